This is an optimization exercise on Yosys and OpenROAD, whose aim is small area, not a production implementation.
The RTL was checked by simulation tests, not by an equivalence proof against the original design.
The runs stand in the order in which they began. Some may have run side by side, so a run need not build on the results above it, and the first need not be the original design.
The series may have gaps, and a smaller design here may also do less where the tests do not look.
Power and IR drop assume default switching activity.

==> flow/design.v <==
module mem_req_buffer #(
    parameter int width_words_p = 4,
    parameter int depth_p       = 4
) (
    input  logic                        clk,
    input  logic                        nreset,
    input  logic                        up_valid_i,
    output logic                        up_ready_o,
    input  logic                        up_we_i,
    input  logic [31:0]                 up_addr_i,
    input  logic [32*width_words_p-1:0] up_wdata_i,
    output logic                        up_valid_o,
    output logic [32*width_words_p-1:0] up_data_o,
    output logic                        dn_valid_o,
    input  logic                        dn_ready_i,
    output logic                        dn_we_o,
    output logic [31:0]                 dn_addr_o,
    output logic [32*width_words_p-1:0] dn_wdata_o,
    input  logic                        dn_valid_i,
    input  logic [32*width_words_p-1:0] dn_data_i
);
    localparam int data_w_lp = 32 * width_words_p;
    localparam int off_w_lp  = $clog2(width_words_p * 4);
    localparam int idx_w_lp  = $clog2(depth_p);
    localparam int ptr_w_lp  = idx_w_lp + 1;
    function automatic logic same_block(input logic [31:0] a, input logic [31:0] b);
        same_block = (a[31:off_w_lp] == b[31:off_w_lp]);
    endfunction
    logic [depth_p-1:0]   ent_we_q, ent_we_d;
    logic [depth_p-1:0][31:0]          ent_addr_q;
    logic [depth_p-1:0][31:0]          ent_addr_d;
    logic [depth_p-1:0][data_w_lp-1:0] ent_wdata_q;
    logic [depth_p-1:0][data_w_lp-1:0] ent_wdata_d;
    logic [ptr_w_lp-1:0]  wr_ptr_q, wr_ptr_d;
    logic [ptr_w_lp-1:0]  rd_ptr_q, rd_ptr_d;
    logic                 rd_pending_q, rd_pending_d;
    logic                 dn_busy_q, dn_busy_d;
    logic                 dn_is_rd_q, dn_is_rd_d;
    logic                 up_valid_q, up_valid_d;
    logic [data_w_lp-1:0] up_data_q, up_data_d;
    logic [ptr_w_lp-1:0]  count_s;
    logic                 empty_s;
    logic                 full_s;
    logic [idx_w_lp-1:0]  rd_idx_s;
    logic [idx_w_lp-1:0]  wr_idx_s;
    logic                 accept_s;
    logic                 issue_s;
    logic                 push_s;
    logic                 coal_s;
    logic                 rsp_rd_s;
    logic [depth_p-1:0][idx_w_lp-1:0]  slot_s;
    logic [depth_p-1:0]   fwd_match_s;
    logic                 fwd_hit_s;
    logic [data_w_lp-1:0] fwd_data_s;
    assign count_s  = wr_ptr_q - rd_ptr_q;
    assign empty_s  = (wr_ptr_q == rd_ptr_q);
    assign full_s   = (count_s == ptr_w_lp'(depth_p));
    assign rd_idx_s = rd_ptr_q[idx_w_lp-1:0];
    assign wr_idx_s = wr_ptr_q[idx_w_lp-1:0];
    assign up_ready_o = ~full_s & ~rd_pending_q & ~nreset;
    assign accept_s   = up_valid_i & up_ready_o;
    assign dn_valid_o = ~empty_s & ~dn_busy_q;
    assign issue_s    = dn_valid_o & dn_ready_i;
    assign rsp_rd_s   = dn_valid_i & dn_busy_q & dn_is_rd_q;
    assign dn_we_o    = ent_we_q[rd_idx_s];
    assign dn_addr_o  = ent_addr_q[rd_idx_s];
    assign dn_wdata_o = ent_wdata_q[rd_idx_s];
    assign up_valid_o = up_valid_q;
    assign up_data_o  = up_data_q;
    always_comb begin
        fwd_data_s = {data_w_lp{1'b0}};
        for (int i = 0; i < depth_p; i++) begin
            slot_s[i]      = idx_w_lp'(rd_ptr_q + ptr_w_lp'(i));
            fwd_match_s[i] = (ptr_w_lp'(i) < count_s) & ent_we_q[slot_s[i]]
                             & same_block(ent_addr_q[slot_s[i]], up_addr_i);
            fwd_data_s     = fwd_match_s[i] ? ent_wdata_q[slot_s[i]] : fwd_data_s;
        end
        fwd_hit_s = |fwd_match_s;
    end
    assign coal_s = 1'b0;
    assign push_s = accept_s & (up_we_i ? ~coal_s : ~fwd_hit_s);
    always_comb begin
        ent_we_d    = ent_we_q;
        ent_addr_d  = ent_addr_q;
        ent_wdata_d = ent_wdata_q;
        if (push_s) begin
            ent_we_d[wr_idx_s]    = up_we_i;
            ent_addr_d[wr_idx_s]  = up_addr_i;
            ent_wdata_d[wr_idx_s] = up_wdata_i;
            wr_ptr_d              = wr_ptr_q + ptr_w_lp'(1);
        end
        else begin
            wr_ptr_d = wr_ptr_q;
        end
        if (issue_s) begin
            rd_ptr_d   = rd_ptr_q + ptr_w_lp'(1);
            dn_busy_d  = 1'b1;
            dn_is_rd_d = ~ent_we_q[rd_idx_s];
        end else if (dn_valid_i & dn_busy_q) begin
            rd_ptr_d   = rd_ptr_q;
            dn_busy_d  = 1'b0;
            dn_is_rd_d = dn_is_rd_q;
        end else begin
            rd_ptr_d   = rd_ptr_q;
            dn_busy_d  = dn_busy_q;
            dn_is_rd_d = dn_is_rd_q;
        end
        if (rsp_rd_s) begin
            up_valid_d   = 1'b1;
            up_data_d    = dn_data_i;
            rd_pending_d = 1'b0;
        end else if (accept_s & (up_we_i | fwd_hit_s)) begin
            up_valid_d   = 1'b1;
            up_data_d    = up_we_i ? {data_w_lp{1'b0}} : fwd_data_s;
            rd_pending_d = rd_pending_q;
        end else if (accept_s) begin
            up_valid_d   = 1'b0;
            up_data_d    = {data_w_lp{1'b0}};
            rd_pending_d = 1'b1;
        end else begin
            up_valid_d   = 1'b0;
            up_data_d    = {data_w_lp{1'b0}};
            rd_pending_d = rd_pending_q;
        end
    end
    always_ff @(posedge clk) begin
        if (nreset) begin
            ent_we_q     <= {depth_p{1'b0}};
            for (int i = 0; i < depth_p; i++) begin
                ent_addr_q[i]  <= 32'h0000_0000;
                ent_wdata_q[i] <= {data_w_lp{1'b0}};
            end
            wr_ptr_q     <= {ptr_w_lp{1'b0}};
            rd_ptr_q     <= {ptr_w_lp{1'b0}};
            rd_pending_q <= 1'b0;
            dn_busy_q    <= 1'b0;
            dn_is_rd_q   <= 1'b0;
            up_valid_q   <= 1'b0;
            up_data_q    <= {data_w_lp{1'b0}};
        end else begin
            ent_we_q     <= ent_we_d;
            ent_addr_q   <= ent_addr_d;
            ent_wdata_q  <= ent_wdata_d;
            wr_ptr_q     <= wr_ptr_d;
            rd_ptr_q     <= rd_ptr_d;
            rd_pending_q <= rd_pending_d;
            dn_busy_q    <= dn_busy_d;
            dn_is_rd_q   <= dn_is_rd_d;
            up_valid_q   <= up_valid_d;
            up_data_q    <= up_data_d;
        end
    end
endmodule
==> flow/run.sh <==
#!/bin/bash
# synth_recipe.tcl (not shown) runs the flow's synth.tcl, then flattens the netlist and writes it again
# the make line also repeats each setting of config.mk as NAME=value (left out here)
make -C /OpenROAD-flow-scripts/flow DESIGN_CONFIG=/design/flow/config.mk WORK_HOME=/design/flow/orfs CLKGATE_MAP_FILE= SYNTH_SCRIPT=/design/flow/synth_recipe.tcl finish
==> flow/config.mk <==
export PLATFORM = sky130hd
export DESIGN_NAME = mem_req_buffer
export DESIGN_NICKNAME = mem_req_buffer
export VERILOG_FILES = /design/flow/design.v
export SDC_FILE = /design/flow/constraint.sdc
export NUM_CORES = 4
export LEC_CHECK = 0
export CAP_MARGIN = 20
export CORE_MARGIN = 2
export CORE_UTILIZATION = 40
export SLEW_MARGIN = 20
==> flow/constraint.sdc <==
create_clock -name core_clock -period 8.0 [get_ports {clk}]
set_input_delay 1.6000 -clock core_clock [delete_from_list [all_inputs] [get_ports {clk}]]
set_output_delay 1.6000 -clock core_clock [all_outputs]
set_load 0.01 [all_outputs]
==> results.txt, run 1 <==
status=no timing/DRC/antenna violations; H-tree depth=3; Post-Syn Area=0.04621 mm²; register bit total from synthesis=782; min-delay src=ent_addr_q[66]; Pre-Repair DR Iteration Count=7; LEAKAGE=17.49 nW; Synth cell types=69; root buffer cell=clkbuf_16; Core ar.=0.1145 mm²; Nets=~4,600; gate count after technology mapping=approximately 4,000; Post-Route Utilization=48.75%; cts bufs inserted=91; io pins=a little under 600; die area=0.1183 mm²; worst-margin pin slew=1040 ps; post-route cell area=between 0.05 and 0.06 mm²; Worst VDD drop=about 190 µV; Critical Path Slowest Stage Cell=a2111oi_0; CP peak stage delay=~860 ps; most frequent CP cell=nand4_1; asr flop ratio synth=0%; IO buf count=585; Startpoint Class=flop; hold_buf cts=0; ys flop type=dfxtp_1; wire per inst=28.53 µm; crit path kind=flop to flop; via/cell ratio=6.569; post-synth top area share=between 30% and 40%; Row Count=between 100 and 150; starting density of the core=40.35%; CP max FO=between 50 and 60; GR Overflow Total=0; overall die height=343.9 µm; share of cells above drive strength 1=between 15 and 20%; CP Cell Sequence=ha_4 > mux4_2 > xnor2_1 > nand4_1 > a2111oi_0 > nand4_1 > o2111ai_4 > a211o_4 > buf_12 > a22o_1; Critical path origin=rd_ptr_q[1]; RSZ-0062 raised after global routing=false; final number of setup-violating endpoints=0; CTS clk-pin slew, worst paths=60 ps; kind of end point of the critical path=flop; synth cell count leaders=dfxtp_1 (782), a22o_1 (642), mux4_2 (602); Synth warnings=1; 1st-iter DRT viols=about 3,700; post-CTS setup buffer count=0; max cap viols=0; WL final=167,400 µm; skew final=slightly below 30 ps; GPL Wtd Cong=~0.96; Placement Cell Area=around 0.053 mm²; Final Hold Fails=0; vias in the first global route=around 37,000; Detail Route Antenna Nets=0; Avg Inst Size Synth=~12 µm²; post-DP HPWL=100,500 µm; TNS Setup=0 ps; initial antenna violation count=30; Hold WC Path Type=flop to flop; post-CTS sizing=0; WHS=473.2 ps; WHS Path Cells=1; Achievable Freq=0.1674 GHz; Worst R2R Path Depth=10; routed vias=roughly 39,000; CTS max path bufs=3; pwr/cell area=228.9 mW/mm²; Max Transition Viols Final=0; largest net degree at the start of global routing=170; CP Data Arrival Time=6590 ps; final period utilization=74.66%; Synth Net Count=4,275; Post-route DRC=0; Area Overhead vs Synth=20.80%; first-pass GRT wire length=248,600 µm; EDFF count, synth=0; post-route minimum period=about 6000 ps; gr usage total=27.55%; clock latency (worst-skew pair)=690 ps; post-synth top area cell=dfxtp_1; worst rel slew slack=between 30% and 40%; top post-synthesis cells by area=dfxtp_1 (34%), mux4_2 (29%), a22o_1 (12%); CP required=8620 ps; Die W=343.9 µm; sequential element share of the synthesized area=33.88%; count leader, synth=dfxtp_1; clock tree from TritonCTS=done; clock sinks=782; r2r startpoint=rd_ptr_q[1]
==> report_power, final <==
group	switching (W)	internal (W)	total (W)
logic	0.00215	0.00185	0.00400
registers	0.000270	0.00410	0.00437
clock network	0.00181	0.00260	0.00441
==> layer usage <==
layer / GRT usage, % / part of all wire [%]
met1: 37.86 / 41
met2: 43.05 / 47
met3: 5.747 / 9.0
met4: 9.891 / 3.3
met5: 0 / 0.13
==> per-stage QoR <==
step	cells	worst slack, ps	total power (W)
after detailed placement	5683	1889	0.008457
after CTS	5852	2051	0.01287
final	5868	2027	0.01278
after global routing	5866	1758	0.01329
after global placement	5683	1904	0.008423
after floorplan	3973	3251	0.007273
==> cell families (layout without fill, tap and decap cells) <==
logic type | Yosys count | after routing | share of synthesized area [%]
AO/OA/AOI/OAI | 1386 | 1386 | 22.68
flip-flops | 782 | 782 | 33.88
multiplexers | 688 | 688 | 31.24
buffers and inverters | 593 | 960 | 6.030
AND/OR/NAND/NOR | 414 | 414 | 3.975
XOR/XNOR | 102 | 102 | 1.963
adder cells (fa/ha/maj) | 8 | 8 | 0.2329
other | 0 | 16 | 0
==> worst max-delay path, delay by kind of cell (launching register included) <==
kind / cells / cell delay [ps]
buffers and inverters: 1 / 400
AND/OR/NAND/NOR: 2 / 550
flip-flops: 1 / 760
XOR/XNOR: 1 / 370
multiplexers: 1 / 620
AO/OA/AOI/OAI: 4 / 2240
adder cells (fa/ha/maj): 1 / 830
==> cell type report <==
| class | instances | area, µm² |
|---|---|---|
| antenna | 16 | 40.04 |
| clock buffer | 132 | 2641 |
| clock inverter | 37 | 509.2 |
| fill | 10240 | 58680 |
| inverter | 143 | 536.8 |
| multi-input combinational | 2598 | 27890 |
| sequential | 782 | 15660 |
| tap | 1512 | 1892 |
| timing repair buffer | 648 | 6645 |
==> layout by cell type (no fill, tap or decap), types with 19 or more instances in the layout <==
master             n
nand3_1           19
dfxtp_1          780
mux4_2           602
buf_12            25
mux2i_1           74
a22o_1           642
xnor2_1           93
nand2_1          286
o211ai_1         137
nand4_1           29
clkbuf_8          21
buf_4             37
clkbuf_1          20
a2bb2oi_1        132
inv_1            140
o21ai_0          133
clkdlybuf4s50_1  585
a21oi_1          278
clkbuf_16         91
==> final timing paths <==
| kind | to | slack [ps] |
|---|---|---|
| worst max-delay path | ent_wdata_q[282] | 2030 |
| worst min-delay path | ent_addr_q[66] | 470 |
| worst max register to register | ent_wdata_q[282] | 2030 |
| worst min register to register | ent_addr_q[66] | 470 |
==> registers in the layout, indices dropped and copies added, names as in the netlist <==
| register | cells |
|---|---|
| up_data_q | 128 |
| dn_is_rd_q | 1 |
| rd_ptr_q | 3 |
| wr_ptr_q | 3 |
| up_valid_q | 1 |
| ent_wdata_q | 512 |
| ent_addr_q | 128 |
| ent_we_q | 4 |
| dn_busy_q | 1 |
| rd_pending_q | 1 |
==> inputs of run 2 (changes only) <==
==> flow/design.v (replaced) <==
module mem_req_buffer #(
    parameter int width_words_p = 4,
    parameter int depth_p       = 4
) (
    input  logic                        clk,
    input  logic                        nreset,
    input  logic                        up_valid_i,
    output logic                        up_ready_o,
    input  logic                        up_we_i,
    input  logic [31:0]                 up_addr_i,
    input  logic [32*width_words_p-1:0] up_wdata_i,
    output logic                        up_valid_o,
    output logic [32*width_words_p-1:0] up_data_o,
    output logic                        dn_valid_o,
    input  logic                        dn_ready_i,
    output logic                        dn_we_o,
    output logic [31:0]                 dn_addr_o,
    output logic [32*width_words_p-1:0] dn_wdata_o,
    input  logic                        dn_valid_i,
    input  logic [32*width_words_p-1:0] dn_data_i
);
    localparam int data_w_lp = 32 * width_words_p;
    localparam int off_w_lp  = $clog2(width_words_p * 4);
    localparam int n_lp      = 4;
    logic [n_lp-1:0]                 ent_we_q;
    logic [n_lp-1:0][31:0]           ent_addr_q;
    logic [n_lp-1:0][data_w_lp-1:0]  ent_data_q;
    logic [n_lp-1:0]                 vld_q;
    logic [n_lp-1:0]                 wr_oh_q;
    logic [n_lp-1:0]                 rd_oh_q;
    logic [n_lp-1:0]                 up_sel_q;
    logic                            rd_pending_q;
    logic                            busy_q;
    logic                            is_rd_q;
    logic                            up_valid_q;
    logic                 full_s, empty_s;
    logic                 accept_s, issue_s, rsp_s, push_s, hit_s;
    logic [n_lp-1:0]      match_s, sel_s;
    logic [data_w_lp-1:0] wdata_in_s;
    assign full_s  = &vld_q;
    assign empty_s = ~|vld_q;
    assign up_ready_o = ~full_s & ~rd_pending_q & ~nreset;
    assign accept_s   = up_valid_i & up_ready_o;
    assign dn_valid_o = ~empty_s & ~busy_q;
    assign issue_s    = dn_valid_o & dn_ready_i;
    assign rsp_s      = dn_valid_i & busy_q & is_rd_q;
    assign up_valid_o = up_valid_q;
    always_comb begin
        dn_we_o    = 1'b0;
        dn_addr_o  = '0;
        dn_wdata_o = '0;
        up_data_o  = '0;
        for (int k = 0; k < n_lp; k++) begin
            dn_we_o    = dn_we_o    | (rd_oh_q[k] & ent_we_q[k]);
            dn_addr_o  = dn_addr_o  | ({32{rd_oh_q[k]}} & ent_addr_q[k]);
            dn_wdata_o = dn_wdata_o | ({data_w_lp{rd_oh_q[k]}} & ent_data_q[k]);
            up_data_o  = up_data_o  | ({data_w_lp{up_sel_q[k]}} & ent_data_q[k]);
        end
    end
    always_comb begin
        for (int k = 0; k < n_lp; k++) begin
            logic [31:0] a;
            a          = ent_addr_q[k];
            match_s[k] = vld_q[k] & ent_we_q[k] & (a[31:off_w_lp] == up_addr_i[31:off_w_lp]);
        end
        for (int k = 0; k < n_lp; k++) begin
            logic open;
            open     = 1'b1;
            sel_s[k] = match_s[k];
            for (int d = 1; d < n_lp; d++) begin
                open     = open & ~wr_oh_q[(k + d) % n_lp];
                sel_s[k] = sel_s[k] & ~(open & match_s[(k + d) % n_lp]);
            end
        end
        hit_s = |match_s;
    end
    assign push_s     = accept_s & (up_we_i | ~hit_s);
    assign wdata_in_s = rd_pending_q ? dn_data_i : up_wdata_i;
    always_ff @(posedge clk) begin
        for (int k = 0; k < n_lp; k++) begin
            if (wr_oh_q[k] & accept_s) begin
                ent_we_q[k]   <= up_we_i;
                ent_addr_q[k] <= up_addr_i;
            end
            if (wr_oh_q[k] & (accept_s | rsp_s))
                ent_data_q[k] <= wdata_in_s;
        end
        up_sel_q <= rsp_s ? wr_oh_q : ({n_lp{~up_we_i}} & sel_s);
        if (issue_s)
            is_rd_q <= ~dn_we_o;
    end
    always_ff @(posedge clk) begin
        if (nreset) begin
            vld_q        <= '0;
            wr_oh_q      <= n_lp'(1);
            rd_oh_q      <= n_lp'(1);
            rd_pending_q <= 1'b0;
            busy_q       <= 1'b0;
            up_valid_q   <= 1'b0;
        end else begin
            if (push_s) begin
                vld_q   <= vld_q | wr_oh_q;
                wr_oh_q <= {wr_oh_q[n_lp-2:0], wr_oh_q[n_lp-1]};
            end
            if (issue_s) begin
                vld_q   <= (push_s ? (vld_q | wr_oh_q) : vld_q) & ~rd_oh_q;
                rd_oh_q <= {rd_oh_q[n_lp-2:0], rd_oh_q[n_lp-1]};
                busy_q  <= 1'b1;
            end else if (dn_valid_i) begin
                busy_q  <= 1'b0;
            end
            if (rsp_s)
                rd_pending_q <= 1'b0;
            else if (accept_s & ~up_we_i & ~hit_s)
                rd_pending_q <= 1'b1;
            up_valid_q <= rsp_s | (accept_s & (up_we_i | hit_s));
        end
    end
endmodule
==> run 2 against run 1 <==
Effect of this change: clock skew decreased by 11 ps; synthesized area decreased by 37%; cell count decreased by 39%; final area decreased by 32%; wire length decreased by 43%; global-route usage decreased by 3.1 points; non-clock buffer count decreased by 38; clock power decreased by 28%; power decreased by 33%; worst setup slack improved by 760 ps; critical endpoint is now up_data_o[109].
==> results.txt, run 2 <==
status=no timing/DRC/antenna violations; routed vias=20,900 (-46%); io pins=586 (unchanged); Worst R2R Path Depth=5 (-5); EDFF count, synth=645 (+645); Post-route DRC=0 (unchanged); final period utilization=65.14% (-9.5 points); IO buf count=585 (unchanged); Most flops, register=ent_data_q; WL final=95,570 µm (-43%); share of cells above drive strength 1=10.85% (-8.8 points); GR Overflow Total=0 (unchanged); flip-flop count of the largest register after layout=512 (unchanged); Synth warnings=1 (unchanged); GR peak layer=met2; overall die height=273.6 µm (-20%); cts bufs inserted=73 (-20%); ys flop type=edfxtp_1; Max Transition Viols Final=0 (unchanged); 1st-iter DRT viols=2,160 (-42%); kind of end point of the critical path=output pin; gr usage total=24.49% (-3.1 points); Hold WC Path Type=flop to flop; CP required=6400 ps (-2220 ps); Detail Route Antenna Nets=0 (unchanged); Critical Path Slowest Stage Cell=buf_4; die area=0.07485 mm² (-37%); H-tree depth=3 (unchanged); final number of setup-violating endpoints=0 (unchanged); GPL Wtd Cong=0.8153 (-15%); clock sinks=664 (-15%); Final Hold Fails=0 (unchanged); Startpoint Class=flop; Post-Syn Area=0.02907 mm² (-37%); CP max FO=79 (+34%); met1 GRT Util=32.74% (-5.1 points); met3 Usage GRT=4.333% (-1.4 points); skew final=18.48 ps (-11.01 ps); Post-Route Utilization=53.25% (+4.5 points); CTS max path bufs=3 (unchanged); Achievable Freq=0.1919 GHz (+15%); most frequent cells in the layout=edfxtp_1 (645), clkdlybuf4s50_1 (585), a22oi_1 (578), nand2_1 (301), mux2_2 (128); CP Cell Sequence=buf_4 > a22oi_1 > nand2_1 > clkdlybuf4s50_1; Nets=2,885 (-37%); gate count after technology mapping=2,054 (-48%); vias in the first global route=21,050 (-43%); largest net degree at the start of global routing=148 (-13%); clock tree from TritonCTS=done; Pre-Repair DR Iteration Count=6 (-1); top flop regs=ent_data_q: 512 flops, ent_addr_q: 128 flops; CTS clk-pin slew, worst paths=60 ps (about the same); commonest non-fill, non-tap cell in the layout=edfxtp_1; Core ar.=0.07173 mm² (-37%); LEAKAGE=12.96 nW (-26%); initial antenna violation count=2 (-93%); synth cell count leaders=edfxtp_1 (645), a22oi_1 (578), nand2_1 (301); Avg Inst Size Synth=14.15 µm² (+22%); first-pass GRT wire length=136,800 µm (-45%); worst-margin pin slew=1180 ps (+140.0 ps); crit path kind=flop to output pin; post-DP HPWL=59,030 µm (-41%); post-synth top area share=66.63% (+33 points); post-synth top area cell=edfxtp_1; CP Data Arrival Time=3610 ps (-2980 ps); total power=0.008600 W (-33%); Row Count=98 (-21%); Synth cell types=39 (-43%); flop-to-flop setup slack=5130 ps (+3100 ps); CP bufs+invs=2 (+1); count leader, synth=edfxtp_1; WHS Path Cells=2 (+1); worst rel slew slack=21.31% (-9.3 points); CP peak stage delay=980 ps (+120 ps); RSZ-0062 raised after global routing=false; post-route minimum period=5211 ps (-761.8 ps); pwr/cell area=225.2 mW/mm² (-1.6%); hold_buf cts=0 (unchanged); via/cell ratio=5.809 (-12%); asr flop ratio synth=0% (unchanged); max cap viols=0 (unchanged); register bit total from synthesis=664 (-15%); Synth Net Count=2,348 (-45%); top post-synthesis cells by area=edfxtp_1 (67%), a22oi_1 (15%), mux2_2 (5.0%); GRT met2 Usage=40.53% (-2.5 points); clock latency (worst-skew pair)=620 ps (-70 ps); Worst VDD drop=139.1 µV (-27%); wire per inst=26.56 µm (-6.9%); starting density of the core=40.53% (+0.17 points); post-CTS setup buffer count=0 (unchanged); Die W=273.6 µm (-20%); stages on the worst setup path=4 (-6); sequential element share of the synthesized area=67.93% (+34 points); Area Overhead vs Synth=31.38%; root buffer cell=clkbuf_16; post-CTS sizing=0 (unchanged); delay-heaviest family, CP=buffers and inverters
run 2: changes by cell type in the layout (fill, tap and decap cells not counted), sizes merged, moves of 135 or more:
cell,change
dfxtp,-763
inv,-135
a21oi,-269
a22o,-641
edfxtp,+645
a22oi,+574
mux4,-602
run 2: final cells by class:
| cell class | instances | area (µm²) |
|---|---|---|
| Clock inverter | 46 | 384.1 |
| Multi-Input combinational cell | 1236 | 8781 |
| Inverter | 6 | 22.52 |
| Tap cell | 950 | 1189 |
| Sequential cell | 664 | 19780 |
| Clock buffer | 83 | 1864 |
| Fill cell | 5934 | 33540 |
| Timing Repair Buffer | 610 | 6163 |
| Antenna cell | 3 | 7.507 |
run 2: path summary, 6_finish.rpt:
kind | startpoint | to
hold reg to reg | wr_oh_q[1] | up_sel_q[0]
setup reg to reg | rd_pending_q | ent_data_q[408]
hold / removal | wr_oh_q[1] | up_sel_q[0]
setup / recovery | up_sel_q[2] | up_data_o[109]
run 2: cells by family after synthesis:
logic type,after synthesis,share of synthesized area (%)
buf+inv,154,1.988
compound gates,604,15.55
flops,664,67.93
mux,131,5.062
xor+xnor,112,3.374
simple gates,389,6.095
run 2: metrics by stage:
stage,instance area (µm²),std cells,setup WS [ps],setup TNS (ps),hold slack [ps]
floorplan,29070,2054,-536.1,-205850,460.0
global placement,35890,3464,2860,0,477.9
detailed placement,35890,3464,2852,0,467.3
CTS,38140,3593,2728,0,475.8
global route,38190,3597,2688,0,520.1
finish,38190,3598,2789,0,478.5
run 2: worst reg2reg max path, delay by kind of cell (launching register included):
kind / cells / cell delay (ps)
buffers and inverters: 1 / 630
AND/OR/NAND/NOR: 4 / 1230
flip-flops: 1 / 550
run 2: power breakdown:
| part | internal (W) | switching (W) | total (W) |
|---|---|---|---|
| clock network | 0.00179 | 0.00138 | 0.00317 |
| logic | 0.000618 | 0.000706 | 0.00132 |
| registers | 0.00400 | 0.000107 | 0.00410 |
run 2: per-layer routing:
layer	routed length, µm	share of wire, %
met5	0	0
met2	46840	49
met1	38530	40
met4	3100	3.2
met3	7097	7.4
==> inputs of run 3 (changes only) <==
==> flow/flow/run.sh (new file) <==
#!/bin/bash
# Standard ORFS layout, with plain buf_1 port buffers and no CTS dummy loads.
set -euo pipefail
export BUFFER_PORTS_ARGS="-buffer_cell sky130_fd_sc_hd__buf_1"
export CTS_ARGS="-sink_clustering_enable -repair_clock_nets -dont_use_dummy_load"
bash standard.sh > standard_flow.log 2>&1
==> flow/standard.sh (new file) <==
#!/bin/bash
# synth_recipe.tcl (not shown) runs the flow's synth.tcl, then flattens the netlist and writes it again
# the make line also repeats each setting of config.mk as NAME=value (left out here)
make -C /OpenROAD-flow-scripts/flow DESIGN_CONFIG=/design/flow/config.mk WORK_HOME=/design/flow/orfs CLKGATE_MAP_FILE= SYNTH_SCRIPT=/design/flow/synth_recipe.tcl "${@:-finish}"
removed: flow/run.sh
==> run 3 against run 2 <==
Effect of this change: still clean on timing, DRC and antenna; clock power fell by 11%; hold slack improved by 2.4 ps; wire length fell by 5.0%; core utilization fell by 5.8 points; sequential share of layout area rose by 6.3 points; sequential cell count did not move; register-to-register slack got worse by 290 ps; via count fell by 0.40%; critical path type unchanged; critical endpoint unchanged.
==> results.txt, run 3 <==
initial antenna violation count=0 (-2); post-DP HPWL=57,110 µm (-3.3%); Post-route DRC=0 (unchanged); worst-margin pin slew=1162 ps (-18.50 ps); Pre-Repair DR Iteration Count=6 (unchanged); cts bufs inserted=73 (unchanged); Nets=2,889 (+0.14%); ys flop type=edfxtp_1; RSZ-0062 raised after global routing=false; simple-gate share of the synthesized area=6.095% (unchanged); reg2reg end=ent_data_q[245]; crit path to=up_data_o[109]; via/cell ratio=5.876 (+1.1%); register bit total from synthesis=664 (unchanged); IO buf count=585 (unchanged); post-CTS sizing=0 (unchanged); Synth cell types=39 (unchanged); routed vias=20,820 (-0.40%); post-synth top area cell=edfxtp_1; mux cell area share after synthesis=5.062% (unchanged); top flop regs=ent_data_q: 512 flops, ent_addr_q: 128 flops; count leader, synth=edfxtp_1; hold_buf cts=0 (unchanged); r2r startpoint=vld_q[1]; Max Transition Viols Final=0 (unchanged); CP max FO=66 (-16%); clock sinks=664 (unchanged); met3 Usage GRT=4.184% (-0.15 points); Achievable Freq=0.2132 GHz (+11%); Final Hold Fails=0 (unchanged); post-CTS setup buffer count=0 (unchanged); GR Overflow Total=0 (unchanged); skew final=69.48 ps (+51.01 ps); die area=0.07485 mm² (unchanged); Hold WC Path Type=flop to flop; largest net degree at the start of global routing=102 (-31%); top post-synthesis cells by area=edfxtp_1 (67%), a22oi_1 (15%), mux2_2 (5.0%); root buffer cell=clkbuf_16; post-synth top area share=66.63% (unchanged); flip-flop count of the largest register after layout=512 (unchanged); sequential element share of the synthesized area=67.93% (unchanged); clock tree from TritonCTS=done; GR peak layer=met2; Critical path origin=up_sel_q[0]; wire per inst=25.62 µm (-3.6%); worst rel slew slack=22.55% (+1.2 points); n_diodes=0 (-3); pre-CTS setup slack=3249 ps (+397.7 ps); GRT met2 Usage=39.23% (-1.3 points); overall die height=273.6 µm (unchanged); total power=0.007895 W (-8.2%); Avg Inst Size Synth=14.15 µm² (unchanged); post-synthesis xor/xnor area fraction=3.374% (unchanged); met1 GRT Util=30.84% (-1.9 points); Row Count=98 (unchanged); crit path kind=flop to output pin; kind of end point of the critical path=output pin; final number of setup-violating endpoints=0 (unchanged); LEAKAGE=11.22 nW (-13%); flop-to-flop setup slack=4840 ps (-290 ps); Startpoint Class=flop; asr flop ratio synth=0% (unchanged); most frequent cells in the layout=edfxtp_1 (645), buf_1 (585), a22oi_1 (578), nand2_1 (301), mux2_2 (128); Most flops, register=ent_data_q; largest family of logic cells by synthesized area=compound AO/OA/AOI/OAI gates; H-tree depth=3 (unchanged); EDFF count, synth=645 (unchanged); Worst R2R Path Depth=6 (+1); CP Data Arrival Time=3090 ps (-520 ps); Compound-Gate Fraction of Synth Area=15.55% (unchanged); Post-Syn Area=0.02907 mm² (unchanged); Synth warnings=1 (unchanged); clock latency (worst-skew pair)=620 ps (about the same); post-route minimum period=4690 ps (-521.8 ps); vias in the first global route=20,430 (-3.0%); Area Overhead vs Synth=17.05%; pwr/cell area=232.0 mW/mm² (+3.0%); io pins=586 (unchanged); Detail Route Antenna Nets=0 (unchanged); gr usage total=23.19% (-1.3 points); Core ar.=0.07173 mm² (unchanged); Worst VDD drop=130.7 µV (-6.1%); final setup margin=3310 ps (+521.8 ps); WL final=90,760 µm (-5.0%); max cap viols=0 (unchanged); Die W=273.6 µm (unchanged); share of cells above drive strength 1=10.18% (-0.67 points); gate count after technology mapping=2,054 (unchanged); 1st-iter DRT viols=1,991 (-7.8%); CTS max path bufs=3 (unchanged); CTS clk-pin slew, worst paths=50 ps (about the same); first-pass GRT wire length=130,400 µm (-4.7%); final period utilization=58.62% (-6.5 points); synth cell count leaders=edfxtp_1 (645), a22oi_1 (578), nand2_1 (301); starting density of the core=40.53% (unchanged); Synth Net Count=2,348 (unchanged); GPL Wtd Cong=0.8592 (+5.4%); CP required=6400 ps (about the same); Adder-Cell Fraction of Synth Area=0% (unchanged); status=no timing/DRC/antenna violations; commonest non-fill, non-tap cell in the layout=edfxtp_1
run 3: kinds of logic (layout without fill, tap and decap cells):
group / count (synthesis) / count (layout)
multiplexers: 131 / 131
AND/OR/NAND/NOR: 389 / 389
flip-flops: 664 / 664
XOR/XNOR: 112 / 112
buffers and inverters: 154 / 693
AO/OA/AOI/OAI: 604 / 604
run 3: cell type report:
class / count / area, µm²
fillers: 6386 / 37700
flip-flops and latches: 664 / 19780
multi-input cells: 1236 / 8781
repair buffers: 614 / 2426
clock buffers: 73 / 1827
well taps: 950 / 1189
inverters: 6 / 22.52
run 3: metrics by stage:
stage	hold slack [ps]	setup TNS (ps)	area [µm²]	utilization, %	instances
2_1_floorplan	460.0	-205850	29070	-	2054
3_3_place_gp	470.6	0	32200	44.89	3470
3_5_place_dp	474.0	0	32200	44.89	3470
5_1_grt	509.1	0	34030	47.44	3543
4_1_cts	483.1	0	34030	47.44	3543
6_report	480.9	0	34030	47.44	3543
run 3: how the worst min path moves through the flow:
| stage | start | endpoint | slack, ps | cells after the start |
|---|---|---|---|---|
| after floorplan | wr_oh_q[1] | up_sel_q[0] | 460 | 2 |
| after global placement | wr_oh_q[1] | up_sel_q[0] | 470 | 2 |
| after detailed placement | wr_oh_q[1] | up_sel_q[0] | 470 | 2 |
| after CTS | wr_oh_q[1] | up_sel_q[0] | 480 | 2 |
| after global routing | wr_oh_q[1] | up_sel_q[0] | 510 | 2 |
| final | wr_oh_q[1] | up_sel_q[0] | 480 | 2 |
run 3: metal layers:
layer	routed length, µm	part of all wire, %
met1	36180	40
met2	45590	50
met3	7039	7.8
met4	1950	2.1
met5	0	0
run 3: worst max-delay path: stages (launching register included):
cell and delay [ps]:
dfxtp_4 1000, buf_4 830, a22oi_1 230, nand2_1 200, buf_1 180
run 3: report_power, final:
part           internal, W  switching, W  leakage (nW)
Clock              0.00160       0.00121         0.900
Combinational     0.000305      0.000683          4.28
Sequential         0.00400      0.000104          6.04
==> inputs of run 4 (changes only) <==
==> flow/flow/run.sh (replaced) <==
#!/bin/bash
# Standard ORFS layout, with plain buf_1 port buffers and a clock tree of
# clkbuf_8 buffers over larger sink clusters, without CTS dummy loads.
set -euo pipefail
export BUFFER_PORTS_ARGS="-buffer_cell sky130_fd_sc_hd__buf_1"
export CTS_ARGS="-sink_clustering_enable -repair_clock_nets -dont_use_dummy_load -buf_list sky130_fd_sc_hd__clkbuf_8 -sink_clustering_size 14 -sink_clustering_max_diameter 60"
bash standard.sh > standard_flow.log 2>&1
--- a/flow/config.mk
+++ b/flow/config.mk
@@ -7,5 +7,5 @@
 export LEC_CHECK = 0
 export CAP_MARGIN = 20
 export CORE_MARGIN = 2
-export CORE_UTILIZATION = 40
+export CORE_UTILIZATION = 55
 export SLEW_MARGIN = 20
==> run 4 against run 3 <==
Effect of this change: still clean on timing, DRC and antenna; sequential share of layout area is 2.5 points higher; hold slack improved by 22 ps; first-iteration DRC count decreased by 0.25%; largest cell class unchanged.
==> results.txt, run 4 <==
status=no timing/DRC/antenna violations; top flop regs=ent_data_q: 512 flops, ent_addr_q: 128 flops; clock power share=24.5% (-11 points); internal power=0.004897 W (-17%); Sw Pwr=0.001824 W (-8.6%); sequential element share of the synthesized area=67.93% (unchanged); Avg Inst Size Synth=14.15 µm² (unchanged); gr usage total=30.13% (+6.9 points); Nets=2,864 (-0.87%); via/cell ratio=6.351 (+8.1%); crit path kind=flop to output pin; worst rel slew slack=22.94% (+0.39 points); skew final=44.36 ps (-25.12 ps); post-DP HPWL=52,680 µm (-7.8%); EDFF count, synth=645 (unchanged); Pre-Repair DR Iteration Count=5 (-1); max cap viols=0 (unchanged); starting density of the core=55.43% (+15 points); Area Overhead vs Synth=12.29%; H-tree depth=2 (-1); initial antenna violation count=1 (+1); Post-Syn Area=0.02907 mm² (unchanged); Die W=233.9 µm (-15%); pre-CTS setup slack=3010 ps (-239.0 ps); 1st-iter DRT viols=1,986 (-0.25%); ys flop type=edfxtp_1; Startpoint Class=flop; CP required=6400 ps (about the same); post-CTS sizing=0 (unchanged); post-synth top area cell=edfxtp_1; Worst VDD drop=137.4 µV (+5.1%); switching part of the total=27.14% (+1.9 points); Post-Route Utilization=62.24% (+15 points); hold_buf cts=0 (unchanged); Detail Route Antenna Nets=0 (unchanged); final setup margin=3188 ps (-122.1 ps); synth cell count leaders=edfxtp_1 (645), a22oi_1 (578), nand2_1 (301); met1 GRT Util=40.99% (+10 points); share of cells above drive strength 1=9.307% (-0.87 points); pwr/cell area=205.9 mW/mm² (-11%); Most flops, register=ent_data_q; top post-synthesis cells by area=edfxtp_1 (67%), a22oi_1 (15%), mux2_2 (5.0%); asr flop ratio synth=0% (unchanged); clock latency (worst-skew pair)=680 ps (+60 ps); final period utilization=60.15% (+1.5 points); CTS clk-pin slew, worst paths=100 ps (+50 ps); CTS max path bufs=3 (unchanged); Achievable Freq=0.2078 GHz (-2.5%); GR Overflow Total=0 (unchanged); Synth cell types=39 (unchanged); final number of setup-violating endpoints=0 (unchanged); largest net degree at the start of global routing=129 (+26%); post-CTS setup buffer count=0 (unchanged); Hold WC Path Type=flop to flop; Gate power share=14.2% (+1.7 points); most frequent cells in the layout=edfxtp_1 (645), buf_1 (585), a22oi_1 (578), nand2_1 (301), mux2_2 (128); Core ar.=0.05245 mm² (-27%); first-pass GRT wire length=122,400 µm (-6.1%); Final Hold Fails=0 (unchanged); count leader, synth=edfxtp_1; CP max FO=71 (+7.6%); kind of end point of the critical path=output pin; IO buf count=585 (unchanged); RSZ-0062 raised after global routing=false; fillers=4,077 (-36%); Placement Cell Area=0.03188 mm² (-0.99%); vias in the first global route=19,790 (-3.1%); GRT met2 Usage=48.36% (+9.1 points); n_diodes=0 (unchanged); met3 Usage GRT=5.229% (+1.0 points); Max Transition Viols Final=0 (unchanged); CP Data Arrival Time=3210 ps (+120 ps); Synth Net Count=2,348 (unchanged); commonest non-fill, non-tap cell in the layout=edfxtp_1; routed vias=20,680 (-0.66%); Synth warnings=1 (unchanged); clock sinks=664 (unchanged); gate count after technology mapping=2,054 (unchanged); flip-flop count of the largest register after layout=512 (unchanged); root buffer cell=clkbuf_8; GR peak layer=met2; WL final=85,770 µm (-5.5%); post-route cell area=0.03264 mm² (-4.1%); LEAKAGE=10.69 nW (-4.7%); GPL Wtd Cong=0.8576 (-0.19%); Post-route DRC=0 (unchanged); register bit total from synthesis=664 (unchanged); wire per inst=26.34 µm (+2.8%); WHS=502.5 ps (+21.58 ps); post-synth top area share=66.63% (unchanged); io pins=586 (unchanged); cts bufs inserted=54 (-26%); worst-margin pin slew=1156 ps (-5.902 ps); Row Count=84 (-14%); post-route minimum period=4812 ps (+122.1 ps); sequential share of power=61.3% (+9.3 points); clock tree from TritonCTS=done; die area=0.05471 mm² (-27%); overall die height=233.9 µm (-15%)
==> run 4: cell counts after synthesis <==
No cell type changed its count.
==> run 4: cells by family after synthesis <==
logic type	after synthesis	synth area share [%]
AOI/OAI and AO/OA	604	15.55
xor gates and xnor gates	112	3.374
buffers and inverters	154	1.988
and+or+nand+nor	389	6.095
DFF	664	67.93
muxes	131	5.062
==> run 4: worst max-delay path, stage by stage (launching register included) <==
cell and delay [ps]:
dfxtp_4 1050, buf_4 830, a22oi_1 180, nand2_1 160, buf_1 220
==> run 4: cell type report <==
class                   count  area [µm²]  area share [%]
inverters                   6       22.52         0.06899
multi-input cells        1236        8791           26.93
well taps                 688       860.8           2.637
repair buffers            608        2444           7.486
flip-flops and latches    664       19780           60.60
clock buffers              54       743.2           2.277
==> run 4: worst paths after layout <==
| check | from | end | slack, ps | depth (start not counted) |
|---|---|---|---|---|
| worst max-delay path | rd_oh_q[1] | dn_addr_o[10] | 3190 | 4 |
| worst min-delay path | wr_oh_q[1] | up_sel_q[0] | 500 | 2 |
| worst max register to register | vld_q[0] | ent_data_q[44] | 4540 | 6 |
| worst min register to register | wr_oh_q[1] | up_sel_q[0] | 500 | 2 |
==> run 4: metal layers <==
metal  part of all wire, %  up-vias
met1                    39    10440
met5                 0.012        -
met3                   7.9      156
met2                    49      934
li1                      -     9148
met4                   4.3        2
==> run 4: power groups by stage <==
stage	Clock [W]	Sequential [W]	Combinational (W)
floorplan	0	0.00413	0.000560
global placement	0	0.00419	0.000943
detailed placement	0	0.00420	0.000952
CTS	0.00168	0.00412	0.000956
global route	0.00179	0.00414	0.00103
finish	0.00165	0.00412	0.000956
==> run 4: metrics by stage <==
step / instances / TNS (ps) / power, W
after floorplan: 2054 / -205850 / 0.004691
final: 3256 / 0 / 0.006721
after CTS: 3255 / 0 / 0.006754
after detailed placement: 3201 / 0 / 0.005150
after global routing: 3256 / 0 / 0.006953
after global placement: 3201 / 0 / 0.005133
==> inputs of run 5 (changes only) <==
==> flow/flow/run.sh (replaced) <==
#!/bin/bash
# Standard ORFS layout, with plain buf_1 port buffers and a clock tree of
# clkbuf_8 buffers over larger sink clusters, without CTS dummy loads.
set -euo pipefail
export BUFFER_PORTS_ARGS="-buffer_cell sky130_fd_sc_hd__buf_1"
export CTS_ARGS="-sink_clustering_enable -repair_clock_nets -dont_use_dummy_load -buf_list sky130_fd_sc_hd__clkbuf_8 -sink_clustering_size 17 -sink_clustering_max_diameter 60"
bash standard.sh > standard_flow.log 2>&1
--- a/flow/config.mk
+++ b/flow/config.mk
@@ -7,5 +7,5 @@
 export LEC_CHECK = 0
 export CAP_MARGIN = 20
 export CORE_MARGIN = 2
-export CORE_UTILIZATION = 55
+export CORE_UTILIZATION = 65
 export SLEW_MARGIN = 20
==> run 5 against run 4 <==
Effect of this change: critical path depth unchanged; via count is 1.4% higher; clock skew increased by 7.0 ps; final area is 0.59% lower; sequential power hardly changed; combinational power down 0.6%; first-iteration DRC count is 30% higher; fmax is 2.0% lower; worst setup slack lost 99 ps; sequential cell count is the same.
==> results.txt, run 5 <==
clock sinks=664 (unchanged); asr flop ratio synth=0% (unchanged); count leader, synth=edfxtp_1; Synth cell types=39 (unchanged); routed vias=20,980 (+1.4%); Synth Net Count=2,348 (unchanged); top post-synthesis cells by area=edfxtp_1 (67%), a22oi_1 (15%), mux2_2 (5.0%); skew final=51.40 ps (+7.035 ps); CP max FO=71 (unchanged); post-CTS setup buffer count=0 (unchanged); Area Overhead vs Synth=11.63%; post-synth top area cell=edfxtp_1; Startpoint Class=flop; kind of end point of the critical path=output pin; EDFF count, synth=645 (unchanged); Most flops, register=ent_data_q; met1 GRT Util=47.07% (+6.1 points); Non-Filler Instances=3,160 (-2.9%); synth cell count leaders=edfxtp_1 (645), a22oi_1 (578), nand2_1 (301); post-CTS sizing=0 (unchanged); GR peak layer=met2; Detail Route Antenna Nets=0 (unchanged); final number of setup-violating endpoints=0 (unchanged); worst-margin pin slew=1175 ps (+19.55 ps); Core ar.=0.04422 mm² (-16%); ys flop type=edfxtp_1; Post-route DRC=0 (unchanged); IO buf count=585 (unchanged); Post-Syn Area=0.02907 mm² (unchanged); gr usage total=34.66% (+4.5 points); most frequent cells in the layout=edfxtp_1 (645), buf_1 (585), a22oi_1 (578), nand2_1 (301), mux2_2 (128); CTS max path bufs=3 (unchanged); cts bufs inserted=47 (-13%); dpl cells=3,106 (-3.0%); post-synth top area share=66.63% (unchanged); CTS clk-pin slew, worst paths=110 ps (about the same); CP Data Arrival Time=3310 ps (+100 ps); WL final=82,980 µm (-3.3%); vias in the first global route=20,540 (+3.8%); GRT met2 Usage=56.55% (+8.2 points); gate count after technology mapping=2,054 (unchanged); wire per inst=26.26 µm (-0.31%); Final Hold Fails=0 (unchanged); top flop regs=ent_data_q: 512 flops, ent_addr_q: 128 flops; clock latency (worst-skew pair)=680 ps (about the same); max cap viols=0 (unchanged); share of cells above drive strength 1=9.094% (-0.21 points); root buffer cell=clkbuf_8; GPL Wtd Cong=0.9001 (+5.0%); GR Overflow Total=0 (unchanged); Achievable Freq=0.2036 GHz (-2.0%); overall die height=215.5 µm (-7.9%); commonest non-fill, non-tap cell in the layout=edfxtp_1; Synth warnings=1 (unchanged); Die W=215.5 µm (-7.9%); fillers=3,006 (-26%); register bit total from synthesis=664 (unchanged); LEAKAGE=10.65 nW (-0.39%); final period utilization=61.38% (+1.2 points); TNS Setup=0 ps (unchanged); RSZ-0062 raised after global routing=false; sequential element share of the synthesized area=67.93% (unchanged); Storage cell area=0.01978 mm² (unchanged); pwr/cell area=203.2 mW/mm² (-1.3%); worst rel slew slack=21.64% (-1.3 points); Avg Inst Size Synth=14.15 µm² (unchanged); met3 Usage GRT=5.920% (+0.69 points); io pins=586 (unchanged); WHS=496.0 ps (-6.485 ps); Worst VDD drop=166.6 µV (+21%); initial antenna violation count=6 (+5); post-DP HPWL=51,640 µm (-2.0%); Pre-Repair DR Iteration Count=5 (unchanged); post-route minimum period=4911 ps (+98.98 ps); H-tree depth=2 (unchanged); Nets=2,858 (-0.21%); first-pass GRT wire length=121,500 µm (-0.77%); hold_buf cts=0 (unchanged); largest net degree at the start of global routing=129 (unchanged); 1st-iter DRT viols=2,575 (+30%); Max Transition Viols Final=0 (unchanged); die area=0.04643 mm² (-15%); Hold WC Path Type=flop to flop; Placement Cell Area=0.03177 mm² (-0.35%); CP required=6400 ps (about the same); crit path kind=flop to output pin; starting density of the core=65.74% (+10 points); post-route cell area=0.03245 mm² (-0.59%); status=no timing/DRC/antenna violations; flip-flop count of the largest register after layout=512 (unchanged); Row Count=77 (-8.3%); via/cell ratio=6.638 (+4.5%); area of the multi-input gates=0.008786 mm² (about the same); clock tree from TritonCTS=done
## run 5: cell counts after synthesis
No cell type changed its count.
## run 5: worst max-delay path, stage by stage (launching register included)
cell and delay (ps):
dfxtp_4 1020, buf_4 860, a22oi_1 210, nand2_1 170
buf_1 270
## run 5: cell families after synthesis
kind of cell    synth area share (%)
flops                          67.93
compound gates                 15.55
simple gates                   6.095
buf+inv                        1.988
mux                            5.062
xor+xnor                       3.374
## run 5: routing by layer
layer / part of all wire (%) / up-vias
met4: 4.1 / 0
met1: 37 / 10410
li1: - / 9138
met3: 9.6 / 162
met5: 0 / -
met2: 49 / 1267
## run 5: report_power, final
group	leakage (nW)	switching [W]	internal, W
logic	4.27	0.000643	0.000307
registers	6.04	0.000128	0.00399
clock network	0.338	0.000999	0.000528
total	10.6	0.00177	0.00482
## run 5: cell type report
type | instances | area share [%]
well taps | 592 | 2.282
clock buffers | 47 | 1.993
multi-input cells | 1236 | 27.07
diodes | 6 | 0.04627
inverters | 6 | 0.06940
repair buffers | 609 | 7.576
flip-flops and latches | 664 | 60.96
## run 5: worst paths after layout
kind | depth (start not counted) | endpoint | startpoint | slack [ps]
hold reg to reg | 2 | up_sel_q[0] | wr_oh_q[1] | 500
setup / recovery | 4 | dn_wdata_o[71] | rd_oh_q[2] | 3090
setup reg to reg | 5 | ent_data_q[418] | rd_pending_q | 4840
hold / removal | 2 | up_sel_q[0] | wr_oh_q[1] | 500
## run 5: per-stage QoR
| stage | worst slack [ps] | utilization, % | total power (W) |
|---|---|---|---|
| 6_report | 3089 | 73.39 | 0.006593 |
| 5_1_grt | 2987 | 73.39 | 0.006800 |
| 4_1_cts | 3119 | 73.31 | 0.006595 |
| 3_5_place_dp | 3523 | 71.84 | 0.005133 |
| 3_3_place_gp | 3230 | 71.78 | 0.005108 |
| 2_1_floorplan | -536.1 | - | 0.004691 |
==> inputs of run 6 (changes only) <==
--- a/flow/design.v
+++ b/flow/design.v
@@ -53,9 +53,13 @@
         for (int k = 0; k < n_lp; k++) begin
             dn_we_o    = dn_we_o    | (rd_oh_q[k] & ent_we_q[k]);
             dn_addr_o  = dn_addr_o  | ({32{rd_oh_q[k]}} & ent_addr_q[k]);
+        end
+        for (int k = 0; k < n_lp - 1; k++) begin
             dn_wdata_o = dn_wdata_o | ({data_w_lp{rd_oh_q[k]}} & ent_data_q[k]);
             up_data_o  = up_data_o  | ({data_w_lp{up_sel_q[k]}} & ent_data_q[k]);
         end
+        dn_wdata_o = ~(~dn_wdata_o & ({data_w_lp{~rd_oh_q[n_lp-1]}} | ent_data_q[n_lp-1]));
+        up_data_o  = ~(~up_data_o  & ({data_w_lp{~up_sel_q[n_lp-1]}} | ent_data_q[n_lp-1]));
     end
     always_comb begin
         for (int k = 0; k < n_lp; k++) begin
@@ -83,7 +87,7 @@
                 ent_addr_q[k] <= up_addr_i;
             end
             if (wr_oh_q[k] & (accept_s | rsp_s))
-                ent_data_q[k] <= wdata_in_s;
+                ent_data_q[k] <= (k == n_lp - 1) ? ~wdata_in_s : wdata_in_s;
         end
         up_sel_q <= rsp_s ? wr_oh_q : ({n_lp{~up_we_i}} & sel_s);
         if (issue_s)
==> flow/flow/run.sh (replaced) <==
#!/bin/bash
# The standard synthesis with ABC on an area script, then the standard ORFS
# layout with buf_1 port buffers and a clkbuf_8 clock tree without dummy loads.
set -euo pipefail
W=$PWD
export MY_ABC_SCRIPT=$W/flow/area.abc
cat $W/flow/abc_override.tcl $W/synth_recipe.tcl > $W/my_synth.tcl
sed "s#SYNTH_SCRIPT=[^ ]*#SYNTH_SCRIPT=$W/my_synth.tcl#" $W/standard.sh > $W/my_standard.sh
grep -q "SYNTH_SCRIPT=$W/my_synth.tcl" $W/my_standard.sh
bash $W/my_standard.sh synth > $W/synth_flow.log 2>&1
export BUFFER_PORTS_ARGS="-buffer_cell sky130_fd_sc_hd__buf_1"
export CTS_ARGS="-sink_clustering_enable -repair_clock_nets -dont_use_dummy_load -buf_list sky130_fd_sc_hd__clkbuf_8 -sink_clustering_size 16 -sink_clustering_max_diameter 60"
bash $W/standard.sh > $W/standard_flow.log 2>&1
==> flow/flow/abc_override.tcl (new file) <==
# Run ABC on an area-oriented script (flow/area.abc) instead of the flow's
# speed script; everything else in the synthesis is the standard flow's own.
proc abc {args} {
  set i [lsearch -exact $args -script]
  if {$i >= 0} { lset args [expr {$i + 1}] $::env(MY_ABC_SCRIPT) }
  set i [lsearch -exact $args -D]
  if {$i >= 0} { set args [lreplace $args $i [expr {$i + 1}]] }
  puts "abc (area script): $args"
  yosys abc {*}$args
}
==> flow/flow/area.abc (new file) <==
&get -n
&st
&dch -f
&nf -a -R 1000
&put
==> run 6 against run 5 <==
Effect of this change: non-clock buffer count grew 3; synthesized area down 5.0%; still clean on timing, DRC and antenna; synthesized cell count down 13%; sequential share of layout area is 1.9 points higher.
==> results.txt, run 6 <==
status=no timing/DRC/antenna violations; post-synth top area cell=edfxtp_1; worst-margin pin slew=1107 ps (-68.30 ps); pwr/cell area=194.4 mW/mm² (-4.3%); Synth cell types=36 (-7.7%); Detail Route Antenna Nets=0 (unchanged); LEAKAGE=9.232 nW (-13%); worst rel slew slack=26.19% (+4.6 points); Synth Net Count=2,078 (-11%); sequential element share of the synthesized area=71.48% (+3.5 points); Worst VDD drop=177.5 µV (+6.5%); CP required=6400 ps (about the same); Area Overhead vs Synth=13.83%; Critical path origin=up_sel_q[0]; Synth warnings=1 (unchanged); CTS max path bufs=3 (unchanged); starting density of the core=65.87% (+0.13 points); Startpoint Class=flop; delay-heaviest family, CP=buffers and inverters; CP Cell Sequence=buf_4 > a222oi_1 > o21ai_0 > buf_1; EDFF count, synth=645 (unchanged); skew final=55.50 ps (+4.106 ps); stages on the worst setup path=4 (unchanged); WL final=80,030 µm (-3.6%); CTS clk-pin slew, worst paths=100 ps (about the same); post-synth top area share=70.10% (+3.5 points); Adder-Cell Fraction of Synth Area=0% (unchanged); gate count after technology mapping=1,784 (-13%); Compound-Gate Fraction of Synth Area=17.72% (+2.2 points); fillers=2,757 (-8.3%); Most flops, register=ent_data_q; gr usage total=35.34% (+0.68 points); wire per inst=26.71 µm (+1.7%); Post-Syn Area=0.02763 mm² (-5.0%); Storage cell area=0.01978 mm² (about the same); r2r startpoint=rd_pending_q; synth cell count leaders=edfxtp_1 (645), a222oi_1 (288), o21ai_0 (271); overall die height=210.2 µm (-2.5%); share of cells above drive strength 1=3.640% (-5.5 points); post-DP HPWL=50,950 µm (-1.3%); cts bufs inserted=49 (+4.3%); top post-synthesis cells by area=edfxtp_1 (70%), a222oi_1 (10%), o21ai_0 (4.9%); commonest non-fill, non-tap cell in the layout=edfxtp_1; largest net degree at the start of global routing=87 (-33%); routed vias=20,890 (-0.39%); 1st-iter DRT viols=3,750 (+46%); first-pass GRT wire length=117,700 µm (-3.1%); final number of setup-violating endpoints=0 (unchanged); CP Data Arrival Time=3180 ps (-130 ps); post-CTS sizing=0 (unchanged); Post-route DRC=0 (unchanged); GPL Wtd Cong=0.9056 (+0.61%); TNS Setup=0 ps (unchanged); Nets=2,741 (-4.1%); clock sinks=664 (unchanged); hold_buf cts=0 (unchanged); CP peak stage delay=880 ps (-140 ps); crit path kind=flop to output pin; die area=0.04417 mm² (-4.9%); GR Overflow Total=0 (unchanged); max cap viols=0 (unchanged); H-tree depth=2 (unchanged); reg2reg end=ent_data_q[246]; root buffer cell=clkbuf_8; Die W=210.2 µm (-2.5%); Worst R2R Path Depth=6 (+1); top flop regs=ent_data_q: 512 flops, ent_addr_q: 128 flops; final setup margin=3220 ps (+130.3 ps); via/cell ratio=6.974 (+5.1%); clock tree from TritonCTS=done; flop-to-flop setup slack=4650 ps (-190 ps); vias in the first global route=20,280 (-1.3%); largest family of logic cells by synthesized area=compound AO/OA/AOI/OAI gates; register bit total from synthesis=664 (unchanged); Core ar.=0.04195 mm² (-5.1%); ys flop type=edfxtp_1; count leader, synth=edfxtp_1; Pre-Repair DR Iteration Count=11 (+6); Avg Inst Size Synth=15.49 µm² (+9.4%); RSZ-0062 raised after global routing=false; post-synthesis xor/xnor area fraction=1.648% (-1.7 points); Final Hold Fails=0 (unchanged); initial antenna violation count=7 (+1); Max Transition Viols Final=0 (unchanged); io pins=586 (unchanged); most frequent cells in the layout=edfxtp_1 (645), buf_1 (585), a222oi_1 (288), o21ai_0 (271), clkinv_1 (167); post-CTS setup buffer count=0 (unchanged); crit path to=up_data_o[52]; CP bufs+invs=2 (unchanged); pre-CTS setup slack=3545 ps (+22.60 ps); flip-flop count of the largest register after layout=512 (unchanged); asr flop ratio synth=0% (unchanged); mux cell area share after synthesis=4.746% (-0.32 points); CP max FO=76 (+7.0%); post-route minimum period=4780 ps (-130.3 ps); Achievable Freq=0.2092 GHz (+2.7%); IO buf count=585 (unchanged); final period utilization=59.75% (-1.6 points); area of the multi-input gates=0.007257 mm² (-17%); Critical Path Slowest Stage Cell=buf_4; kind of end point of the critical path=output pin; clock latency (worst-skew pair)=670 ps (about the same); Row Count=75 (-2.6%); simple-gate share of the synthesized area=2.110% (-4.0 points); Hold WC Path Type=flop to flop
run 6: cell types whose count changed in the layout (fill, tap and decap cells not counted), sizes merged, moves of 15 or more:
cell / delta
xor2: -80
mux2i: +128
o22ai: +23
a222oi: +288
a221oi: +16
mux2: -128
nor4: -16
o21ai: +271
clkinv: +169
o2bb2ai: +15
nand2: -243
a22oi: -577
xnor2: +20
run 6: per-stage QoR:
step | utilization (%) | area [µm²] | instances | hold WS, ps | total power [W]
floorplan | - | 27630 | 1784 | 452.3 | 0.004369
global placement | 73.29 | 30740 | 2935 | 473.1 | 0.004608
detailed placement | 73.29 | 30740 | 2935 | 486.4 | 0.004629
CTS | 74.90 | 31420 | 2984 | 497.8 | 0.006116
global route | 74.94 | 31440 | 2990 | 511.4 | 0.006282
finish | 74.98 | 31450 | 2996 | 498.0 | 0.006114
run 6: logic make-up after synthesis:
family	Yosys count
flip-flops	664
AO/OA/AOI/OAI	646
buffers and inverters	169
multiplexers	131
AND/OR/NAND/NOR	122
XOR/XNOR	52
run 6: cell type report:
| class | count | area share [%] |
|---|---|---|
| Inverter | 169 | 2.025 |
| Antenna cell | 12 | 0.09548 |
| Sequential cell | 664 | 62.88 |
| Multi-Input combinational cell | 951 | 23.07 |
| Tap cell | 539 | 2.144 |
| Clock buffer | 49 | 2.144 |
| Timing Repair Buffer | 612 | 7.638 |
run 6: worst min-delay path by stage:
stage | start | endpoint | slack (ps) | cells after the start
final | busy_q | busy_q | 500 | 2
after global routing | busy_q | busy_q | 510 | 2
after CTS | busy_q | busy_q | 500 | 2
after detailed placement | busy_q | busy_q | 490 | 2
after global placement | busy_q | busy_q | 470 | 2
after floorplan | busy_q | busy_q | 450 | 2
run 6: per-layer routing:
metal / wire (µm) / global-route usage, %
met1: 28360 / 48.17
met2: 38770 / 55.88
met3: 8704 / 5.766
met4: 4198 / 18.29
met5: 0 / 0
run 6: worst min-delay path, stage by stage, from the launching register on:
cell and delay [ps]:
dfxtp_1 330, nand2b_1 70, a21oi_1 60
run 6: report_power, final:
group / internal [W] / total (W) / leakage [nW] / switching, W
registers: 0.00391 / 0.00396 / 6.01 / 0.0000516
clock network: 0.000549 / 0.00156 / 0.352 / 0.00101
logic: 0.000205 / 0.000596 / 2.87 / 0.000391
total: 0.00467 / 0.00611 / 9.23 / 0.00145
==> inputs of run 7 (changes only) <==
--- a/flow/design.v
+++ b/flow/design.v
@@ -31,7 +31,6 @@
     logic [n_lp-1:0]                 up_sel_q;
     logic                            rd_pending_q;
     logic                            busy_q;
-    logic                            is_rd_q;
     logic                            up_valid_q;
     logic                 full_s, empty_s;
     logic                 accept_s, issue_s, rsp_s, push_s, hit_s;
@@ -43,7 +42,7 @@
     assign accept_s   = up_valid_i & up_ready_o;
     assign dn_valid_o = ~empty_s & ~busy_q;
     assign issue_s    = dn_valid_o & dn_ready_i;
-    assign rsp_s      = dn_valid_i & busy_q & is_rd_q;
+    assign rsp_s      = dn_valid_i & busy_q & rd_pending_q & empty_s;
     assign up_valid_o = up_valid_q;
     always_comb begin
         dn_we_o    = 1'b0;
@@ -90,8 +89,6 @@
                 ent_data_q[k] <= (k == n_lp - 1) ? ~wdata_in_s : wdata_in_s;
         end
         up_sel_q <= rsp_s ? wr_oh_q : ({n_lp{~up_we_i}} & sel_s);
-        if (issue_s)
-            is_rd_q <= ~dn_we_o;
     end
     always_ff @(posedge clk) begin
         if (nreset) begin
--- a/flow/config.mk
+++ b/flow/config.mk
@@ -7,5 +7,5 @@
 export LEC_CHECK = 0
 export CAP_MARGIN = 20
 export CORE_MARGIN = 2
-export CORE_UTILIZATION = 65
+export CORE_UTILIZATION = 58
 export SLEW_MARGIN = 20
==> run 7 against run 6 <==
Effect of this change: still clean; die area is 12% higher; global-route usage is 2.1 points lower; hold slack better by 26 ps; critical path type unchanged; highest routed layer is now met5.
==> results.txt, run 7 <==
root buffer cell=clkbuf_8; final setup margin=2890 ps (-329.4 ps); Worst R2R Path Depth=4 (-2); skew final=66.24 ps (+10.73 ps); Final Hold Fails=0 (unchanged); clock latency (worst-skew pair)=700 ps (+30 ps); wire per inst=27.58 µm (+3.2%); vias in the first global route=20,370 (+0.45%); overall die height=222.3 µm (+5.7%); cts bufs inserted=49 (unchanged); largest net degree at the start of global routing=129 (+48%); Pre-Repair DR Iteration Count=8 (-3); flop-to-flop setup slack=4590 ps (-60 ps); min-delay src=busy_q; simple-gate share of the synthesized area=2.301% (+0.19 points); Post-route DRC=0 (unchanged); top flop regs=ent_data_q: 512 flops, ent_addr_q: 128 flops; CP Data Arrival Time=3510 ps (+330 ps); CP max FO=70 (-7.9%); Detail Route Antenna Nets=0 (unchanged); kind of end point of the critical path=output pin; register bit total from synthesis=663 (-0.15%); CP peak stage delay=790 ps (-90 ps); starting density of the core=59.09% (-6.8 points); asr flop ratio synth=0% (unchanged); IO buf count=585 (unchanged); io pins=586 (unchanged); Hold WC Path Type=flop to flop; status=no timing/DRC/antenna violations; sequential element share of the synthesized area=71.37% (-0.10 points); flip-flop count of the largest register after layout=512 (unchanged); CP required=6400 ps (about the same); mux cell area share after synthesis=4.746% (about the same); worst rel slew slack=28.64% (+2.5 points); Adder-Cell Fraction of Synth Area=0% (unchanged); gr usage total=33.27% (-2.1 points); CTS max path bufs=3 (unchanged); post-route cell area=0.03155 mm² (+0.32%); via/cell ratio=6.761 (-3.1%); post-synthesis xor/xnor area fraction=0.9827% (-0.67 points); RSZ-0062 raised after global routing=false; most frequent CP cell=buf_4; Startpoint Class=flop; Achievable Freq=0.1957 GHz (-6.4%); CTS clk-pin slew, worst paths=90 ps (about the same); ys flop type=edfxtp_1; Synth warnings=1 (unchanged); Synth cell types=39 (+8.3%); gate count after technology mapping=1,806 (+1.2%); WHS Path Cells=2 (unchanged); pwr/cell area=193.5 mW/mm² (-0.45%); Nets=2,756 (+0.55%); post-CTS sizing=0 (unchanged); largest family of logic cells by synthesized area=compound AO/OA/AOI/OAI gates; Core ar.=0.04675 mm² (+11%); final number of setup-violating endpoints=0 (unchanged); count leader, synth=edfxtp_1; Area Overhead vs Synth=14.20%; LEAKAGE=9.174 nW (-0.63%); EDFF count, synth=644 (-0.16%); first-pass GRT wire length=123,500 µm (+4.9%); CP Cell Sequence=buf_4 > inv_4 > buf_4 > o21ai_0 > buf_1; reg2reg end=ent_data_q[287]; Most flops, register=ent_data_q; post-DP HPWL=52,880 µm (+3.8%); Post-Syn Area=0.02763 mm² (about the same); post-synth top area cell=edfxtp_1; GPL Wtd Cong=0.9647 (+6.5%); hold_buf cts=0 (unchanged); 1st-iter DRT viols=3,214 (-14%); max cap viols=0 (unchanged); clock tree from TritonCTS=done; Placement Cell Area=0.03085 mm² (+0.36%); Worst VDD drop=166.1 µV (-6.4%); worst-margin pin slew=1070 ps (-36.79 ps); Die W=222.3 µm (+5.7%); GR Overflow Total=0 (unchanged); most frequent cells in the layout=edfxtp_1 (644), buf_1 (585), a222oi_1 (289), o21ai_0 (268), clkinv_1 (182); post-CTS setup buffer count=0 (unchanged); TNS Setup=0 ps (unchanged); Synth Net Count=2,100 (+1.1%); crit path kind=flop to output pin; CP bufs+invs=4 (+2); routed vias=20,800 (-0.46%); WL final=84,830 µm (+6.0%); Post-Route Utilization=67.48% (-7.5 points); Compound-Gate Fraction of Synth Area=18.10% (+0.37 points); final period utilization=63.87% (+4.1 points); Avg Inst Size Synth=15.30 µm² (-1.2%); initial antenna violation count=9 (+2); H-tree depth=2 (unchanged); share of cells above drive strength 1=3.333% (-0.31 points); commonest non-fill, non-tap cell in the layout=edfxtp_1; Max Transition Viols Final=0 (unchanged); top post-synthesis cells by area=edfxtp_1 (70%), a222oi_1 (10%), o21ai_0 (4.9%); die area=0.04940 mm² (+12%); delay-heaviest family, CP=buffers and inverters; post-route minimum period=5110 ps (+329.4 ps); r2r startpoint=rd_pending_q; synth cell count leaders=edfxtp_1 (644), a222oi_1 (289), o21ai_0 (268); clock sinks=663 (-0.15%); Critical Path Slowest Stage Cell=buf_4; Row Count=79 (+5.3%); pre-CTS setup slack=3328 ps (-217.5 ps); post-synth top area share=70.00% (-0.10 points); Hold EP=busy_q
-- run 7: cell types whose count changed in the layout (fill, tap and decap cells not counted), moves of 10 or more --
cell	delta
clkinv_1	+15
xnor2_1	-15
buf_4	-12
nand2_1	+12
nor3_1	+10
-- run 7: metal layers --
metal	global-route usage (%)	part of all wire [%]
met5	0	0.033
met4	11.92	3.4
met3	5.303	9.9
met2	55.37	49
met1	44.82	37
-- run 7: cell type report --
class | count | area, µm²
clock buffers | 49 | 674.4
multi-input cells | 959 | 7233
inverters | 184 | 694.4
diodes | 9 | 22.52
flip-flops and latches | 663 | 19750
repair buffers | 605 | 2421
well taps | 607 | 759.5
fillers | 3497 | 15200
-- run 7: how the worst max path moves through the flow --
stage,endpoint,start,depth (start not counted)
6_report,dn_addr_o[9],rd_oh_q[3],5
5_1_grt,dn_addr_o[9],rd_oh_q[3],5
4_1_cts,dn_addr_o[9],rd_oh_q[3],5
3_5_place_dp,vld_q[0],up_addr_i[25],10
3_3_place_gp,vld_q[0],up_addr_i[29],11
2_1_floorplan,ent_data_q[384],rd_pending_q,4
-- run 7: where the power goes --
part	total, W	switching (W)	internal [W]
clock network	0.00158	0.00103	0.000549
logic	0.000573	0.000375	0.000198
registers	0.00396	0.0000572	0.00390
-- run 7: cell families after synthesis --
kind of cell	after synthesis
compound gates	660
xor+xnor	31
buf+inv	184
flops	663
mux	131
simple gates	137
-- run 7: stage by stage --
stage                     total power, W  hold WS, ps  cells
after floorplan                 0.004339        452.7   1806
after global placement          0.004587        468.7   3018
after detailed placement        0.004603        504.8   3018
after CTS                       0.006109        520.9   3067
after global routing            0.006280        548.1   3073
final                           0.006106        524.3   3076
-- run 7: worst min-delay path, stage by stage (launching register included) --
cell	delay, ps
dfxtp_1	340
nand2b_1	70
a21oi_1	70
==> inputs of run 8 (changes only) <==
--- a/flow/config.mk
+++ b/flow/config.mk
@@ -7,5 +7,5 @@
 export LEC_CHECK = 0
 export CAP_MARGIN = 20
 export CORE_MARGIN = 2
-export CORE_UTILIZATION = 58
+export CORE_UTILIZATION = 65
 export SLEW_MARGIN = 20
==> run 8 against run 7 <==
Effect of this change: first-iteration DRC count increased by 22%; via count rose by 2.4%; clock-buffer cell count shrank 1; wire length decreased by 1.2%; global-route usage up 3.5 points; sequential cell count is the same; sequential share of layout area increased by 0.26 points; clock power barely moved; worst setup slack better by 89 ps; highest routed layer unchanged; fmax increased by 1.8%; combinational power up 1%; still clean; synthesized area unchanged.
==> results.txt, run 8 <==
Non-Filler Instances=3,012 (-2.1%); clock latency (worst-skew pair)=670 ps (-30 ps); Area Overhead vs Synth=13.72%; final number of setup-violating endpoints=0 (unchanged); gr usage total=36.78% (+3.5 points); post-route minimum period=5021 ps (-88.81 ps); initial antenna violation count=11 (+2); Nets=2,761 (+0.18%); IO buf count=585 (unchanged); TNS Setup=0 ps (unchanged); 1st-iter DRT viols=3,932 (+22%); sequential element share of the synthesized area=71.37% (unchanged); clock sinks=663 (unchanged); Synth warnings=1 (unchanged); WHS Path Cells=2 (unchanged); Core ar.=0.04195 mm² (-10%); ys flop type=edfxtp_1; post-CTS setup buffer count=0 (unchanged); status=no timing/DRC/antenna violations; Row Count=75 (-5.1%); kind of end point of the critical path=output pin; Critical Path Slowest Stage Cell=buf_4; worst rel slew slack=25.62% (-3.0 points); gate count after technology mapping=1,806 (unchanged); vias in the first global route=20,620 (+1.2%); RSZ-0062 raised after global routing=false; Placement Cell Area=0.03074 mm² (-0.38%); H-tree depth=2 (unchanged); commonest non-fill, non-tap cell in the layout=edfxtp_1; dpl cells=2,956 (-2.1%); fillers=2,734 (-22%); Most flops, register=ent_data_q; CP required=6400 ps (about the same); top post-synthesis cells by area=edfxtp_1 (70%), a222oi_1 (10%), o21ai_0 (4.9%); EDFF count, synth=644 (unchanged); delay-heaviest family, CP=buffers and inverters; Pre-Repair DR Iteration Count=11 (+3); CP Cell Sequence=clkinv_2 > buf_4 > o21ai_0 > buf_1; count leader, synth=edfxtp_1; via/cell ratio=7.068 (+4.5%); final period utilization=62.76% (-1.1 points); cts bufs inserted=48 (-2.0%); GPL Wtd Cong=0.9780 (+1.4%); synth cell count leaders=edfxtp_1 (644), a222oi_1 (289), o21ai_0 (268); post-synth top area cell=edfxtp_1; root buffer cell=clkbuf_8; crit path kind=flop to output pin; Worst R2R Path Depth=6 (+2); Detail Route Antenna Nets=0 (unchanged); CTS clk-pin slew, worst paths=100 ps (about the same); LEAKAGE=9.181 nW (about the same); starting density of the core=65.86% (+6.8 points); Die W=210.2 µm (-5.4%); CP Data Arrival Time=3420 ps (-90 ps); die area=0.04417 mm² (-11%); Avg Inst Size Synth=15.30 µm² (unchanged); CP bufs+invs=3 (-1); share of cells above drive strength 1=3.529% (+0.20 points); post-synth top area share=70.00% (unchanged); skew final=63.58 ps (-2.654 ps); Final Hold Fails=0 (unchanged); largest net degree at the start of global routing=89 (-31%); clock tree from TritonCTS=done; wire per inst=27.83 µm (+0.90%); pwr/cell area=193.5 mW/mm² (about the same); io pins=586 (unchanged); Hold WC Path Type=flop to flop; Startpoint Class=flop; first-pass GRT wire length=121,800 µm (-1.4%); register bit total from synthesis=663 (unchanged); Post-route DRC=0 (unchanged); most frequent cells in the layout=edfxtp_1 (644), buf_1 (585), a222oi_1 (289), o21ai_0 (268), clkinv_1 (182); Synth Net Count=2,100 (unchanged); post-route cell area=0.03142 mm² (-0.42%); top flop regs=ent_data_q: 512 flops, ent_addr_q: 128 flops; Max Transition Viols Final=0 (unchanged); stages on the worst setup path=4 (-1); CP peak stage delay=750 ps (-40 ps); CP max FO=78 (+11%); post-DP HPWL=54,100 µm (+2.3%); Post-Syn Area=0.02763 mm² (unchanged); worst-margin pin slew=1116 ps (+45.31 ps); Achievable Freq=0.1992 GHz (+1.8%); WL final=83,810 µm (-1.2%); hold_buf cts=0 (unchanged); post-CTS sizing=0 (unchanged); flip-flop count of the largest register after layout=512 (unchanged); overall die height=210.2 µm (-5.4%); total power=0.006080 W (-0.43%); max cap viols=0 (unchanged); asr flop ratio synth=0% (unchanged); GR Overflow Total=0 (unchanged); routed vias=21,290 (+2.4%); Worst VDD drop=153.6 µV (-7.5%); Synth cell types=39 (unchanged); CTS max path bufs=3 (unchanged); WHS=496.7 ps (-27.60 ps)
-- run 8: per-layer routing --
| layer | GRT usage (%) | wire length [µm] | vias to the layer above |
|---|---|---|---|
| met3 | 6.868 | 9918 | 184 |
| met5 | 0 | 27 | - |
| li1 | - | - | 9107 |
| met2 | 59.76 | 41170 | 1651 |
| met4 | 15.90 | 3403 | 4 |
| met1 | 49.36 | 29290 | 10340 |
-- run 8: worst register-to-register path: cells and delay by family (launching register included) --
family,cells,cell delay [ps]
flops,1,500
compound gates,1,280
buf+inv,2,1240
simple gates,3,950
-- run 8: path summary, 6_finish.rpt --
| kind | endpoint | from | slack (ps) |
|---|---|---|---|
| setup / recovery | dn_addr_o[9] | rd_oh_q[3] | 2980 |
| hold / removal | busy_q | busy_q | 500 |
| setup reg to reg | ent_data_q[417] | rd_pending_q | 4620 |
| hold reg to reg | busy_q | busy_q | 500 |
-- run 8: logic make-up after synthesis --
logic type / after synthesis / share of synthesized area, %
and+or+nand+nor: 137 / 2.301
buffers and inverters: 184 / 2.500
muxes: 131 / 4.746
xor gates and xnor gates: 31 / 0.9827
AOI/OAI and AO/OA: 660 / 18.10
DFF: 663 / 71.37
-- run 8: per-stage QoR --
stage	setup WS (ps)	utilization (%)
after floorplan	1231	-
after CTS	3090	74.85
after detailed placement	3381	73.28
final	2979	74.90
after global placement	3456	73.28
after global routing	2804	74.88
-- run 8: area by class of cell --
type / count / area, µm² / area share [%]
multi-input combinational: 959 / 7233 / 23.02
antenna: 8 / 20.02 / 0.06372
sequential: 663 / 19750 / 62.85
inverter: 184 / 693.2 / 2.206
tap: 539 / 674.4 / 2.147
timing repair buffer: 611 / 2391 / 7.611
clock buffer: 48 / 660.6 / 2.103
-- run 8: where the power goes --
group	internal, W	switching (W)	total, W
logic	0.000197	0.000384	0.000581
clock network	0.000539	0.00101	0.00155
registers	0.00390	0.0000490	0.00395

-- afterwards: timing with drivers on the ports --
Ports are ideal in the flow. The routed layouts listed here were re-timed in OpenROAD.
Step 1, drivers: a clkbuf_16 drives clk and a buf_2 each remaining input, both assumed.
Step 2 adds t to the input delays and takes it off the output delays; t is the mean of the earliest and latest rising clock arrival at the registers after step 1. Input paths then give back, and output paths get back, about the clock's delay inside the block.
Three values: ideal, step 1, step 2; two values: the first two.
run	t (ns)	setup WS [ns]	worst register clock-pin slew, ns
run 1	0.748	2.027 / 2.027 / 1.722	0.07 / 0.07
run 2	0.671	2.789 / 2.734 / 2.773	0.06 / 0.06
run 3	0.640	3.310 / 3.252 / 3.239	0.06 / 0.06
run 4	0.715	3.188 / 3.128 / 2.957	0.10 / 0.10
run 5	0.703	3.089 / 3.032 / 3.427	0.11 / 0.11
run 6	0.700	3.220 / 3.165 / 3.431	0.10 / 0.10
run 7	0.723	2.890 / 2.833 / 3.138	0.11 / 0.11
run 8	0.693	2.979 / 2.925 / 3.203	0.11 / 0.11
After both steps setup and hold are still met in every run listed. For run 1, which loses most, drivers alone change the setup slack by 0.000 ns; drivers and shift together by -0.305 ns.
